Background: an optimization exercise with open tools, aiming at small area, a short achievable clock period and few clock cycles per item. Do not read the settings as production practice.
Only simulation tests tie the RTL to the original design; equivalence was not proved.
Runs are listed by start time; runs that overlapped did not see each other's results, and the first one shown may already differ from the original design.
Not every run is shown, and edits may drop behaviour that the tests do not exercise.
Power and IR drop assume default switching activity.

--- config.mk ---
export PLATFORM = sky130hd
export DESIGN_NAME = ex_top
export DESIGN_NICKNAME = ex_top
export VERILOG_FILES = /design/flow/design.v
export SDC_FILE = /design/flow/constraint.sdc
export NUM_CORES = 4
export LEC_CHECK = 0
export ABC_CLOCK_PERIOD_IN_PS = 5000
export CAP_MARGIN = 20
export CORE_MARGIN = 2
export CORE_UTILIZATION = 40
export SETUP_SLACK_MARGIN = 0.2
export SLEW_MARGIN = 20
--- constraint.sdc ---
create_clock -name core_clock -period 7.0 [get_ports {clk_i}]
set_input_delay 1.4000 -clock core_clock [delete_from_list [all_inputs] [get_ports {clk_i}]]
set_output_delay 1.4000 -clock core_clock [all_outputs]
set_load 0.01 [all_outputs]
--- design.v ---
package core_pkg;
    localparam int XLEN    = 32;
    localparam int SHAMT_W = $clog2(XLEN);
    typedef logic [XLEN-1:0] word_t;
    typedef logic [4:0]      reg_addr_t;
    localparam logic [1:0] BRANCH_PRFX = 2'b10;
    localparam logic [1:0] J_PRFX      = 2'b11;
    typedef enum logic [4:0] {
        ALU_ADD   = 5'b00000,
        ALU_SUB   = 5'b00001,
        ALU_SLL   = 5'b00010,
        ALU_SLT   = 5'b00011,
        ALU_SLTU  = 5'b00100,
        ALU_XOR   = 5'b00101,
        ALU_SRL   = 5'b00110,
        ALU_SRA   = 5'b00111,
        ALU_OR    = 5'b01000,
        ALU_AND   = 5'b01001,
        ALU_LUI   = 5'b01010,
        ALU_AUIPC = 5'b01011,
        ALU_BEQ   = 5'b10000,   
        ALU_BNE   = 5'b10001,
        ALU_BLT   = 5'b10100,
        ALU_BGE   = 5'b10101,
        ALU_BLTU  = 5'b10110,
        ALU_BGEU  = 5'b10111,
        ALU_JAL   = 5'b11000,
        ALU_JALR  = 5'b11001
    } alu_op_e;
    localparam logic [6:0] OPC_OP     = 7'b0110011;
    localparam logic [6:0] OPC_OP_IMM = 7'b0010011;
    localparam logic [6:0] OPC_LUI    = 7'b0110111;
    localparam logic [6:0] OPC_AUIPC  = 7'b0010111;
    localparam logic [6:0] OPC_JAL    = 7'b1101111;
    localparam logic [6:0] OPC_JALR   = 7'b1100111;
    localparam logic [6:0] OPC_BRANCH = 7'b1100011;
    localparam logic [2:0] F3_ADD_SUB = 3'b000;
    localparam logic [2:0] F3_SLL     = 3'b001;
    localparam logic [2:0] F3_SLT     = 3'b010;
    localparam logic [2:0] F3_SLTU    = 3'b011;
    localparam logic [2:0] F3_XOR     = 3'b100;
    localparam logic [2:0] F3_SRL_SRA = 3'b101;
    localparam logic [2:0] F3_OR      = 3'b110;
    localparam logic [2:0] F3_AND     = 3'b111;
    localparam logic [2:0] F3_JALR    = 3'b000;
    localparam logic [2:0] F3_BEQ  = 3'b000;
    localparam logic [2:0] F3_BNE  = 3'b001;
    localparam logic [2:0] F3_BLT  = 3'b100;
    localparam logic [2:0] F3_BGE  = 3'b101;
    localparam logic [2:0] F3_BLTU = 3'b110;
    localparam logic [2:0] F3_BGEU = 3'b111;
    localparam logic [6:0] F7_BASE = 7'b0000000;
    localparam logic [6:0] F7_ALT  = 7'b0100000;   
    typedef struct packed {
        logic [6:0] funct7;
        reg_addr_t  rs2;
        reg_addr_t  rs1;
        logic [2:0] funct3;
        reg_addr_t  rd;
        logic [6:0] opcode;
    } r_fmt_t;
    typedef struct packed {
        logic [11:0] imm_11_0;
        reg_addr_t   rs1;
        logic [2:0]  funct3;
        reg_addr_t   rd;
        logic [6:0]  opcode;
    } i_fmt_t;
    typedef struct packed {
        logic       imm_12;
        logic [5:0] imm_10_5;
        reg_addr_t  rs2;
        reg_addr_t  rs1;
        logic [2:0] funct3;
        logic [3:0] imm_4_1;
        logic       imm_11;
        logic [6:0] opcode;
    } b_fmt_t;
    typedef struct packed {
        logic [19:0] imm_31_12;
        reg_addr_t   rd;
        logic [6:0]  opcode;
    } u_fmt_t;
    typedef struct packed {
        logic       imm_20;
        logic [9:0] imm_10_1;
        logic       imm_11;
        logic [7:0] imm_19_12;
        reg_addr_t  rd;
        logic [6:0] opcode;
    } j_fmt_t;
    typedef union packed {
        r_fmt_t r;
        i_fmt_t i;
        b_fmt_t b;
        u_fmt_t u;
        j_fmt_t j;
    } instr_u;
endpackage
`timescale 1ns/1ps
module instr_decoder (
    input  core_pkg::instr_u    instr_i,
    output core_pkg::alu_op_e   op_o,
    output core_pkg::word_t     imm_o,
    output logic      rs2_is_imm_o,
    output core_pkg::reg_addr_t rd_addr_o,
    output logic      rd_we_o,
    output logic      illegal_o
);
    logic [6:0] opcode;
    logic [2:0] funct3;
    logic [6:0] funct7;
    logic       f7_base;
    logic       f7_alt;
    core_pkg::word_t      imm_i_ext;
    core_pkg::word_t      imm_b_ext;
    core_pkg::word_t      imm_u_ext;
    core_pkg::word_t      imm_j_ext;
    assign opcode  = instr_i.r.opcode;
    assign funct3  = instr_i.r.funct3;
    assign funct7  = instr_i.r.funct7;   
    assign f7_base = (funct7 == core_pkg::F7_BASE);
    assign f7_alt  = (funct7 == core_pkg::F7_ALT);
    assign imm_i_ext = {{(core_pkg::XLEN-12){instr_i.i.imm_11_0[11]}}, instr_i.i.imm_11_0};
    assign imm_b_ext = {{(core_pkg::XLEN-12){instr_i.b.imm_12}}, instr_i.b.imm_11,
                        instr_i.b.imm_10_5, instr_i.b.imm_4_1, 1'b0};
    assign imm_u_ext = {instr_i.u.imm_31_12, 12'b0};
    assign imm_j_ext = {{(core_pkg::XLEN-20){instr_i.j.imm_20}}, instr_i.j.imm_19_12,
                        instr_i.j.imm_11, instr_i.j.imm_10_1, 1'b0};
    assign rd_addr_o = instr_i.r.rd;
    always_comb begin
        op_o         = core_pkg::ALU_ADD;
        imm_o        = '0;
        rs2_is_imm_o = 1'b0;
        rd_we_o      = 1'b0;
        illegal_o    = 1'b0;
        case (opcode)
            core_pkg::OPC_OP: begin
                rd_we_o = 1'b1;
                case (funct3)
                    core_pkg::F3_ADD_SUB: op_o = f7_alt ? core_pkg::ALU_SUB : core_pkg::ALU_ADD;
                    core_pkg::F3_SLL:     op_o = core_pkg::ALU_SLL;
                    core_pkg::F3_SLT:     op_o = core_pkg::ALU_SLT;
                    core_pkg::F3_SLTU:    op_o = core_pkg::ALU_SLTU;
                    core_pkg::F3_XOR:     op_o = core_pkg::ALU_XOR;
                    core_pkg::F3_SRL_SRA: op_o = f7_alt ? core_pkg::ALU_SRA : core_pkg::ALU_SRL;
                    core_pkg::F3_OR:      op_o = core_pkg::ALU_OR;
                    default:    op_o = core_pkg::ALU_AND;
                endcase
                if (funct3 == core_pkg::F3_ADD_SUB || funct3 == core_pkg::F3_SRL_SRA) begin
                    illegal_o = !(f7_base || f7_alt);
                end else begin
                    illegal_o = !f7_base;
                end
            end
            core_pkg::OPC_OP_IMM: begin
                imm_o        = imm_i_ext;
                rs2_is_imm_o = 1'b1;
                rd_we_o      = 1'b1;
                case (funct3)
                    core_pkg::F3_ADD_SUB: op_o = core_pkg::ALU_ADD;   
                    core_pkg::F3_SLL:     op_o = core_pkg::ALU_SLL;
                    core_pkg::F3_SLT:     op_o = core_pkg::ALU_SLT;
                    core_pkg::F3_SLTU:    op_o = core_pkg::ALU_SLTU;
                    core_pkg::F3_XOR:     op_o = core_pkg::ALU_XOR;
                    core_pkg::F3_SRL_SRA: op_o = f7_alt ? core_pkg::ALU_SRA : core_pkg::ALU_SRL;
                    core_pkg::F3_OR:      op_o = core_pkg::ALU_OR;
                    default:    op_o = core_pkg::ALU_AND;
                endcase
                if (funct3 == core_pkg::F3_SLL) begin
                    illegal_o = !f7_base;
                end else if (funct3 == core_pkg::F3_SRL_SRA) begin
                    illegal_o = !(f7_base || f7_alt);
                end
            end
            core_pkg::OPC_LUI: begin
                op_o    = core_pkg::ALU_LUI;
                imm_o   = imm_u_ext;
                rd_we_o = 1'b1;
            end
            core_pkg::OPC_AUIPC: begin
                op_o    = core_pkg::ALU_AUIPC;
                imm_o   = imm_u_ext;
                rd_we_o = 1'b1;
            end
            core_pkg::OPC_JAL: begin
                op_o    = core_pkg::ALU_JAL;
                imm_o   = imm_j_ext;
                rd_we_o = 1'b1;
            end
            core_pkg::OPC_JALR: begin
                op_o      = core_pkg::ALU_JALR;
                imm_o     = imm_i_ext;
                rd_we_o   = 1'b1;
                illegal_o = (funct3 != core_pkg::F3_JALR);
            end
            core_pkg::OPC_BRANCH: begin
                imm_o = imm_b_ext;
                case (funct3)
                    core_pkg::F3_BEQ:  op_o = core_pkg::ALU_BEQ;
                    core_pkg::F3_BNE:  op_o = core_pkg::ALU_BNE;
                    core_pkg::F3_BLT:  op_o = core_pkg::ALU_BLT;
                    core_pkg::F3_BGE:  op_o = core_pkg::ALU_BGE;
                    core_pkg::F3_BLTU: op_o = core_pkg::ALU_BLTU;
                    core_pkg::F3_BGEU: op_o = core_pkg::ALU_BGEU;
                    default: illegal_o = 1'b1;
                endcase
            end
            default: illegal_o = 1'b1;
        endcase
        if (illegal_o) begin
            rd_we_o = 1'b0;
        end
    end
endmodule
`timescale 1ns/1ps
module int_alu (
    input  core_pkg::alu_op_e op_i,
    input  core_pkg::word_t   pc_i,
    input  core_pkg::word_t   rs1_i,
    input  core_pkg::word_t   rs2_i,
    input  core_pkg::word_t   imm_i,
    input  logic    rs2_is_imm_i,
    output core_pkg::word_t   result_o
);
    core_pkg::word_t              op_b;
    logic [core_pkg::SHAMT_W-1:0] shamt;
    logic               lt_signed;
    logic               lt_unsigned;
    assign op_b        = rs2_is_imm_i ? imm_i : rs2_i;
    assign shamt       = op_b[core_pkg::SHAMT_W-1:0];   
    assign lt_signed   = $signed(rs1_i) < $signed(op_b);
    assign lt_unsigned = rs1_i < op_b;
    always_comb begin
        case (op_i)
            core_pkg::ALU_ADD:   result_o = rs1_i + op_b;
            core_pkg::ALU_SUB:   result_o = rs1_i - op_b;
            core_pkg::ALU_SLL:   result_o = rs1_i << shamt;
            core_pkg::ALU_SLT:   result_o = {{(core_pkg::XLEN-1){1'b0}}, lt_signed};
            core_pkg::ALU_SLTU:  result_o = {{(core_pkg::XLEN-1){1'b0}}, lt_unsigned};
            core_pkg::ALU_XOR:   result_o = rs1_i ^ op_b;
            core_pkg::ALU_SRL:   result_o = rs1_i >> shamt;
            core_pkg::ALU_SRA:   result_o = core_pkg::word_t'($signed(rs1_i) >>> shamt);
            core_pkg::ALU_OR:    result_o = rs1_i | op_b;
            core_pkg::ALU_AND:   result_o = rs1_i & op_b;
            core_pkg::ALU_LUI:   result_o = imm_i;
            core_pkg::ALU_AUIPC: result_o = pc_i + imm_i;
            default:   result_o = '0;
        endcase
    end
endmodule
`timescale 1ns/1ps
module branch_unit (
    input  core_pkg::alu_op_e op_i,
    input  core_pkg::word_t   pc_i,
    input  core_pkg::word_t   rs1_i,
    input  core_pkg::word_t   rs2_i,
    input  core_pkg::word_t   imm_i,
    output logic    taken_o,
    output core_pkg::word_t   target_o,
    output core_pkg::word_t   link_o
);
    core_pkg::word_t pc_rel;
    core_pkg::word_t reg_rel;
    assign pc_rel  = pc_i + imm_i;
    assign reg_rel = rs1_i + imm_i;
    always_comb begin
        taken_o  = 1'b0;
        target_o = '0;
        link_o   = '0;
        if (op_i[4:3] == core_pkg::BRANCH_PRFX) begin
            target_o = pc_rel;
            case (op_i)
                core_pkg::ALU_BEQ:  taken_o = (rs1_i == rs2_i);
                core_pkg::ALU_BNE:  taken_o = (rs1_i != rs2_i);
                core_pkg::ALU_BLT:  taken_o = $signed(rs1_i) < $signed(rs2_i);
                core_pkg::ALU_BGE:  taken_o = $signed(rs1_i) >= $signed(rs2_i);
                core_pkg::ALU_BLTU: taken_o = rs1_i < rs2_i;
                core_pkg::ALU_BGEU: taken_o = rs1_i >= rs2_i;
                default:  taken_o = 1'b0;
            endcase
        end else if (op_i[4:3] == core_pkg::J_PRFX) begin
            taken_o = 1'b1;   
            link_o  = pc_i + 32'd4;
            if (op_i == core_pkg::ALU_JALR) begin
                target_o = {reg_rel[core_pkg::XLEN-1:1], 1'b0};
            end else begin
                target_o = pc_rel;
            end
        end
    end
endmodule
`timescale 1ns/1ps
module ex_result_stage (
    input  logic      clk_i,
    input  logic      rst_n_i,
    input  logic      in_valid_i,
    input  logic      out_ready_i,
    input  core_pkg::alu_op_e   op_i,
    input  core_pkg::reg_addr_t rd_addr_i,
    input  logic      rd_we_i,
    input  logic      illegal_i,
    input  logic      taken_i,
    input  core_pkg::word_t     alu_result_i,
    input  core_pkg::word_t     link_i,
    input  core_pkg::word_t     target_i,
    output logic      in_ready_o,
    output logic      out_valid_o,
    output core_pkg::reg_addr_t out_rd_addr_o,
    output logic      out_rd_we_o,
    output core_pkg::word_t     out_rd_data_o,
    output logic      out_flush_o,
    output core_pkg::word_t     out_target_o,
    output logic      out_illegal_o
);
    logic  is_branch;
    logic  is_jump;
    logic  wb_we;
    logic  flush;
    core_pkg::word_t wb_data;
    logic  accept;
    assign is_branch = (op_i[4:3] == core_pkg::BRANCH_PRFX);
    assign is_jump   = (op_i[4:3] == core_pkg::J_PRFX);
    assign wb_data = is_jump ? link_i : alu_result_i;
    assign wb_we   = rd_we_i && !illegal_i && !is_branch && (rd_addr_i != '0);
    assign flush   = taken_i && (is_branch || is_jump) && !illegal_i;
    assign in_ready_o = !out_valid_o || out_ready_i;
    assign accept     = in_valid_i && in_ready_o;
    always_ff @(posedge clk_i or negedge rst_n_i) begin
        if (!rst_n_i) begin
            out_valid_o <= 1'b0;
        end else if (in_ready_o) begin
            out_valid_o <= in_valid_i;
        end
    end
    always_ff @(posedge clk_i) begin
        if (accept) begin
            out_rd_addr_o <= rd_addr_i;
            out_rd_we_o   <= wb_we;
            out_rd_data_o <= wb_data;
            out_flush_o   <= flush;
            out_target_o  <= target_i;
            out_illegal_o <= illegal_i;
        end
    end
endmodule
`timescale 1ns/1ps
module ex_top (
    input  logic         clk_i,
    input  logic         rst_n_i,
    input  logic         in_valid_i,
    output logic         in_ready_o,
    input  logic [31:0]  in_instr_i,
    input  logic [31:0]  in_pc_i,
    input  logic [31:0]  in_rs1_data_i,
    input  logic [31:0]  in_rs2_data_i,
    output logic         out_valid_o,
    input  logic         out_ready_i,
    output logic [4:0]   out_rd_addr_o,
    output logic         out_rd_we_o,
    output logic [31:0]  out_rd_data_o,
    output logic         out_flush_o,
    output logic [31:0]  out_target_o,
    output logic         out_illegal_o
);
    core_pkg::alu_op_e   op;
    core_pkg::word_t     imm;
    logic      rs2_is_imm;
    core_pkg::reg_addr_t rd_addr;
    logic      rd_we;
    logic      illegal;
    core_pkg::word_t     alu_result;
    logic      taken;
    core_pkg::word_t     target;
    core_pkg::word_t     link;
    instr_decoder i_decoder (
        .instr_i      (in_instr_i),
        .op_o         (op),
        .imm_o        (imm),
        .rs2_is_imm_o (rs2_is_imm),
        .rd_addr_o    (rd_addr),
        .rd_we_o      (rd_we),
        .illegal_o    (illegal)
    );
    int_alu i_alu (
        .op_i         (op),
        .pc_i         (in_pc_i),
        .rs1_i        (in_rs1_data_i),
        .rs2_i        (in_rs2_data_i),
        .imm_i        (imm),
        .rs2_is_imm_i (rs2_is_imm),
        .result_o     (alu_result)
    );
    branch_unit i_branch (
        .op_i     (op),
        .pc_i     (in_pc_i),
        .rs1_i    (in_rs1_data_i),
        .rs2_i    (in_rs2_data_i),
        .imm_i    (imm),
        .taken_o  (taken),
        .target_o (target),
        .link_o   (link)
    );
    ex_result_stage i_result (
        .clk_i         (clk_i),
        .rst_n_i       (rst_n_i),
        .in_valid_i    (in_valid_i),
        .out_ready_i   (out_ready_i),
        .op_i          (op),
        .rd_addr_i     (rd_addr),
        .rd_we_i       (rd_we),
        .illegal_i     (illegal),
        .taken_i       (taken),
        .alu_result_i  (alu_result),
        .link_i        (link),
        .target_i      (target),
        .in_ready_o    (in_ready_o),
        .out_valid_o   (out_valid_o),
        .out_rd_addr_o (out_rd_addr_o),
        .out_rd_we_o   (out_rd_we_o),
        .out_rd_data_o (out_rd_data_o),
        .out_flush_o   (out_flush_o),
        .out_target_o  (out_target_o),
        .out_illegal_o (out_illegal_o)
    );
endmodule
--- run.sh ---
#!/bin/bash
# synth_recipe.tcl (not shown) runs the flow's synth.tcl, then flattens the netlist and writes it again
# the make line also repeats each setting of config.mk as NAME=value (left out here)
make -C /OpenROAD-flow-scripts/flow DESIGN_CONFIG=/design/flow/config.mk WORK_HOME=/design/flow/orfs CLKGATE_MAP_FILE= SYNTH_SCRIPT=/design/flow/synth_recipe.tcl finish
==> impl_metrics.env, run 1 <==
export IMPL_max_cap_violations=0
export IMPL_grt_max_degree=55
export IMPL_place_congestion=1.12
export IMPL_crit_chain="clkdlybuf4s50_1, nor4b_2, buf_4, nand2_1, or2_2, buf_4, a21boi_1, inv_1, ha_1, buf_4, inv_1, o21ai_0, a21oi_1, o21ai_0, a21oi_1, nor4_1, o41a_1, a31o_2, mux2i_1, o21ai_0, or3_1"
export IMPL_end_kind="flop"
export IMPL_period_needed_ns=6.59
export IMPL_clk_latency_ns=0.41
export IMPL_drive_above_1_share=0.125
export IMPL_worstPathRequired_ns=7.15
export IMPL_clk_path_buf_depth=2
export IMPL_worst_setup_path_type="primary input to flop"
export IMPL_postCtsSetupRepairBufs=0
export IMPL_die_area_sq_um=49000
export IMPL_yosys_register_bits=73
export IMPL_rows=79
export IMPL_setup_viol=0
export IMPL_ctsResizeCount=0
export IMPL_final_cells=3546
export IMPL_syn_nets=2964
export IMPL_status="complete, no violations"
export IMPL_wl_per_cell_microns=30.8
export IMPL_start_kind="primary input"
export IMPL_antenna_left=0
export IMPL_grt_usage=0.428
export IMPL_peakVddDrop_mv=0.125
export IMPL_via_per_inst=6.81
export IMPL_die_x_microns=221
export IMPL_final_setup_skew_ns=0.0123
export IMPL_utilization=0.501
export IMPL_syn2layout_area_growth_pct=23.6
export IMPL_synth_cell_type_count=109
export IMPL_grt_pass1_vias=22500
export IMPL_min_path_type="flop to flop"
export IMPL_grt_first_pass_wirelength_mm=155
export IMPL_cts_clk_slew_worst_paths_ns=0.07
export IMPL_relSlewSlack=0.219
export IMPL_cts_tree="built"
export IMPL_hold_viol_final=0
export IMPL_cts_htree_levels=3
export IMPL_arrival_ns=6.74
export IMPL_syn_inst=2642
export IMPL_syn_area_per_cell_sq_um=7.15
export IMPL_synth_enable_flop_cells=72
export IMPL_hold_buffers=0
export IMPL_timing_rr_end="i_result.out_rd_data_o[3]"
export IMPL_critPathMaxStageDelay_ns=0.54
export IMPL_place_inst=3529
export IMPL_nNetsFinal=3255
export IMPL_cp_startpoint="in_instr_i[5]"
export IMPL_r2r_cells=3
export IMPL_ys_flop_type="edfxtp_1"
export IMPL_critPathMaxFanout=12
export IMPL_regToRegSetupSlack_ns=4.90
export IMPL_setup_ws_ns=0.406
export IMPL_drt_pre_antenna_iters=8
export IMPL_fin_hold_ws_ns=0.580
export IMPL_antenna_found_initial=2
export IMPL_grt_overflow=0
export IMPL_rsz0062_at_grt="no"
export IMPL_wl_mm=109
export IMPL_drv_slew=0
export IMPL_syn_area_sq_um=18900
export IMPL_seq_area_frac_synth=0.116
export IMPL_vias=24100
export IMPL_drcViolationCount=0
export IMPL_powerDensity_nw_per_um2=114
export IMPL_cp_slowest_cell="clkdlybuf4s50_1"
export IMPL_drtIter0Drc=3543
export IMPL_crit_end="i_result.out_rd_data_o[27]"
export IMPL_core_area_sq_um=46600
export IMPL_r2r_start="i_result.out_valid_o"
export IMPL_finalCritPeriodShare=0.942
export IMPL_synth_warnings=4
export IMPL_numPortBuffers=205
export IMPL_cts_root_buffer="clkbuf_16"
export IMPL_cts_num_sinks=73
export IMPL_setup_tns_ns=0
export IMPL_pre_cts_ws_ns=0.00982
export IMPL_power_leakage_nw=10.1
export IMPL_dp_hpwl_mm=88.0
export IMPL_synthArstFlopShare=0.0137
export IMPL_numCtsBuffers=9
export IMPL_fmax_mhz=152
export IMPL_ios=206
export IMPL_die_h_microns=221
export IMPL_worst_slew_pin_slew_ns=1.17
export IMPL_initial_utilization=0.406
layer usage:
metal	wire length, microns	track usage	up-vias	share of wire
met4	6620	0.237	4	0.061
met1	43500	0.564	11500	0.40
li1	-	-	10500	-
met2	44400	0.614	1822	0.41
met3	14600	0.138	328	0.13
met5	79	0.0108	-	0.00072
stage by stage:
step / instance area [sq um] / total power [W]
after detailed placement: 23000 / 0.00200
final: 23300 / 0.00266
after CTS: 23300 / 0.00260
after global routing: 23300 / 0.00275
after floorplan: 18900 / 0.00134
after global placement: 23000 / 0.00199
critical path: cells and delay by family:
family,cells,cell delay [ns]
fa+ha+maj,1,0.25
simple gates,5,1.61
compound gates,8,1.80
buf+inv,6,1.41
mux,1,0.25
final cells by class:
type / instances / area [sq um]
Antenna cell: 1 / 2.50
Clock buffer: 9 / 225
Clock inverter: 7 / 119
Fill cell: 4693 / 23200
Inverter: 160 / 603
Multi-Input combinational cell: 2228 / 15400
Sequential cell: 73 / 2190
Tap cell: 607 / 759
Timing Repair Buffer: 461 / 4030
synthesized netlist by cell type (all sizes together) (15+ instances only):
cell type	n	area [sq um]
nor4	27	184
clkbuf	125	472
a211oi	60	450
nor2b	20	125
nand2b	22	138
buf	56	273
xnor2	71	622
o221ai	24	210
nor2	218	818
nand2	238	896
mux2i	63	634
o22ai	40	264
o211ai	49	373
o21bai	24	180
inv	159	599
mux4	22	495
a22oi	17	128
a21boi	30	225
nor3	57	290
ha	188	2350
a21o	63	473
o21ai	216	1100
and3	37	231
a31oi	31	194
xor2	51	447
o31ai	21	168
a221oi	23	208
or3	19	119
and2	25	156
o21a	15	113
nand4	32	200
a21oi	239	1220
edfxtp	72	2160
nand3	77	390
placed cells by master (no fill, tap or decap), types with 22 or more instances in the layout:
cell             count
a211oi_1            60
a21o_1              63
a21oi_1            233
a221oi_1            22
a31oi_1             31
and2_1              22
and3_1              37
buf_4              252
clkdlybuf4s50_1    203
edfxtp_1            72
ha_1               187
inv_1              156
mux2i_1             62
mux4_2              22
nand2_1            237
nand3_1             76
nand4_1             32
nor2_1             216
nor3_1              55
nor4_1              24
o211ai_1            48
o21ai_0            205
o21bai_1            24
o221ai_1            24
o22ai_1             39
xnor2_1             71
xor2_1              51
flip-flops by register name (all words and copies together) (netlist names):
signal                  count
i_result.out_target_o      32
i_result.out_illegal_o      1
i_result.out_valid_o        1
i_result.out_rd_data_o     32
i_result.out_rd_addr_o      5
i_result.out_rd_we_o        1
i_result.out_flush_o        1
how the worst min path moves through the flow:
stage | start | to | slack (ns) | cells after the start
after floorplan | i_result.out_valid_o | i_result.out_valid_o | 0.62 | 2
after global placement | i_result.out_valid_o | i_result.out_valid_o | 0.51 | 2
after detailed placement | i_result.out_valid_o | i_result.out_valid_o | 0.56 | 2
after CTS | i_result.out_valid_o | i_result.out_valid_o | 0.58 | 2
after global routing | i_result.out_valid_o | i_result.out_valid_o | 0.62 | 2
final | i_result.out_valid_o | i_result.out_valid_o | 0.58 | 2
where the power goes:
part | internal (W) | switching, W
Sequential | 0.000524 | 0.0000121
Clock | 0.000349 | 0.000253
Combinational | 0.000581 | 0.000942
Total | 0.00145 | 0.00121
kinds of logic (layout without fill, tap and decap cells):
logic type / count (synthesis) / count (layout) / share of synthesized area
AOI/OAI and AO/OA: 986 / 986 / 0.347
xor gates and xnor gates: 122 / 122 / 0.0566
adders and majority gates: 199 / 199 / 0.132
buffers and inverters: 341 / 637 / 0.0714
DFF: 73 / 73 / 0.116
muxes: 91 / 91 / 0.0634
other: 0 / 1 / 0
and+or+nand+nor: 830 / 830 / 0.214
Testbench counts, summed over its fixed seeds: cycles 16,008, items 16,000.
==> inputs of run 2 (changes only) <==
==> design.v (replaced) <==
package core_pkg;
    localparam int XLEN    = 32;
    localparam int SHAMT_W = $clog2(XLEN);
    typedef logic [XLEN-1:0] word_t;
    typedef logic [4:0]      reg_addr_t;
    localparam logic [1:0] BRANCH_PRFX = 2'b10;
    localparam logic [1:0] J_PRFX      = 2'b11;
    typedef enum logic [4:0] {
        ALU_ADD   = 5'b00000,
        ALU_SUB   = 5'b00001,
        ALU_SLL   = 5'b00010,
        ALU_SLT   = 5'b00011,
        ALU_SLTU  = 5'b00100,
        ALU_XOR   = 5'b00101,
        ALU_SRL   = 5'b00110,
        ALU_SRA   = 5'b00111,
        ALU_OR    = 5'b01000,
        ALU_AND   = 5'b01001,
        ALU_LUI   = 5'b01010,
        ALU_AUIPC = 5'b01011,
        ALU_BEQ   = 5'b10000,   
        ALU_BNE   = 5'b10001,
        ALU_BLT   = 5'b10100,
        ALU_BGE   = 5'b10101,
        ALU_BLTU  = 5'b10110,
        ALU_BGEU  = 5'b10111,
        ALU_JAL   = 5'b11000,
        ALU_JALR  = 5'b11001
    } alu_op_e;
    localparam logic [6:0] OPC_OP     = 7'b0110011;
    localparam logic [6:0] OPC_OP_IMM = 7'b0010011;
    localparam logic [6:0] OPC_LUI    = 7'b0110111;
    localparam logic [6:0] OPC_AUIPC  = 7'b0010111;
    localparam logic [6:0] OPC_JAL    = 7'b1101111;
    localparam logic [6:0] OPC_JALR   = 7'b1100111;
    localparam logic [6:0] OPC_BRANCH = 7'b1100011;
    localparam logic [2:0] F3_ADD_SUB = 3'b000;
    localparam logic [2:0] F3_SLL     = 3'b001;
    localparam logic [2:0] F3_SLT     = 3'b010;
    localparam logic [2:0] F3_SLTU    = 3'b011;
    localparam logic [2:0] F3_XOR     = 3'b100;
    localparam logic [2:0] F3_SRL_SRA = 3'b101;
    localparam logic [2:0] F3_OR      = 3'b110;
    localparam logic [2:0] F3_AND     = 3'b111;
    localparam logic [2:0] F3_JALR    = 3'b000;
    localparam logic [2:0] F3_BEQ  = 3'b000;
    localparam logic [2:0] F3_BNE  = 3'b001;
    localparam logic [2:0] F3_BLT  = 3'b100;
    localparam logic [2:0] F3_BGE  = 3'b101;
    localparam logic [2:0] F3_BLTU = 3'b110;
    localparam logic [2:0] F3_BGEU = 3'b111;
    localparam logic [6:0] F7_BASE = 7'b0000000;
    localparam logic [6:0] F7_ALT  = 7'b0100000;   
    typedef struct packed {
        logic [6:0] funct7;
        reg_addr_t  rs2;
        reg_addr_t  rs1;
        logic [2:0] funct3;
        reg_addr_t  rd;
        logic [6:0] opcode;
    } r_fmt_t;
    typedef struct packed {
        logic [11:0] imm_11_0;
        reg_addr_t   rs1;
        logic [2:0]  funct3;
        reg_addr_t   rd;
        logic [6:0]  opcode;
    } i_fmt_t;
    typedef struct packed {
        logic       imm_12;
        logic [5:0] imm_10_5;
        reg_addr_t  rs2;
        reg_addr_t  rs1;
        logic [2:0] funct3;
        logic [3:0] imm_4_1;
        logic       imm_11;
        logic [6:0] opcode;
    } b_fmt_t;
    typedef struct packed {
        logic [19:0] imm_31_12;
        reg_addr_t   rd;
        logic [6:0]  opcode;
    } u_fmt_t;
    typedef struct packed {
        logic       imm_20;
        logic [9:0] imm_10_1;
        logic       imm_11;
        logic [7:0] imm_19_12;
        reg_addr_t  rd;
        logic [6:0] opcode;
    } j_fmt_t;
    typedef union packed {
        r_fmt_t r;
        i_fmt_t i;
        b_fmt_t b;
        u_fmt_t u;
        j_fmt_t j;
    } instr_u;
endpackage
`timescale 1ns/1ps
module ex_top (
    input  logic         clk_i,
    input  logic         rst_n_i,
    input  logic         in_valid_i,
    output logic         in_ready_o,
    input  logic [31:0]  in_instr_i,
    input  logic [31:0]  in_pc_i,
    input  logic [31:0]  in_rs1_data_i,
    input  logic [31:0]  in_rs2_data_i,
    output logic         out_valid_o,
    input  logic         out_ready_i,
    output logic [4:0]   out_rd_addr_o,
    output logic         out_rd_we_o,
    output logic [31:0]  out_rd_data_o,
    output logic         out_flush_o,
    output logic [31:0]  out_target_o,
    output logic         out_illegal_o
);
    logic [31:0] x, pc, a, b;
    assign x  = in_instr_i;
    assign pc = in_pc_i;
    assign a  = in_rs1_data_i;
    assign b  = in_rs2_data_i;
    logic [6:0] opc;
    logic [2:0] f3;
    logic [6:0] f7;
    assign opc = x[6:0];
    assign f3  = x[14:12];
    assign f7  = x[31:25];
    logic is_op, is_opimm, is_lui, is_auipc, is_jal, is_jalr, is_br;
    assign is_op    = (opc == 7'b0110011);
    assign is_opimm = (opc == 7'b0010011);
    assign is_lui   = (opc == 7'b0110111);
    assign is_auipc = (opc == 7'b0010111);
    assign is_jal   = (opc == 7'b1101111);
    assign is_jalr  = (opc == 7'b1100111);
    assign is_br    = (opc == 7'b1100011);
    logic f7_zero, f7_alt;
    assign f7_zero = (f7 == 7'b0000000);
    assign f7_alt  = (f7 == 7'b0100000);
    logic illegal;
    always_comb begin
        illegal = 1'b1;
        if (is_op)
            illegal = (f3 == 3'b000 || f3 == 3'b101) ? !(f7_zero || f7_alt) : !f7_zero;
        else if (is_opimm)
            illegal = (f3 == 3'b001) ? !f7_zero : (f3 == 3'b101) ? !(f7_zero || f7_alt) : 1'b0;
        else if (is_lui || is_auipc || is_jal)
            illegal = 1'b0;
        else if (is_jalr)
            illegal = (f3 != 3'b000);
        else if (is_br)
            illegal = (f3[2:1] == 2'b01);
    end
    logic        use_rs2;
    logic        sub;
    logic [31:0] imm_i;
    logic [31:0] op2;
    assign use_rs2 = x[5] & ~x[2];
    assign imm_i   = {{20{x[31]}}, x[31:20]};
    assign op2     = use_rs2 ? b : imm_i;
    assign sub = (x[6] & ~x[2]) | (~x[6] & ~f3[2] & f3[1])
               | (~x[6] & x[5] & (f3 == 3'b000) & x[30]);
    logic [31:0] op2x;
    logic [33:0] sum_ext;
    logic [31:0] sum;
    logic        cout;
    assign op2x    = op2 ^ {32{sub}};
    assign sum_ext = {1'b0, a, 1'b1} + {1'b0, op2x, sub};
    assign sum     = sum_ext[32:1];
    assign cout    = sum_ext[33];
    logic ltu, lts, eq;
    logic [31:0] xr;
    assign xr  = a ^ op2;
    assign ltu = ~cout;
    assign lts = (a[31] ^ op2[31]) ? a[31] : ltu;
    assign eq  = (xr == 32'd0);
    logic taken;
    always_comb begin
        case (f3[2:1])
            2'b00:   taken = eq ^ f3[0];
            2'b10:   taken = lts ^ f3[0];
            default: taken = ltu ^ f3[0];
        endcase
    end
    logic [4:0]  shamt;
    logic        sleft;
    logic        sarith;
    logic [31:0] sh_in;
    logic [31:0] sh_r;
    logic [31:0] sh_l;
    assign shamt  = op2[4:0];
    assign sleft  = ~f3[2];
    assign sarith = x[30] & a[31];
    always_comb begin
        for (int i = 0; i < 32; i++) sh_in[i] = sleft ? a[31-i] : a[i];
    end
    assign sh_r = 32'($signed({sarith & ~sleft, sh_in}) >>> shamt);
    always_comb begin
        for (int i = 0; i < 32; i++) sh_l[i] = sh_r[31-i];
    end
    logic [31:0] alu_res;
    always_comb begin
        case (f3)
            3'b000:  alu_res = sum;
            3'b001:  alu_res = sh_l;
            3'b010:  alu_res = {31'b0, lts};
            3'b011:  alu_res = {31'b0, ltu};
            3'b100:  alu_res = xr;
            3'b101:  alu_res = sh_r;
            3'b110:  alu_res = a | op2;
            default: alu_res = a & op2;
        endcase
    end
    logic [31:0] imm_pc;
    always_comb begin
        if (x[3])       imm_pc = {{12{x[31]}}, x[19:12], x[20], x[30:21], 1'b0};
        else if (!x[2]) imm_pc = {{20{x[31]}}, x[7], x[30:25], x[11:8], 1'b0};
        else            imm_pc = {x[31:12], 12'b0};
    end
    logic [31:0] pc_sum;
    logic [31:0] pc4;
    assign pc_sum = pc + imm_pc;
    assign pc4    = {pc[31:2] + 30'd1, pc[1:0]};
    logic [31:0] wb_data;
    logic [31:0] target;
    always_comb begin
        if (!x[2])      wb_data = alu_res;
        else if (!x[4]) wb_data = pc4;
        else if (x[5])  wb_data = {x[31:12], 12'b0};
        else            wb_data = pc_sum;
    end
    assign target = (x[2] & ~x[3]) ? {sum[31:1], 1'b0} : pc_sum;
    logic wb_we, flush;
    assign wb_we = !illegal && !is_br && (x[11:7] != 5'd0);
    assign flush = !illegal && (is_jal || is_jalr || (is_br && taken));
    logic accept;
    assign in_ready_o = !out_valid_o || out_ready_i;
    assign accept     = in_valid_i && in_ready_o;
    always_ff @(posedge clk_i or negedge rst_n_i) begin
        if (!rst_n_i) out_valid_o <= 1'b0;
        else if (in_ready_o) out_valid_o <= in_valid_i;
    end
    always_ff @(posedge clk_i) begin
        if (accept) begin
            out_rd_addr_o <= x[11:7];
            out_rd_we_o   <= wb_we;
            out_rd_data_o <= wb_data;
            out_flush_o   <= flush;
            out_target_o  <= target;
            out_illegal_o <= illegal;
        end
    end
endmodule
==> run 2 against run 1 <==
Effect of this change:
- sequential cell count unchanged
- via count shrank 34%
- highest routed layer unchanged
- still clean
- clock power down 6.1%
- worst setup slack improved by 0.28 ns
- area after synthesis down 29%
- fmax is 4.4% higher
- clock skew fell by 0.0036 ns
- critical path depth decreased by 6
- cell area fell by 30%
- cell count fell by 33%
==> impl_metrics.env, run 2 <==
export IMPL_vias=15900
export IMPL_synthSimpleGateAreaFrac=0.179
export IMPL_worstPathRequired_ns=7.09
export IMPL_drv_slew=0
export IMPL_via_per_inst=6.70
export IMPL_powerDensity_nw_per_um2=178
export IMPL_post_synth_top_area_fraction=0.160
export IMPL_ctsResizeCount=0
export IMPL_cts_tree="built"
export IMPL_synth_xor_area_frac=0.0694
export IMPL_die_area_sq_um=35200
export IMPL_cts_clk_slew_worst_paths_ns=0.06
export IMPL_cts_root_buffer="clkbuf_16"
export IMPL_grt_overflow=0
export IMPL_die_h_microns=188
export IMPL_synth_enable_flop_cells=72
export IMPL_place_congestion=1.05
export IMPL_drive_above_1_share=0.0742
export IMPL_syn_inst=1750
export IMPL_rows=67
export IMPL_max_cap_violations=0
export IMPL_status="complete, no violations"
export IMPL_die_x_microns=188
export IMPL_multi_input_area_sq_um=10500
export IMPL_clk_path_buf_depth=2
export IMPL_top_regs="out_rd_data_o x32, out_target_o x32, out_rd_addr_o x5"
export IMPL_syn_nets=2010
export IMPL_synth_fa_ha_area_frac=0.119
export IMPL_netlist_top_cells_area="edfxtp_1, ha_1, mux2i_1"
export IMPL_utilization=0.493
export IMPL_p_sw_w=0.00137
export IMPL_syn2layout_area_growth_pct=21.9
export IMPL_drcViolationCount=0
export IMPL_dp_hpwl_mm=57.7
export IMPL_numPortBuffers=205
export IMPL_ios=206
export IMPL_drtIter0Drc=2320
export IMPL_ff_latch_area_sq_um=2190
export IMPL_initial_utilization=0.405
export IMPL_fmax_mhz=158
export IMPL_synth_cell_type_count=89
export IMPL_power_leakage_nw=6.85
export IMPL_synth_compound_area_frac=0.293
export IMPL_synthArstFlopShare=0.0137
export IMPL_peakVddDrop_mv=0.157
export IMPL_p_int_w=0.00156
export IMPL_p_comb_frac=0.614
export IMPL_antenna_found_initial=10
export IMPL_setup_viol=0
export IMPL_numCtsBuffers=9
export IMPL_ys_flop_type="edfxtp_1"
export IMPL_antenna_left=0
export IMPL_synth_warnings=1
export IMPL_final_common_cell="clkdlybuf4s50_1"
export IMPL_end_kind="flop"
export IMPL_rsz0062_at_grt="no"
export IMPL_syn_area_sq_um=13500
export IMPL_finalCritPeriodShare=0.902
export IMPL_grt_pass1_vias=14600
export IMPL_worst_slew_pin_slew_ns=1.11
export IMPL_relSlewSlack=0.261
export IMPL_nNetsFinal=2170
export IMPL_synthTopCellsByCount="nand2_1, a21oi_1, nor2_1"
export IMPL_hold_start="out_valid_o"
export IMPL_r2r_start="out_valid_o"
export IMPL_n_fill_cell=3366
export IMPL_setup_tns_ns=0
export IMPL_clk_latency_ns=0.37
export IMPL_period_needed_ns=6.31
export IMPL_final_setup_skew_ns=0.00869
export IMPL_postCtsSetupRepairBufs=0
export IMPL_wl_per_cell_microns=30.6
export IMPL_hold_buffers=0
export IMPL_synthMuxAreaShare=0.114
export IMPL_seq_area_frac_synth=0.162
export IMPL_grt_max_degree=73
export IMPL_grt_usage=0.398
export IMPL_syn_area_per_cell_sq_um=7.71
export IMPL_synth_most_common_cell="nand2_1"
export IMPL_hold_viol_final=0
export IMPL_cp_startpoint="in_instr_i[3]"
export IMPL_yosys_register_bits=73
export IMPL_synth_top_area_cell="edfxtp_1"
export IMPL_start_kind="primary input"
export IMPL_p_sw_frac=0.469
export IMPL_wl_mm=72.4
export IMPL_drt_pre_antenna_iters=6
export IMPL_worst_setup_path_type="primary input to flop"
export IMPL_min_path_type="flop to flop"
export IMPL_sequentialPowerShare=0.193
export IMPL_cts_num_sinks=73
export IMPL_grt_first_pass_wirelength_mm=103
export IMPL_arrival_ns=6.40
export IMPL_core_area_sq_um=33400
export IMPL_pwr_share_clk=0.193
export IMPL_cts_htree_levels=3
export IMPL_synth_comb_area_leader="compound AO/OA/AOI/OAI gates"
export IMPL_critPathMaxFanout=15
export IMPL_mostFrequentLayoutCells="clkdlybuf4s50_1, nand2_1, a21oi_1"
run 2: changes by cell type after synthesis, moves of 27 or more:
cell	change
a21oi_1	-85
clkbuf_1	-40
ha_1	-61
inv_1	-61
nand2_1	-72
nor2_1	-88
o211ai_1	-27
o21ai_0	-93
run 2: cells by family after synthesis:
family	count (synthesis)
adders and majority gates	128
DFF	73
muxes	113
xor gates and xnor gates	107
and+or+nand+nor	513
buffers and inverters	215
AOI/OAI and AO/OA	601
run 2: cell type report:
type	count	area share
flip-flops and latches	73	0.133
well taps	448	0.0341
clock inverters	6	0.00692
multi-input cells	1462	0.638
inverters	100	0.0231
clock buffers	10	0.0139
diodes	6	0.000913
repair buffers	264	0.150
run 2: critical path, cell delays in order:
cell	delay (ns)
clkdlybuf4s50_1	0.77
nor2_1	0.64
a22o_1	0.22
ha_1	0.20
inv_1	0.07
fa_1	0.40
nor2b_1	0.16
o31a_1	0.18
o31ai_1	0.13
a21boi_0	0.48
nor2_1	0.21
o311ai_0	0.73
nand3_1	0.24
a311oi_1	0.48
a21oi_1	0.08
run 2: worst paths after layout:
check / cells after the start / to / slack [ns]
worst min-delay path: 2 / out_valid_o / 0.55
worst max-delay path: 15 / out_rd_data_o[27] / 0.69
worst max register to register: 2 / out_rd_data_o[27] / 5.17
min in group asynchronous: 1 / out_valid_o / 1.18
max in group asynchronous: 1 / out_valid_o / 5.73
worst min register to register: 2 / out_valid_o / 0.55
run 2: through the flow:
| step | instances | hold WS, ns | total power [W] | setup WS, ns | cell area [sq um] |
|---|---|---|---|---|---|
| global route | 2363 | 0.584 | 0.00303 | 0.426 | 16400 |
| finish | 2369 | 0.548 | 0.00293 | 0.685 | 16500 |
| floorplan | 1750 | 0.622 | 0.00158 | 1.69 | 13500 |
| CTS | 2363 | 0.552 | 0.00287 | 0.769 | 16400 |
| detailed placement | 2347 | 0.540 | 0.00230 | 0.424 | 16100 |
| global placement | 2347 | 0.521 | 0.00231 | 0.374 | 16100 |
run 2: per-layer routing:
| layer | track usage | vias up | part of all wire |
|---|---|---|---|
| met1 | 0.536 | 7685 | 0.42 |
| met5 | 0 | - | 0.00018 |
| li1 | - | 6907 | - |
| met4 | 0.166 | 2 | 0.049 |
| met3 | 0.102 | 191 | 0.11 |
| met2 | 0.605 | 1078 | 0.43 |
run 2: power by group through the flow:
| stage | combinational [W] | clock, W | sequential [W] |
|---|---|---|---|
| floorplan | 0.000982 | 0 | 0.000594 |
| global placement | 0.00173 | 0 | 0.000576 |
| detailed placement | 0.00172 | 0 | 0.000576 |
| CTS | 0.00173 | 0.000573 | 0.000567 |
| global route | 0.00188 | 0.000582 | 0.000571 |
| finish | 0.00180 | 0.000565 | 0.000567 |
Testbench counts for the RTL of run 2, summed over its fixed seeds: cycles 16,008, items 16,000.
==> inputs of run 3 (changes only) <==
--- a/design.v
+++ b/design.v
@@ -98,6 +98,63 @@
     } instr_u;
 endpackage
 `timescale 1ns/1ps
+module px_add #(
+    parameter int W    = 32,
+    parameter int KIND = 0
+) (
+    input  logic [W-1:0] a,
+    input  logic [W-1:0] b,
+    input  logic         cin,
+    output logic [W-1:0] s,
+    output logic         cout,
+    output logic [W-1:0] p,
+    output logic [W-1:0] g
+);
+    localparam int L = $clog2(W);
+    logic [W-1:0] gg [0:L];
+    logic [W-1:0] pg [0:L];
+    logic [W-1:0] gk;
+    logic [W-1:0] pk;
+    assign p = a ^ b;
+    assign g = a & b;
+    always_comb begin
+        gg[0]    = g;
+        pg[0]    = p;
+        gg[0][0] = g[0] | (p[0] & cin);
+        for (int l = 0; l < L; l++) begin
+            for (int i = 0; i < W; i++) begin
+                gg[l+1][i] = gg[l][i];
+                pg[l+1][i] = pg[l][i];
+                if (KIND == 0 && i >= (1 << l)) begin
+                    gg[l+1][i] = gg[l][i] | (pg[l][i] & gg[l][i - (1 << l)]);
+                    pg[l+1][i] = pg[l][i] & pg[l][i - (1 << l)];
+                end
+                if (KIND == 1 && (i & (1 << l)) != 0) begin
+                    gg[l+1][i] = gg[l][i] | (pg[l][i] & gg[l][((i >> l) << l) - 1]);
+                    pg[l+1][i] = pg[l][i] & pg[l][((i >> l) << l) - 1];
+                end
+            end
+        end
+        gk = gg[0];
+        pk = pg[0];
+        for (int l = 0; l < L; l++)
+            for (int i = 0; i < W; i++)
+                if (((i + 1) % (2 << l)) == 0) begin
+                    gk[i] = gk[i] | (pk[i] & gk[i - (1 << l)]);
+                    pk[i] = pk[i] & pk[i - (1 << l)];
+                end
+        for (int l = L - 2; l >= 0; l--)
+            for (int i = 0; i < W; i++)
+                if (((i + 1) % (2 << l)) == (1 << l) && i >= (2 << l)) begin
+                    gk[i] = gk[i] | (pk[i] & gk[i - (1 << l)]);
+                    pk[i] = pk[i] & pk[i - (1 << l)];
+                end
+    end
+    logic [W-1:0] c;
+    assign c    = (KIND == 2) ? gk : gg[L];
+    assign s    = p ^ {c[W-2:0], cin};
+    assign cout = c[W-1];
+endmodule
 module ex_top (
     input  logic         clk_i,
     input  logic         rst_n_i,
@@ -159,30 +216,21 @@
     assign use_rs2 = x[5] & ~x[2];
     assign imm_i   = {{20{x[31]}}, x[31:20]};
     assign op2     = use_rs2 ? b : imm_i;
-    assign sub = (x[6] & ~x[2]) | (~x[6] & ~f3[2] & f3[1])
-               | (~x[6] & x[5] & (f3 == 3'b000) & x[30]);
+    assign sub = x[6] ? ~x[2] : ((~f3[2] & f3[1]) | (x[5] & x[30]));
     logic [31:0] op2x;
-    logic [33:0] sum_ext;
     logic [31:0] sum;
     logic        cout;
-    assign op2x    = op2 ^ {32{sub}};
-    assign sum_ext = {1'b0, a, 1'b1} + {1'b0, op2x, sub};
-    assign sum     = sum_ext[32:1];
-    assign cout    = sum_ext[33];
-    logic ltu, lts, eq;
-    logic [31:0] xr;
-    assign xr  = a ^ op2;
+    logic [31:0] pr;
+    logic [31:0] gr;
+    assign op2x = op2 ^ {32{sub}};
+    px_add #(.W(32), .KIND(0)) i_add (
+        .a(a), .b(op2x), .cin(sub), .s(sum), .cout(cout), .p(pr), .g(gr)
+    );
+    logic ltu, lts, eq, lt;
     assign ltu = ~cout;
     assign lts = (a[31] ^ op2[31]) ? a[31] : ltu;
-    assign eq  = (xr == 32'd0);
-    logic taken;
-    always_comb begin
-        case (f3[2:1])
-            2'b00:   taken = eq ^ f3[0];
-            2'b10:   taken = lts ^ f3[0];
-            default: taken = ltu ^ f3[0];
-        endcase
-    end
+    assign eq  = &pr;
+    assign lt  = (x[6] ? f3[1] : f3[0]) ? ltu : lts;
     logic [4:0]  shamt;
     logic        sleft;
     logic        sarith;
@@ -199,19 +247,6 @@
     always_comb begin
         for (int i = 0; i < 32; i++) sh_l[i] = sh_r[31-i];
     end
-    logic [31:0] alu_res;
-    always_comb begin
-        case (f3)
-            3'b000:  alu_res = sum;
-            3'b001:  alu_res = sh_l;
-            3'b010:  alu_res = {31'b0, lts};
-            3'b011:  alu_res = {31'b0, ltu};
-            3'b100:  alu_res = xr;
-            3'b101:  alu_res = sh_r;
-            3'b110:  alu_res = a | op2;
-            default: alu_res = a & op2;
-        endcase
-    end
     logic [31:0] imm_pc;
     always_comb begin
         if (x[3])       imm_pc = {{12{x[31]}}, x[19:12], x[20], x[30:21], 1'b0};
@@ -220,20 +255,43 @@
     end
     logic [31:0] pc_sum;
     logic [31:0] pc4;
-    assign pc_sum = pc + imm_pc;
-    assign pc4    = {pc[31:2] + 30'd1, pc[1:0]};
-    logic [31:0] wb_data;
-    logic [31:0] target;
-    always_comb begin
-        if (!x[2])      wb_data = alu_res;
-        else if (!x[4]) wb_data = pc4;
-        else if (x[5])  wb_data = {x[31:12], 12'b0};
-        else            wb_data = pc_sum;
-    end
-    assign target = (x[2] & ~x[3]) ? {sum[31:1], 1'b0} : pc_sum;
-    logic wb_we, flush;
+    logic        pc_cout_unused;
+    logic [31:0] pc_p_unused;
+    logic [31:0] pc_g_unused;
+    px_add #(.W(32), .KIND(2)) i_pcadd (
+        .a(pc), .b(imm_pc), .cin(1'b0), .s(pc_sum), .cout(pc_cout_unused),
+        .p(pc_p_unused), .g(pc_g_unused)
+    );
+    assign pc4 = {pc[31:2] + 30'd1, pc[1:0]};
+    logic [31:0] t_d;
+    always_comb begin
+        if (x[6] ? (x[2] & ~x[3]) : (~x[2] & ~f3[0]))
+            t_d = {sum[31:1], sum[0] & ~x[6]};
+        else if (!x[2] && !x[6])
+            t_d = sh_l;
+        else
+            t_d = pc_sum;
+    end
+    logic [31:0] d_d;
+    always_comb begin
+        if (x[2]) begin
+            d_d = x[4] ? {x[31:12], 12'b0} : pc4;
+        end else begin
+            case (f3)
+                3'b010, 3'b011: d_d = {31'b0, lt};
+                3'b100:         d_d = pr;
+                3'b101:         d_d = sh_r;
+                3'b110:         d_d = pr | gr;
+                default:        d_d = gr;
+            endcase
+        end
+    end
+    logic use_t_d;
+    assign use_t_d = x[2] ? (x[4] & ~x[5]) : (f3[2:1] == 2'b00);
+    logic cmp_d;
+    assign cmp_d = f3[2] ? lt : eq;
+    logic wb_we;
     assign wb_we = !illegal && !is_br && (x[11:7] != 5'd0);
-    assign flush = !illegal && (is_jal || is_jalr || (is_br && taken));
     logic accept;
     assign in_ready_o = !out_valid_o || out_ready_i;
     assign accept     = in_valid_i && in_ready_o;
@@ -241,14 +299,23 @@
         if (!rst_n_i) out_valid_o <= 1'b0;
         else if (in_ready_o) out_valid_o <= in_valid_i;
     end
+    logic [31:0] t_q, d_q;
+    logic        use_t_q, cmp_q, inv_q, br_q, jmp_q;
     always_ff @(posedge clk_i) begin
         if (accept) begin
             out_rd_addr_o <= x[11:7];
             out_rd_we_o   <= wb_we;
-            out_rd_data_o <= wb_data;
-            out_flush_o   <= flush;
-            out_target_o  <= target;
             out_illegal_o <= illegal;
+            t_q           <= t_d;
+            d_q           <= d_d;
+            use_t_q       <= use_t_d;
+            cmp_q         <= cmp_d;
+            inv_q         <= f3[0];
+            br_q          <= is_br && !illegal;
+            jmp_q         <= is_jal || (is_jalr && !illegal);
         end
     end
+    assign out_target_o  = t_q;
+    assign out_rd_data_o = use_t_q ? t_q : d_q;
+    assign out_flush_o   = jmp_q || (br_q && (cmp_q ^ inv_q));
 endmodule
==> flow/run.sh (new file) <==
#!/bin/bash
set -euo pipefail
W=$(pwd)
F=$W/flow
RES=$W/orfs/results/$FLOW_PLATFORM/ex_top/base
source "$F/settings.sh"

# Synthesis: reference script, with the ABC script swapped through a variable trace.
cat > "$W/synth_swap_abc.tcl" <<TCL
proc my_abc_script_trace {name1 name2 op} {
  global abc_script
  if {\$abc_script ne "$F/abc_map.script"} { set abc_script "$F/abc_map.script" }
}
trace add variable ::abc_script write my_abc_script_trace
source $W/synth_recipe.tcl
TCL
make -C "$FLOW_HOME" DESIGN_CONFIG="$W/config.mk" WORK_HOME="$W/orfs" CLKGATE_MAP_FILE= \
  SYNTH_SCRIPT="$W/synth_swap_abc.tcl" $SYNTH_EXTRA "$RES/1_2_yosys.v" > "$W/flow_synth.log" 2>&1

# The rest of the standard flow, on that netlist.
bash "$W/standard.sh" finish "BUFFER_PORTS_ARGS=-buffer_cell sky130_fd_sc_hd__buf_1" \
  > "$W/flow_layout.log" 2>&1
==> flow/abc_map.script (new file) <==
strash
dch
map -a
topo
stime -c
==> flow/settings.sh (new file) <==
# Extra make variables for the synthesis step (ADDER_MAP_FILE= skips ORFS's full/half-adder
# extraction before ABC).
SYNTH_EXTRA=""
==> standard.sh (new file) <==
#!/bin/bash
# synth_recipe.tcl (not shown) runs the flow's synth.tcl, then flattens the netlist and writes it again
# the make line also repeats each setting of config.mk as NAME=value (left out here)
make -C /OpenROAD-flow-scripts/flow DESIGN_CONFIG=/design/flow/config.mk WORK_HOME=/design/flow/orfs CLKGATE_MAP_FILE= SYNTH_SCRIPT=/design/flow/synth_recipe.tcl "${@:-finish}"
--- a/config.mk
+++ b/config.mk
@@ -9,5 +9,5 @@
 export CAP_MARGIN = 20
 export CORE_MARGIN = 2
 export CORE_UTILIZATION = 40
-export SETUP_SLACK_MARGIN = 0.2
+export SETUP_SLACK_MARGIN = 2.0
 export SLEW_MARGIN = 20
removed: run.sh
==> run 3 against run 2 <==
Effect of this change:
- wire length shrank 26%
- clock skew shrank 0.0022 ns
- critical path type unchanged
- highest routed layer is now met4
- still clean on timing, DRC and antenna
- first-iteration DRC count shrank 40%
- critical endpoint is now t_q[30]
==> impl_metrics.env, run 3 <==
export IMPL_grt_max_degree=77
export IMPL_regToRegSetupSlack_ns=5.21
export IMPL_grt_pass1_vias=12200
export IMPL_setup_viol=0
export IMPL_critPathMaxStageDelay_ns=0.31
export IMPL_drt_pre_antenna_iters=5
export IMPL_r2r_start="out_valid_o"
export IMPL_cts_clk_slew_worst_paths_ns=0.07
export IMPL_cts_root_buffer="clkbuf_16"
export IMPL_status="complete, no violations"
export IMPL_drtIter0Drc=1393
export IMPL_place_congestion=1.02
export IMPL_ys_flop_type="edfxtp_1"
export IMPL_hold_buffers=0
export IMPL_finish_instance_area_sq_um=13600
export IMPL_n_fill_cell=2821
export IMPL_drcViolationCount=0
export IMPL_mostFrequentLayoutCells="nand2_1, o21ai_0, buf_1"
export IMPL_final_setup_skew_ns=0.00650
export IMPL_syn_area_sq_um=10900
export IMPL_syn2layout_area_growth_pct=24.7
export IMPL_syn_area_per_cell_sq_um=6.76
export IMPL_synth_enable_flop_cells=76
export IMPL_hold_start="out_valid_o"
export IMPL_worstPathRequired_ns=7.06
export IMPL_grt_overflow=0
export IMPL_cts_htree_levels=3
export IMPL_syn_inst=1612
export IMPL_wl_per_cell_microns=23.8
export IMPL_pre_cts_ws_ns=0.590
export IMPL_fin_hold_ws_ns=0.597
export IMPL_clk_latency_ns=0.36
export IMPL_vias=13200
export IMPL_core_area_sq_um=26900
export IMPL_hold_depth=2
export IMPL_finalCritPeriodShare=0.716
export IMPL_post_synth_top_area_fraction=0.209
export IMPL_cts_num_sinks=77
export IMPL_synth_warnings=7
export IMPL_seq_area_frac_synth=0.212
export IMPL_cts_tree="built"
export IMPL_die_area_sq_um=28600
export IMPL_peakVddDrop_mv=0.0883
export IMPL_numPortBuffers=205
export IMPL_clk_path_buf_depth=2
export IMPL_period_needed_ns=5.01
export IMPL_timing_rr_end="d_q[13]"
export IMPL_fmax_mhz=199
export IMPL_max_cap_violations=0
export IMPL_hold_viol_final=0
export IMPL_die_h_microns=169
export IMPL_cp_slowest_cell="or2_2"
export IMPL_synthTopCellsByCount="nand2_1, o21ai_0, clkinv_1"
export IMPL_syn_nets=1854
export IMPL_numCtsBuffers=9
export IMPL_synth_most_common_cell="nand2_1"
export IMPL_r2r_cells=2
export IMPL_drive_above_1_share=0.133
export IMPL_rows=60
export IMPL_antenna_left=0
export IMPL_end_kind="flop"
export IMPL_synth_top_area_cell="edfxtp_1"
export IMPL_final_common_cell="nand2_1"
export IMPL_dp_hpwl_mm=43.4
export IMPL_worst_setup_path_type="primary input to flop"
export IMPL_critPathTopFamily="simple AND/OR/NAND/NOR gates"
export IMPL_nNetsFinal=2129
export IMPL_top_regs="d_q x32, t_q x32, out_rd_addr_o x5"
export IMPL_rsz0062_at_grt="yes"
export IMPL_crit_buf_inv=10
export IMPL_wl_mm=53.2
export IMPL_setup_ws_ns=1.99
export IMPL_via_per_inst=5.90
export IMPL_grt_first_pass_wirelength_mm=76.6
export IMPL_die_x_microns=169
export IMPL_placed_area_sq_um=12600
export IMPL_antenna_found_initial=2
export IMPL_netlist_top_cells_area="edfxtp_1, o21ai_0, nand2_1"
export IMPL_arrival_ns=5.07
export IMPL_synth_cell_type_count=39
export IMPL_holdPathEnd="out_valid_o"
export IMPL_setup_tns_ns=0
export IMPL_initial_utilization=0.405
export IMPL_synthArstFlopShare=0.0130
export IMPL_relSlewSlack=0.249
export IMPL_power_leakage_nw=5.04
export IMPL_min_path_type="flop to flop"
export IMPL_critPathMaxFanout=7
export IMPL_worst_slew_pin_slew_ns=1.12
export IMPL_cp_startpoint="in_instr_i[5]"
export IMPL_drv_slew=0
export IMPL_grt_usage=0.362
export IMPL_powerDensity_nw_per_um2=187
export IMPL_yosys_register_bits=77
export IMPL_ios=206
export IMPL_start_kind="primary input"
[run 3: logic make-up (layout without fill, tap and decap cells)]
logic type                 Yosys count  in the layout  share of synthesized area
other                                0              1                          0
and+or+nand+nor                    561            561                      0.205
DFF                                 77             77                      0.212
AOI/OAI and AO/OA                  542            542                      0.281
xor gates and xnor gates            68             68                     0.0547
buffers and inverters              220            500                     0.0758
adders and majority gates          110            110                      0.137
muxes                               34             34                     0.0349
[run 3: metrics by stage]
step / util / total power [W] / std cells
floorplan: - / 0.00141 / 1612
global placement: 0.467 / 0.00193 / 2192
detailed placement: 0.467 / 0.00193 / 2192
CTS: 0.488 / 0.00242 / 2218
global route: 0.506 / 0.00267 / 2233
finish: 0.506 / 0.00254 / 2234
[run 3: report_power, final]
group	leakage [nW]	switching, W	internal (W)
registers	0.744	0.0000228	0.000575
logic	4.18	0.00101	0.000482
clock network	0.122	0.000208	0.000241
total	5.04	0.00124	0.00130
[run 3: how the worst max path moves through the flow]
stage / to / slack (ns) / cells past startpoint
detailed placement: t_q[30] / 0.59 / 20
CTS: t_q[30] / 1.80 / 29
finish: t_q[30] / 1.99 / 29
global route: t_q[30] / 1.80 / 26
global placement: t_q[30] / 0.72 / 20
floorplan: t_q[30] / 1.13 / 27
[run 3: what timing repair did]
action	CTS	global route
setup buffers	10	15
pin swaps	10	28
endpoints found under the setup margin	48	35
resized for setup	51	101
[run 3: worst register-to-register path, cell delays in order, from the launching register on]
cell and delay, ns:
dfrtp_1 0.42, a21oi_4 0.15, buf_4 0.77
[run 3: area by class of cell]
cell class              count  area (sq um)  area share
flip-flops and latches     77          2310       0.170
multi-input cells        1315          8400       0.618
repair buffers            264          1300      0.0958
clock buffers              11           233      0.0171
diodes                      1          2.50    0.000184
well taps                 341           427      0.0314
clock inverters             5          36.3     0.00267
inverters                 220           886      0.0652
[run 3: metal layers]
metal | wire length, microns | global-route usage | vias up
met5 | 0 | 0 | -
met4 | 1870 | 0.121 | 0
met3 | 4990 | 0.0760 | 97
met2 | 23700 | 0.573 | 637
met1 | 22700 | 0.493 | 6222
li1 | - | - | 6234
Testbench counts for the RTL of run 3, summed over its fixed seeds: cycles 16,008, items 16,000.
==> inputs of run 4 (changes only) <==
--- a/design.v
+++ b/design.v
@@ -222,7 +222,7 @@
     logic        cout;
     logic [31:0] pr;
     logic [31:0] gr;
-    assign op2x = op2 ^ {32{sub}};
+    assign op2x = use_rs2 ? (b ^ {32{sub}}) : (imm_i ^ {32{sub}});
     px_add #(.W(32), .KIND(0)) i_add (
         .a(a), .b(op2x), .cin(sub), .s(sum), .cout(cout), .p(pr), .g(gr)
     );
@@ -236,7 +236,6 @@
     logic        sarith;
     logic [31:0] sh_in;
     logic [31:0] sh_r;
-    logic [31:0] sh_l;
     assign shamt  = op2[4:0];
     assign sleft  = ~f3[2];
     assign sarith = x[30] & a[31];
@@ -244,9 +243,6 @@
         for (int i = 0; i < 32; i++) sh_in[i] = sleft ? a[31-i] : a[i];
     end
     assign sh_r = 32'($signed({sarith & ~sleft, sh_in}) >>> shamt);
-    always_comb begin
-        for (int i = 0; i < 32; i++) sh_l[i] = sh_r[31-i];
-    end
     logic [31:0] imm_pc;
     always_comb begin
         if (x[3])       imm_pc = {{12{x[31]}}, x[19:12], x[20], x[30:21], 1'b0};
@@ -264,14 +260,7 @@
     );
     assign pc4 = {pc[31:2] + 30'd1, pc[1:0]};
     logic [31:0] t_d;
-    always_comb begin
-        if (x[6] ? (x[2] & ~x[3]) : (~x[2] & ~f3[0]))
-            t_d = {sum[31:1], sum[0] & ~x[6]};
-        else if (!x[2] && !x[6])
-            t_d = sh_l;
-        else
-            t_d = pc_sum;
-    end
+    assign t_d = (x[6] ? (x[2] & ~x[3]) : ~x[2]) ? {sum[31:1], sum[0] & ~x[6]} : pc_sum;
     logic [31:0] d_d;
     always_comb begin
         if (x[2]) begin
@@ -280,14 +269,16 @@
             case (f3)
                 3'b010, 3'b011: d_d = {31'b0, lt};
                 3'b100:         d_d = pr;
-                3'b101:         d_d = sh_r;
+                3'b001, 3'b101: d_d = sh_r;
                 3'b110:         d_d = pr | gr;
                 default:        d_d = gr;
             endcase
         end
     end
     logic use_t_d;
-    assign use_t_d = x[2] ? (x[4] & ~x[5]) : (f3[2:1] == 2'b00);
+    logic rev_d;
+    assign use_t_d = x[2] ? (x[4] & ~x[5]) : (f3 == 3'b000);
+    assign rev_d   = ~x[2] & (f3 == 3'b001);
     logic cmp_d;
     assign cmp_d = f3[2] ? lt : eq;
     logic wb_we;
@@ -300,7 +291,8 @@
         else if (in_ready_o) out_valid_o <= in_valid_i;
     end
     logic [31:0] t_q, d_q;
-    logic        use_t_q, cmp_q, inv_q, br_q, jmp_q;
+    logic        use_t_q, rev_q, cmp_q, inv_q, br_q, jmp_q;
+    logic [31:0] d_rev;
     always_ff @(posedge clk_i) begin
         if (accept) begin
             out_rd_addr_o <= x[11:7];
@@ -309,6 +301,7 @@
             t_q           <= t_d;
             d_q           <= d_d;
             use_t_q       <= use_t_d;
+            rev_q         <= rev_d;
             cmp_q         <= cmp_d;
             inv_q         <= f3[0];
             br_q          <= is_br && !illegal;
@@ -316,6 +309,9 @@
         end
     end
     assign out_target_o  = t_q;
-    assign out_rd_data_o = use_t_q ? t_q : d_q;
+    always_comb begin
+        for (int i = 0; i < 32; i++) d_rev[i] = d_q[31-i];
+    end
+    assign out_rd_data_o = use_t_q ? t_q : (rev_q ? d_rev : d_q);
     assign out_flush_o   = jmp_q || (br_q && (cmp_q ^ inv_q));
 endmodule
==> flow/abc_map.script (replaced) <==
strash
dch
map -D 2000
topo
stime -c
==> flow/settings.sh (replaced) <==
# Extra make variables for the synthesis step (ADDER_MAP_FILE= skips ORFS's full/half-adder
# extraction before ABC).
SYNTH_EXTRA="ADDER_MAP_FILE="
--- a/config.mk
+++ b/config.mk
@@ -9,5 +9,5 @@
 export CAP_MARGIN = 20
 export CORE_MARGIN = 2
 export CORE_UTILIZATION = 40
-export SETUP_SLACK_MARGIN = 2.0
+export SETUP_SLACK_MARGIN = 2.5
 export SLEW_MARGIN = 20
==> run 4 against run 3 <==
Effect of this change:
- die area shrank 3.0%
- wire length shrank 1.9%
- cell area decreased by 2.3%
- fmax grew 12%
- highest routed layer is now met5
==> impl_metrics.env, run 4 <==
export IMPL_finalCritPeriodShare=0.641
export IMPL_holdPathEnd="out_valid_o"
export IMPL_hold_start="out_valid_o"
export IMPL_status="complete, no violations"
export IMPL_netlist_top_cells_area="edfxtp_1, nand2_1, nor2_1"
export IMPL_hold_viol_final=0
export IMPL_start_kind="primary input"
export IMPL_die_h_microns=167
export IMPL_numPortBuffers=205
export IMPL_syn_nets=1880
export IMPL_cts_tree="built"
export IMPL_worstPathRequired_ns=7.08
export IMPL_timing_rr_end="t_q[18]"
export IMPL_vias=14100
export IMPL_regToRegSetupSlack_ns=5.20
export IMPL_die_x_microns=167
export IMPL_syn_inst=1748
export IMPL_synthArstFlopShare=0.0128
export IMPL_powerDensity_nw_per_um2=189
export IMPL_final_setup_skew_ns=0.00881
export IMPL_core_area_sq_um=26000
export IMPL_synth_top_area_cell="edfxtp_1"
export IMPL_grt_usage=0.367
export IMPL_synth_enable_flop_cells=77
export IMPL_numCtsBuffers=9
export IMPL_cts_root_buffer="clkbuf_16"
export IMPL_fmax_mhz=223
export IMPL_nNetsFinal=2157
export IMPL_syn_area_sq_um=10600
export IMPL_grt_first_pass_wirelength_mm=78.1
export IMPL_synth_warnings=7
export IMPL_syn2layout_area_growth_pct=25.7
export IMPL_yosys_register_bits=78
export IMPL_fin_hold_ws_ns=0.599
export IMPL_r2r_cells=2
export IMPL_synth_cell_type_count=38
export IMPL_worst_slew_pin_slew_ns=1.04
export IMPL_synth_most_common_cell="nand2_1"
export IMPL_utilization=0.511
export IMPL_grt_max_degree=78
export IMPL_syn_area_per_cell_sq_um=6.04
export IMPL_initial_utilization=0.406
export IMPL_critPathMaxFanout=11
export IMPL_seq_area_frac_synth=0.221
export IMPL_grt_pass1_vias=12900
export IMPL_min_path_type="flop to flop"
export IMPL_grt_overflow=0
export IMPL_setup_viol=0
export IMPL_synthTopCellsByCount="nand2_1, nor2_1, o21ai_0"
export IMPL_antenna_left=0
export IMPL_top_regs="d_q x32, t_q x32, out_rd_addr_o x5"
export IMPL_final_common_cell="nand2_1"
export IMPL_max_cap_violations=0
export IMPL_die_area_sq_um=27700
export IMPL_drcViolationCount=0
export IMPL_num_antenna_cells=0
export IMPL_r2r_start="out_valid_o"
export IMPL_wl_per_cell_microns=22.1
export IMPL_drt_pre_antenna_iters=6
export IMPL_worst_setup_path_type="primary input to flop"
export IMPL_setup_tns_ns=0
export IMPL_hold_buffers=0
export IMPL_ios=206
export IMPL_cts_clk_slew_worst_paths_ns=0.07
export IMPL_period_needed_ns=4.49
export IMPL_cts_num_sinks=78
export IMPL_power_leakage_nw=4.87
export IMPL_cp_startpoint="in_instr_i[3]"
export IMPL_arrival_ns=4.56
export IMPL_end_kind="flop"
export IMPL_drv_slew=0
export IMPL_place_congestion=1.02
export IMPL_mostFrequentLayoutCells="nand2_1, nor2_1, buf_1"
export IMPL_wl_mm=52.3
export IMPL_cts_htree_levels=3
export IMPL_relSlewSlack=0.305
export IMPL_dp_hpwl_mm=41.7
export IMPL_post_synth_top_area_fraction=0.219
export IMPL_drive_above_1_share=0.121
export IMPL_via_per_inst=5.97
export IMPL_rsz0062_at_grt="yes"
export IMPL_clk_path_buf_depth=2
export IMPL_n_fill_cell=2810
export IMPL_antenna_found_initial=3
export IMPL_drtIter0Drc=1345
export IMPL_clk_latency_ns=0.35
export IMPL_peakVddDrop_mv=0.121
export IMPL_hold_depth=2
export IMPL_rows=59
export IMPL_ys_flop_type="edfxtp_1"
## run 4: changes by cell type after synthesis, moves of 32 or more
cell,delta
nor2_1,+142
ha_1,-94
nand2_1,+72
o21ai_0,-47
clkinv_1,-37
o31ai_1,+33
mux2_2,-32
## run 4: cells by family after synthesis
group	after synthesis	share of synthesized area
compound gates	549	0.305
xor+xnor	69	0.0572
buf+inv	183	0.0650
flops	78	0.221
mux	27	0.0256
simple gates	842	0.326
## run 4: layer usage
layer  share of wire  global-route usage
met1            0.41               0.505
met2            0.45               0.594
met3           0.093              0.0461
met4           0.043               0.130
met5         0.00050                   0
## run 4: repair_timing
action,in CTS,in global routing
gates cloned,2,1
pin swaps,6,9
setup endpoints to repair,56,42
resized for setup,58,86
setup buffers,13,8
## run 4: through the flow
step	instances	power, W	setup slack, ns	area, sq um
4_1_cts	2356	0.00242	2.49	12900
2_1_floorplan	1748	0.00137	1.85	10700
6_report	2365	0.00251	2.51	13300
5_1_grt	2365	0.00264	2.35	13300
3_5_place_dp	2325	0.00184	0.901	12200
3_3_place_gp	2325	0.00184	0.874	12200
## run 4: area by class of cell
cell class | instances | area [sq um] | area share
Timing Repair Buffer | 264 | 1310 | 0.0983
Tap cell | 335 | 419 | 0.0316
Sequential cell | 78 | 2340 | 0.176
Multi-Input combinational cell | 1489 | 8150 | 0.614
Clock buffer | 9 | 225 | 0.0170
Inverter | 183 | 734 | 0.0553
Clock inverter | 7 | 105 | 0.00792
## run 4: worst max-delay path, cell delays in order
cell,delay [ns]
buf_1,0.29
nor2_4,0.08
clkinv_1,0.05
buf_4,0.22
nor2_4,0.11
a21oi_2,0.28
nor2_1,0.14
or2_2,0.33
or3_2,0.53
o21ai_4,0.23
nand2_1,0.07
nand2_1,0.14
nand2_1,0.07
a21oi_1,0.17
nand2_1,0.13
a21boi_0,0.20
o22ai_1,0.10
## run 4: how the worst max path moves through the flow
stage | to | slack (ns) | cells past startpoint
floorplan | d_q[0] | 1.85 | 16
global placement | t_q[29] | 0.87 | 17
finish | t_q[23] | 2.51 | 17
CTS | t_q[31] | 2.49 | 16
global route | t_q[23] | 2.35 | 19
detailed placement | t_q[31] | 0.90 | 16
## run 4: power breakdown
group	switching [W]	total, W	internal (W)
Combinational	0.000946	0.00137	0.000424
Clock	0.000220	0.000538	0.000318
Sequential	0.0000238	0.000603	0.000580
Testbench counts for the RTL of run 4, summed over its fixed seeds: cycles 16,008, items 16,000.
==> inputs of run 5 (changes only) <==
--- a/design.v
+++ b/design.v
@@ -223,7 +223,7 @@
     logic [31:0] pr;
     logic [31:0] gr;
     assign op2x = use_rs2 ? (b ^ {32{sub}}) : (imm_i ^ {32{sub}});
-    px_add #(.W(32), .KIND(0)) i_add (
+    px_add #(.W(32), .KIND(1)) i_add (
         .a(a), .b(op2x), .cin(sub), .s(sum), .cout(cout), .p(pr), .g(gr)
     );
     logic ltu, lts, eq, lt;
--- a/config.mk
+++ b/config.mk
@@ -9,5 +9,7 @@
 export CAP_MARGIN = 20
 export CORE_MARGIN = 2
 export CORE_UTILIZATION = 40
+export CTS_BUF_LIST = sky130_fd_sc_hd__clkbuf_8
+export CTS_CLUSTER_SIZE = 40
 export SETUP_SLACK_MARGIN = 2.5
 export SLEW_MARGIN = 20
==> run 5 against run 4 <==
Effect of this change:
- die area fell by 3.6%
- clock power fell by 29%
- global-route usage fell by 1.6 points
- highest routed layer is now met4
==> impl_metrics.env, run 5 <==
export IMPL_grt_pass1_vias=11900
export IMPL_r2r_start="out_valid_o"
export IMPL_drcViolationCount=0
export IMPL_grt_overflow=0
export IMPL_synth_cell_type_count=40
export IMPL_cp_slowest_cell="or2_2"
export IMPL_timing_rr_end="d_q[28]"
export IMPL_vias=13500
export IMPL_hold_depth=2
export IMPL_synth_warnings=7
export IMPL_fin_hold_ws_ns=0.608
export IMPL_drive_above_1_share=0.104
export IMPL_die_area_sq_um=26700
export IMPL_synth_most_common_cell="nand2_1"
export IMPL_cts_root_buffer="clkbuf_8"
export IMPL_synth_top_area_cell="edfxtp_1"
export IMPL_final_setup_skew_ns=0.0156
export IMPL_crit_chain="buf_2, nand2_8, buf_4, or2_2, o21ai_4, xor2_2, nor2_1, or2_4, or2_4, nand2_4, o21ai_4, o21ai_4, buf_12, a21oi_4, buf_12, o21ai_2, nand2_1, nand2_1, nand2_1, nand2_1, o21ai_0"
export IMPL_start_kind="primary input"
export IMPL_final_cells=2298
export IMPL_synthArstFlopShare=0.0128
export IMPL_critPathTopFamily="simple AND/OR/NAND/NOR gates"
export IMPL_holdPathEnd="out_valid_o"
export IMPL_cts_clk_slew_worst_paths_ns=0.10
export IMPL_relSlewSlack=0.298
export IMPL_yosys_register_bits=78
export IMPL_syn_inst=1691
export IMPL_die_x_microns=163
export IMPL_finalCritPeriodShare=0.626
export IMPL_syn2layout_area_growth_pct=24.6
export IMPL_status="complete, no violations"
export IMPL_critPathMaxFanout=8
export IMPL_synthTopCellsByCount="nand2_1, nor2_1, clkinv_1"
export IMPL_ios=206
export IMPL_syn_area_per_cell_sq_um=6.02
export IMPL_max_cap_violations=0
export IMPL_powerDensity_nw_per_um2=174
export IMPL_critPathMaxStageDelay_ns=0.33
export IMPL_regToRegSetupSlack_ns=5.19
export IMPL_dp_hpwl_mm=37.8
export IMPL_post_synth_top_area_fraction=0.227
export IMPL_clk_latency_ns=0.39
export IMPL_ys_flop_type="edfxtp_1"
export IMPL_grt_first_pass_wirelength_mm=70.3
export IMPL_rows=58
export IMPL_grt_usage=0.351
export IMPL_drtIter0Drc=1329
export IMPL_syn_area_sq_um=10200
export IMPL_hold_start="out_valid_o"
export IMPL_drt_pre_antenna_iters=6
export IMPL_wl_mm=48.7
export IMPL_netlist_top_cells_area="edfxtp_1, nand2_1, nor2_1"
export IMPL_worst_slew_pin_slew_ns=1.05
export IMPL_setup_viol=0
export IMPL_synth_enable_flop_cells=77
export IMPL_crit_top_cell="nand2_1"
export IMPL_end_kind="flop"
export IMPL_seq_area_frac_synth=0.230
export IMPL_syn_nets=1823
export IMPL_num_antenna_cells=0
export IMPL_fmax_mhz=228
export IMPL_worst_setup_path_type="primary input to flop"
export IMPL_setup_tns_ns=0
export IMPL_worstPathRequired_ns=7.12
export IMPL_min_path_type="flop to flop"
export IMPL_hold_viol_final=0
export IMPL_crit_buf_inv=4
export IMPL_grt_max_degree=78
export IMPL_peakVddDrop_mv=0.0849
export IMPL_r2r_cells=2
export IMPL_via_per_inst=5.87
export IMPL_numPortBuffers=205
export IMPL_nNetsFinal=2095
export IMPL_antenna_left=0
export IMPL_mostFrequentLayoutCells="nand2_1, nor2_1, clkinv_1"
export IMPL_numCtsBuffers=9
export IMPL_final_common_cell="nand2_1"
export IMPL_initial_utilization=0.405
export IMPL_setup_ws_ns=2.62
export IMPL_wl_per_cell_microns=21.2
export IMPL_cts_tree="built"
export IMPL_drv_slew=0
export IMPL_antenna_found_initial=0
export IMPL_power_leakage_nw=4.74
export IMPL_arrival_ns=4.49
export IMPL_place_congestion=1.02
export IMPL_top_regs="d_q x32, t_q x32, out_rd_addr_o x5"
export IMPL_die_h_microns=163
export IMPL_cts_num_sinks=78
export IMPL_pre_cts_ws_ns=1.32
export IMPL_hold_buffers=0
export IMPL_cts_htree_levels=3
export IMPL_clk_path_buf_depth=2
export IMPL_period_needed_ns=4.38
export IMPL_core_area_sq_um=25100
export IMPL_place_inst=2257
export IMPL_rsz0062_at_grt="no"
[run 5: cell types whose count changed in the layout (fill, tap and decap cells not counted), sizes merged, moves of 10 or more]
cell    before  now
clkinv     178  214
nor2       316  295
xor2        48   30
o211ai      18    4
and2        19    7
buf        258  247
nand3       46   35
o21ai      200  190
[run 5: how the worst max path moves through the flow]
stage	startpoint	slack, ns	endpoint	depth (start not counted)
finish	in_instr_i[5]	2.62	t_q[25]	21
CTS	in_instr_i[2]	2.50	t_q[25]	22
detailed placement	in_pc_i[2]	1.32	d_q[29]	22
floorplan	in_instr_i[14]	1.71	t_q[29]	16
global placement	in_pc_i[2]	1.43	d_q[29]	22
global route	in_pc_i[2]	2.46	d_q[28]	22
[run 5: final cells by class]
class	count	area, sq um
timing repair inverter	2	13.8
fill	2745	12400
inverter	219	882
multi-input combinational	1397	7510
tap	330	413
sequential	78	2340
clock inverter	7	80.1
timing repair buffer	256	1320
clock buffer	9	124
[run 5: through the flow]
step	cell area (sq um)	total power, W	utilization
after floorplan	10400	0.00132	-
after global placement	11800	0.00171	0.470
after detailed placement	11800	0.00171	0.471
after CTS	12300	0.00213	0.488
after global routing	12700	0.00233	0.505
final	12700	0.00221	0.505
[run 5: report_power, final]
group	switching [W]	total, W	internal [W]
Sequential	0.0000288	0.000607	0.000578
Clock	0.000213	0.000384	0.000171
Combinational	0.000827	0.00122	0.000391
[run 5: repair_timing]
item                       in CTS  in global routing
setup buffers                   4                 14
resized for setup              49                 68
gates cloned                    2                  5
pin swaps                       5                 21
setup endpoints to repair      50                 47
[run 5: cell families after synthesis]
logic type,synth area share
muxes,0.0335
xor gates and xnor gates,0.0482
DFF,0.230
and+or+nand+nor,0.311
AOI/OAI and AO/OA,0.297
buffers and inverters,0.0808
[run 5: metal layers]
| metal | track usage | up-vias | share of wire |
|---|---|---|---|
| met1 | 0.496 | 6213 | 0.43 |
| met2 | 0.537 | 746 | 0.43 |
| met4 | 0.136 | 0 | 0.040 |
| li1 | - | 6432 | - |
| met3 | 0.0513 | 108 | 0.10 |
| met5 | 0 | - | 0 |
[run 5: worst register-to-register path: stages (launching register included)]
cell	delay, ns
dfrtp_1	0.43
a21oi_4	0.15
buf_4	0.78
Testbench counts for the RTL of run 5, summed over its fixed seeds: cycles 16,008, items 16,000.
==> inputs of run 6 (changes only) <==
--- a/config.mk
+++ b/config.mk
@@ -11,5 +11,5 @@
 export CORE_UTILIZATION = 40
 export CTS_BUF_LIST = sky130_fd_sc_hd__clkbuf_8
 export CTS_CLUSTER_SIZE = 40
-export SETUP_SLACK_MARGIN = 2.5
+export SETUP_SLACK_MARGIN = 2.6
 export SLEW_MARGIN = 20
==> run 6 against run 5 <==
Effect of this change:
- still clean on timing, DRC and antenna
- worst setup slack gained 0.049 ns
- combinational power is essentially flat
- clock skew shrank 0.0024 ns
- utilization grew 0.32 points
- global-route usage grew 0.51 points
- die area is the same
- cell count is essentially flat
==> impl_metrics.env, run 6 <==
export IMPL_period_needed_ns=4.33
export IMPL_grt_usage=0.356
export IMPL_syn2layout_area_growth_pct=25.4
export IMPL_grt_pass1_vias=11700
export IMPL_synthTopCellsByCount="nand2_1, nor2_1, clkinv_1"
export IMPL_status="complete, no violations"
export IMPL_power_leakage_nw=4.76
export IMPL_die_h_microns=163
export IMPL_cts_root_buffer="clkbuf_8"
export IMPL_cts_htree_levels=3
export IMPL_place_inst=2258
export IMPL_synth_top_area_cell="edfxtp_1"
export IMPL_post_synth_top_area_fraction=0.227
export IMPL_peakVddDrop_mv=0.0793
export IMPL_clk_latency_ns=0.39
export IMPL_syn_area_per_cell_sq_um=6.02
export IMPL_critPathMaxStageDelay_ns=0.28
export IMPL_finish_instance_area_sq_um=12800
export IMPL_critPathTopFamily="compound AO/OA/AOI/OAI gates"
export IMPL_fin_hold_ws_ns=0.594
export IMPL_grt_max_degree=78
export IMPL_mostFrequentLayoutCells="nand2_1, nor2_1, clkinv_1"
export IMPL_cts_num_sinks=78
export IMPL_finalCritPeriodShare=0.618
export IMPL_wl_per_cell_microns=21.3
export IMPL_start_kind="primary input"
export IMPL_grt_overflow=0
export IMPL_antenna_found_initial=0
export IMPL_powerDensity_nw_per_um2=174
export IMPL_top_regs="d_q x32, t_q x32, out_rd_addr_o x5"
export IMPL_clk_path_buf_depth=2
export IMPL_cts_tree="built"
export IMPL_synth_enable_flop_cells=77
export IMPL_worst_setup_path_type="primary input to flop"
export IMPL_hold_viol_final=0
export IMPL_syn_inst=1691
export IMPL_num_antenna_cells=0
export IMPL_drcViolationCount=0
export IMPL_end_kind="flop"
export IMPL_place_congestion=1.01
export IMPL_crit_chain="buf_6, buf_12, a22oi_2, buf_6, clkinv_2, buf_4, xor2_2, and2_4, or2_4, or2_4, nand2_4, o21ai_4, o21ai_4, a21oi_4, buf_12, o31ai_4, nand2_1, nand2_1, o22ai_1"
export IMPL_cts_clk_slew_worst_paths_ns=0.11
export IMPL_seq_area_frac_synth=0.230
export IMPL_synthArstFlopShare=0.0128
export IMPL_numCtsBuffers=9
export IMPL_min_path_type="flop to flop"
export IMPL_grt_first_pass_wirelength_mm=71.1
export IMPL_syn_area_sq_um=10200
export IMPL_die_x_microns=163
export IMPL_utilization=0.508
export IMPL_syn_nets=1823
export IMPL_wl_mm=48.8
export IMPL_worst_path_stages=19
export IMPL_synth_warnings=7
export IMPL_setup_tns_ns=0
export IMPL_nNetsFinal=2093
export IMPL_vias=13300
export IMPL_initial_utilization=0.405
export IMPL_antenna_left=0
export IMPL_crit_buf_inv=6
export IMPL_synth_most_common_cell="nand2_1"
export IMPL_via_per_inst=5.80
export IMPL_ios=206
export IMPL_netlist_top_cells_area="edfxtp_1, nand2_1, nor2_1"
export IMPL_final_common_cell="nand2_1"
export IMPL_fmax_mhz=231
export IMPL_critPathMaxFanout=11
export IMPL_rsz0062_at_grt="no"
export IMPL_relSlewSlack=0.271
export IMPL_synth_cell_type_count=40
export IMPL_numPortBuffers=205
export IMPL_r2r_cells=2
export IMPL_final_setup_skew_ns=0.0132
export IMPL_cp_slowest_cell="o21ai_4"
export IMPL_rows=58
export IMPL_yosys_register_bits=78
export IMPL_core_area_sq_um=25100
export IMPL_worstPathRequired_ns=7.12
export IMPL_placed_area_sq_um=11800
export IMPL_die_area_sq_um=26700
export IMPL_drive_above_1_share=0.115
export IMPL_dp_hpwl_mm=37.8
export IMPL_final_cells=2296
export IMPL_setup_viol=0
export IMPL_arrival_ns=4.45
export IMPL_ys_flop_type="edfxtp_1"
export IMPL_drt_pre_antenna_iters=8
export IMPL_worst_slew_pin_slew_ns=1.09
export IMPL_drv_slew=0
export IMPL_max_cap_violations=0
export IMPL_drtIter0Drc=1387
export IMPL_hold_depth=2
==> run 6: area by class of cell <==
type                       instances  area (sq um)
multi-input combinational       1394          7610
timing repair inverter             2          13.8
clock buffer                       9           124
clock inverter                     7          85.1
inverter                         219           885
fill                            2758         12400
tap                              330           413
sequential                        78          2340
timing repair buffer             257          1290
==> run 6: where the power goes <==
part | total (W) | internal, W | switching [W]
Sequential | 0.000609 | 0.000578 | 0.0000308
Clock | 0.000386 | 0.000173 | 0.000213
Combinational | 0.00123 | 0.000394 | 0.000832
==> run 6: worst min-delay path, stage by stage (launching register included) <==
cell	delay (ns)
dfrtp_1	0.42
nand2_1	0.09
nand2_1	0.05
==> run 6: final timing paths <==
check                               from     endpoint  slack [ns]
hold reg to reg              out_valid_o  out_valid_o        0.59
setup reg to reg             out_valid_o        rev_q        5.18
max in group asynchronous        rst_n_i  out_valid_o        6.15
setup / recovery           in_instr_i[2]      t_q[28]        2.67
min in group asynchronous        rst_n_i  out_valid_o        0.76
hold / removal               out_valid_o  out_valid_o        0.59
==> run 6: cell families after synthesis <==
| kind of cell | share of synthesized area |
|---|---|
| xor gates and xnor gates | 0.0482 |
| DFF | 0.230 |
| muxes | 0.0335 |
| buffers and inverters | 0.0808 |
| and+or+nand+nor | 0.311 |
| AOI/OAI and AO/OA | 0.297 |
==> run 6: repair_timing <==
item                       in CTS  in global routing
setup buffers                  12                  6
pin swaps                       6                 19
gates resized for setup        62                 90
cloned                          2                  2
hold buffers                    0                  0
setup endpoints to repair      57                 45
==> run 6: layer usage <==
layer,track usage,wire [microns],up-vias
li1,-,-,6424
met1,0.506,21000,6135
met2,0.553,21400,676
met3,0.0617,5060,78
met4,0.0985,1340,0
met5,0,0,-
==> run 6: through the flow <==
stage | setup slack [ns] | power [W]
after floorplan | 1.71 | 0.00132
after detailed placement | 1.23 | 0.00172
final | 2.67 | 0.00222
after CTS | 2.61 | 0.00214
after global routing | 2.57 | 0.00235
after global placement | 1.27 | 0.00172
==> inputs of run 7 (changes only) <==
--- a/config.mk
+++ b/config.mk
@@ -11,5 +11,5 @@
 export CORE_UTILIZATION = 40
 export CTS_BUF_LIST = sky130_fd_sc_hd__clkbuf_8
 export CTS_CLUSTER_SIZE = 40
-export SETUP_SLACK_MARGIN = 2.6
+export SETUP_SLACK_MARGIN = 2.5
 export SLEW_MARGIN = 20
==> run 7 against run 6 <==
Effect of this change:
- still clean
- worst setup slack lost 0.049 ns
- hold slack better by 0.014 ns
- area after synthesis did not move
- sequential share of layout area increased by 0.12 points
- combinational power barely moved
- total power shrank 0.50%
- cell area shrank 0.64%
- cell count barely moved
- sequential cell count is the same
- first-iteration DRC count shrank 4.2%
- sequential power about the same
- die area unchanged
- critical endpoint is now t_q[25]
- highest routed layer unchanged
==> impl_metrics.env, run 7 <==
export IMPL_grt_max_degree=78
export IMPL_post_synth_top_area_fraction=0.227
export IMPL_synth_top_area_cell="edfxtp_1"
export IMPL_clk_latency_ns=0.39
export IMPL_numPortBuffers=205
export IMPL_clk_path_buf_depth=2
export IMPL_holdPathEnd="out_valid_o"
export IMPL_syn_area_per_cell_sq_um=6.02
export IMPL_setup_ws_ns=2.62
export IMPL_synth_warnings=7
export IMPL_p_int_w=0.00114
export IMPL_period_needed_ns=4.38
export IMPL_fin_hold_ws_ns=0.608
export IMPL_drv_slew=0
export IMPL_setup_viol=0
export IMPL_die_area_sq_um=26700
export IMPL_p_sw_frac=0.484
export IMPL_cts_htree_levels=3
export IMPL_cts_tree="built"
export IMPL_wl_mm=48.7
export IMPL_syn_nets=1823
export IMPL_r2r_start="out_valid_o"
export IMPL_hold_viol_final=0
export IMPL_via_per_inst=5.87
export IMPL_start_kind="primary input"
export IMPL_synthTopCellsByCount="nand2_1, nor2_1, clkinv_1"
export IMPL_antenna_left=0
export IMPL_timing_rr_end="d_q[28]"
export IMPL_numCtsBuffers=9
export IMPL_wl_per_cell_microns=21.2
export IMPL_synth_cell_type_count=40
export IMPL_initial_utilization=0.405
export IMPL_sequentialPowerShare=0.275
export IMPL_setup_tns_ns=0
export IMPL_powerDensity_nw_per_um2=174
export IMPL_drive_above_1_share=0.104
export IMPL_finalCritPeriodShare=0.626
export IMPL_synthArstFlopShare=0.0128
export IMPL_antenna_found_initial=0
export IMPL_hold_start="out_valid_o"
export IMPL_core_area_sq_um=25100
export IMPL_hold_buffers=0
export IMPL_place_congestion=1.02
export IMPL_peakVddDrop_mv=0.0849
export IMPL_cts_num_sinks=78
export IMPL_grt_overflow=0
export IMPL_utilization=0.505
export IMPL_regToRegSetupSlack_ns=5.19
export IMPL_top_regs="d_q x32, t_q x32, out_rd_addr_o x5"
export IMPL_worst_setup_path_type="primary input to flop"
export IMPL_cts_root_buffer="clkbuf_8"
export IMPL_yosys_register_bits=78
export IMPL_syn_inst=1691
export IMPL_cts_clk_slew_worst_paths_ns=0.10
export IMPL_syn2layout_area_growth_pct=24.6
export IMPL_grt_first_pass_wirelength_mm=70.3
export IMPL_num_antenna_cells=0
export IMPL_seq_area_frac_synth=0.230
export IMPL_pre_cts_ws_ns=1.32
export IMPL_arrival_ns=4.49
export IMPL_synth_most_common_cell="nand2_1"
export IMPL_hold_depth=2
export IMPL_die_x_microns=163
export IMPL_ys_flop_type="edfxtp_1"
export IMPL_n_fill_cell=2745
export IMPL_max_cap_violations=0
export IMPL_fmax_mhz=228
export IMPL_vias=13500
export IMPL_crit_top_cell="nand2_1"
export IMPL_nNetsFinal=2095
export IMPL_dp_hpwl_mm=37.8
export IMPL_p_comb_frac=0.551
export IMPL_final_setup_skew_ns=0.0156
export IMPL_critPathMaxFanout=8
export IMPL_netlist_top_cells_area="edfxtp_1, nand2_1, nor2_1"
export IMPL_grt_pass1_vias=11900
export IMPL_ios=206
export IMPL_final_common_cell="nand2_1"
export IMPL_end_kind="flop"
export IMPL_worstPathRequired_ns=7.12
export IMPL_min_path_type="flop to flop"
export IMPL_mostFrequentLayoutCells="nand2_1, nor2_1, clkinv_1"
export IMPL_drt_pre_antenna_iters=6
export IMPL_synth_enable_flop_cells=77
export IMPL_pwr_share_clk=0.174
export IMPL_grt_usage=0.351
export IMPL_drcViolationCount=0
export IMPL_relSlewSlack=0.298
export IMPL_multi_input_area_sq_um=7510
export IMPL_rsz0062_at_grt="no"
export IMPL_critPathMaxStageDelay_ns=0.33
export IMPL_drtIter0Drc=1329
export IMPL_crit_chain="buf_2, nand2_8, buf_4, or2_2, o21ai_4, xor2_2, nor2_1, or2_4, or2_4, nand2_4, o21ai_4, o21ai_4, buf_12, a21oi_4, buf_12, o21ai_2, nand2_1, nand2_1, nand2_1, nand2_1, o21ai_0"
export IMPL_status="complete, no violations"
export IMPL_rows=58
export IMPL_ff_latch_area_sq_um=2340
export IMPL_p_sw_w=0.00107
export IMPL_die_h_microns=163
export IMPL_syn_area_sq_um=10200
export IMPL_worst_slew_pin_slew_ns=1.05
export IMPL_crit_buf_inv=4
export IMPL_r2r_cells=2
export IMPL_power_leakage_nw=4.74
export IMPL_cp_slowest_cell="or2_2"
export IMPL_critPathTopFamily="simple AND/OR/NAND/NOR gates"
-- run 7: cell count changes in the layout (fill, tap and decap cells not counted), moves of 3 or more --
cell	change
nor2_2	-3
nand2_1	+6
a21oi_2	-3
clkinv_4	-3
o21ai_0	+6
buf_4	-3
a21oi_1	+4
o21ai_1	-4
nor3_1	+3
nor2_1	+5
nand2_2	-6
-- run 7: routing by layer --
metal | global-route usage | vias to the layer above | routed length, microns
met2 | 0.537 | 746 | 21000
met1 | 0.496 | 6213 | 21000
met4 | 0.136 | 0 | 1940
met3 | 0.0513 | 108 | 4850
li1 | - | 6432 | -
met5 | 0 | - | 0
-- run 7: how the worst max path moves through the flow --
stage / endpoint / slack [ns] / cells past startpoint / from
4_1_cts: t_q[25] / 2.50 / 22 / in_instr_i[2]
5_1_grt: d_q[28] / 2.46 / 22 / in_pc_i[2]
6_report: t_q[25] / 2.62 / 21 / in_instr_i[5]
3_3_place_gp: d_q[29] / 1.43 / 22 / in_pc_i[2]
2_1_floorplan: t_q[29] / 1.71 / 16 / in_instr_i[14]
3_5_place_dp: d_q[29] / 1.32 / 22 / in_pc_i[2]
-- run 7: kinds of logic after synthesis --
kind of cell	after synthesis	share of synthesized area
simple gates	786	0.311
compound gates	518	0.297
buf+inv	219	0.0808
flops	78	0.230
xor+xnor	56	0.0482
mux	34	0.0335
-- run 7: through the flow --
stage          cells  instance area (sq um)  total power (W)
6_report        2298                  12700          0.00221
3_3_place_gp    2256                  11800          0.00171
5_1_grt         2298                  12700          0.00233
2_1_floorplan   1691                  10400          0.00132
4_1_cts         2279                  12300          0.00213
3_5_place_dp    2257                  11800          0.00171
-- run 7: cell type report --
| cell class | count | area share |
|---|---|---|
| clock buffer | 9 | 0.00977 |
| clock inverter | 7 | 0.00632 |
| inverter | 219 | 0.0696 |
| multi-input combinational | 1397 | 0.592 |
| sequential | 78 | 0.184 |
| tap | 330 | 0.0326 |
| timing repair buffer | 256 | 0.104 |
| timing repair inverter | 2 | 0.00109 |
-- run 7: power by group through the flow --
stage / combinational [W] / sequential (W) / clock (W)
after floorplan: 0.000698 / 0.000625 / 0
after global placement: 0.00109 / 0.000617 / 0
after detailed placement: 0.00109 / 0.000617 / 0
after CTS: 0.00113 / 0.000607 / 0.000385
after global routing: 0.00132 / 0.000612 / 0.000403
final: 0.00122 / 0.000607 / 0.000384
-- run 7: worst min-delay path, cell delays in order, from the launching register on --
cell     delay, ns
dfrtp_1       0.42
nand2_1       0.09
nand2_1       0.06
-- run 7: repair_timing --
item / in CTS / in global routing
endpoints found under the setup margin: 50 / 47
setup buffers: 4 / 14
cloned: 2 / 5
pin swaps: 5 / 21
gates resized for setup: 49 / 68

-- re-timing with driven ports --
In the flow no input, the clock included, has a driving cell. The finished layouts below were timed again as built, in two steps.
Step 1 (the two cells are an assumption about what drives the block):
set clk [get_ports {clk_i}]
set_driving_cell -lib_cell sky130_fd_sc_hd__clkbuf_16 $clk
set_driving_cell -lib_cell sky130_fd_sc_hd__buf_2 [delete_from_list [all_inputs] $clk]
Step 2, shift: input delay + t, output delay - t, t = (earliest + latest rising clock arrival at the registers) / 2. This alone moves slack from input paths to output paths.
Slacks: ideal / step 1 / step 2; pairs: ideal / step 1.
run | t (ns) | setup WS [ns] | worst data-port slew with drivers (ns)
run 1 | 0.465 | 0.406 / 0.447 / -0.018 | 0.06
run 2 | 0.412 | 0.685 / 0.706 / 0.294 | 0.08
run 3 | 0.398 | 1.986 / 1.990 / 1.592 | 0.06
run 4 | 0.401 | 2.514 / 2.530 / 2.128 | 0.06
run 5 | 0.423 | 2.621 / 2.635 / 2.212 | 0.06
run 6 | 0.428 | 2.671 / 2.678 / 2.250 | 0.06
run 7 | 0.423 | 2.621 / 2.635 / 2.212 | 0.06
Met with ideal ports but missed after step 2: setup timing in run 1. For run 1, which loses most, drivers alone change the setup slack by +0.041 ns; drivers and shift together by -0.424 ns.
